From an optimization exercise on the open Yosys and OpenROAD flow, aimed at small area, a short achievable clock period and few clock cycles; shortcuts taken in it are not production practice. RTL that was checked went through simulation tests only; none was proved equivalent to the original. Runs are listed by start time; runs that overlapped did not see each other's results, and the first one shown may already differ from the original design. Some runs may be left out. An edit can pass the tests and still lose a function that they never use. Only the layout flow was run in run 2; the RTL was not checked for function there. No activity file was given, so power comes from the tool's default toggle rates.

==> flow/design.v <==
`timescale 1ns/1ns
package rv_pkg;
    parameter int XLEN = 32;
    typedef logic [XLEN-1:0] word_t;
    typedef logic [4:0] reg_addr_t;
    typedef enum logic [3:0] {
        ALU_ADD  = 4'd0,
        ALU_SUB  = 4'd1,
        ALU_AND  = 4'd2,
        ALU_OR   = 4'd3,
        ALU_XOR  = 4'd4,
        ALU_SLT  = 4'd5,
        ALU_SLTU = 4'd6,
        ALU_SLL  = 4'd7,
        ALU_SRL  = 4'd8,
        ALU_SRA  = 4'd9
    } alu_op_e;
    typedef enum logic [1:0] {
        FWD_NONE = 2'd0,
        FWD_MEM  = 2'd1,
        FWD_WB   = 2'd2
    } fwd_sel_e;
    parameter logic [6:0] OPC_OP     = 7'b0110011;
    parameter logic [6:0] OPC_OP_IMM = 7'b0010011;
    parameter logic [6:0] OPC_LOAD   = 7'b0000011;
    parameter logic [6:0] OPC_STORE  = 7'b0100011;
endpackage
`timescale 1ns/1ns
module fetch_stage #(
    parameter rv_pkg::word_t RESET_PC = 32'h0000_0000
) (
    input  logic          clk,
    input  logic          rst_n,
    input  logic          stall,
    output rv_pkg::word_t imem_addr,
    input  rv_pkg::word_t imem_data,
    output rv_pkg::word_t instr_id
);
    localparam rv_pkg::word_t NOP = 32'h0000_0013;
    rv_pkg::word_t pc;
    assign imem_addr = pc;
    always_ff @(posedge clk or negedge rst_n) begin
        if (!rst_n) begin
            pc       <= RESET_PC;
            instr_id <= NOP;
        end else if (!stall) begin
            pc       <= pc + 32'd4;
            instr_id <= imem_data;
        end
    end
endmodule
`timescale 1ns/1ns
module decode_stage (
    input  rv_pkg::word_t     instr_id,
    output rv_pkg::reg_addr_t rs1_addr,
    output rv_pkg::reg_addr_t rs2_addr,
    input  rv_pkg::word_t     rs1_data,
    input  rv_pkg::word_t     rs2_data,
    output rv_pkg::word_t     op_a_id,
    output rv_pkg::word_t     op_b_id,
    input  rv_pkg::reg_addr_t rd_ex,
    input  logic              mem_read_ex,
    output logic              stall,
    output rv_pkg::reg_addr_t rd_id,
    output rv_pkg::word_t     imm_id,
    output rv_pkg::alu_op_e   alu_op_id,
    output logic              alu_src_id,
    output logic              reg_write_id,
    output logic              mem_read_id,
    output logic              mem_write_id,
    output logic              mem_to_reg_id
);
    logic [6:0] opcode;
    logic [2:0] funct3;
    logic       bit30;
    assign opcode = instr_id[6:0];
    assign funct3 = instr_id[14:12];
    assign bit30  = instr_id[30];
    assign op_a_id = rs1_data;
    assign op_b_id = rs2_data;
    always_comb begin
        rs1_addr      = '0;
        rs2_addr      = '0;
        rd_id         = '0;
        imm_id        = {{20{instr_id[31]}}, instr_id[31:20]};
        alu_op_id     = rv_pkg::ALU_ADD;
        alu_src_id    = 1'b0;
        reg_write_id  = 1'b0;
        mem_read_id   = 1'b0;
        mem_write_id  = 1'b0;
        mem_to_reg_id = 1'b0;
        case (opcode)
            rv_pkg::OPC_OP, rv_pkg::OPC_OP_IMM: begin
                rs1_addr     = instr_id[19:15];
                rd_id        = instr_id[11:7];
                reg_write_id = 1'b1;
                rs2_addr     = (opcode == rv_pkg::OPC_OP) ? instr_id[24:20] : '0;
                alu_src_id   = (opcode == rv_pkg::OPC_OP_IMM);
                case (funct3)
                    3'b000: alu_op_id = (opcode == rv_pkg::OPC_OP && bit30) ? rv_pkg::ALU_SUB : rv_pkg::ALU_ADD;
                    3'b001: alu_op_id = rv_pkg::ALU_SLL;
                    3'b010: alu_op_id = rv_pkg::ALU_SLT;
                    3'b011: alu_op_id = rv_pkg::ALU_SLTU;
                    3'b100: alu_op_id = rv_pkg::ALU_XOR;
                    3'b101: alu_op_id = bit30 ? rv_pkg::ALU_SRA : rv_pkg::ALU_SRL;
                    3'b110: alu_op_id = rv_pkg::ALU_OR;
                    default: alu_op_id = rv_pkg::ALU_AND;
                endcase
            end
            rv_pkg::OPC_LOAD: begin
                rs1_addr      = instr_id[19:15];
                rd_id         = instr_id[11:7];
                alu_src_id    = 1'b1;
                reg_write_id  = 1'b1;
                mem_read_id   = 1'b1;
                mem_to_reg_id = 1'b1;
            end
            rv_pkg::OPC_STORE: begin
                rs1_addr     = instr_id[19:15];
                rs2_addr     = instr_id[24:20];
                imm_id       = {{20{instr_id[31]}}, instr_id[31:25], instr_id[11:7]};
                alu_src_id   = 1'b1;
                mem_write_id = 1'b1;
            end
            default: ;
        endcase
    end
    assign stall = mem_read_ex && (rd_ex != '0) &&
                   ((rd_ex == rs1_addr) || (rd_ex == rs2_addr));
endmodule
`timescale 1ns/1ns
module register_file (
    input  logic              clk,
    input  logic              rst_n,
    input  rv_pkg::reg_addr_t rs1_addr,
    input  rv_pkg::reg_addr_t rs2_addr,
    output rv_pkg::word_t     rs1_data,
    output rv_pkg::word_t     rs2_data,
    input  rv_pkg::reg_addr_t rd_wb,
    input  rv_pkg::word_t     wb_data,
    input  logic              reg_write_wb
);
    rv_pkg::word_t regs [32];
    logic  wr_en;
    assign wr_en = reg_write_wb && (rd_wb != '0);
    always_ff @(posedge clk or negedge rst_n) begin
        if (!rst_n) begin
            for (int i = 0; i < 32; i++) begin
                regs[i] <= '0;
            end
        end else if (wr_en) begin
            regs[rd_wb] <= wb_data;
        end
    end
    assign rs1_data = (wr_en && rd_wb == rs1_addr) ? wb_data : regs[rs1_addr];
    assign rs2_data = (wr_en && rd_wb == rs2_addr) ? wb_data : regs[rs2_addr];
endmodule
`timescale 1ns/1ns
module execute_stage (
    input  logic              clk,
    input  logic              rst_n,
    input  logic              stall,
    input  rv_pkg::reg_addr_t rs1_addr,
    input  rv_pkg::reg_addr_t rs2_addr,
    input  rv_pkg::word_t     rs1_data,
    input  rv_pkg::word_t     rs2_data,
    input  rv_pkg::reg_addr_t rd_id,
    input  rv_pkg::word_t     imm_id,
    input  rv_pkg::alu_op_e   alu_op_id,
    input  logic              alu_src_id,
    input  logic              reg_write_id,
    input  logic              mem_read_id,
    input  logic              mem_write_id,
    input  logic              mem_to_reg_id,
    output rv_pkg::reg_addr_t rd_ex,
    output logic              mem_read_ex,
    input  rv_pkg::word_t     wb_data,
    input  rv_pkg::reg_addr_t rd_wb,
    input  logic              reg_write_wb,
    output rv_pkg::word_t     dmem_addr,
    output rv_pkg::word_t     dmem_wdata,
    output logic              dmem_we,
    output logic              dmem_re,
    output rv_pkg::word_t     alu_result_mem,
    output rv_pkg::reg_addr_t rd_mem,
    output logic              reg_write_mem,
    output logic              mem_to_reg_mem
);
    rv_pkg::reg_addr_t rs1_ex;
    rv_pkg::reg_addr_t rs2_ex;
    rv_pkg::word_t     a_ex;
    rv_pkg::word_t     b_ex;
    rv_pkg::word_t     imm_ex;
    rv_pkg::alu_op_e   alu_op_ex;
    logic      alu_src_ex;
    logic      reg_write_ex;
    logic      mem_write_ex;
    logic      mem_to_reg_ex;
    logic [1:0] fwd_a;
    logic [1:0] fwd_b;
    rv_pkg::word_t     opa;
    rv_pkg::word_t     store_data;
    rv_pkg::word_t     opb;
    rv_pkg::word_t     alu_result;
    function automatic logic [1:0] pick_fwd(input logic [4:0] rs);
        if (reg_write_mem && rd_mem != '0 && rd_mem == rs) begin
            pick_fwd = rv_pkg::FWD_MEM;
        end else if (reg_write_wb && rd_wb != '0 && rd_wb == rs) begin
            pick_fwd = rv_pkg::FWD_WB;
        end else begin
            pick_fwd = rv_pkg::FWD_NONE;
        end
    endfunction
    function automatic logic [31:0] fwd_mux(input logic [1:0] sel, input logic [31:0] reg_val);
        case (sel)
            rv_pkg::FWD_MEM: fwd_mux = alu_result_mem;
            rv_pkg::FWD_WB:  fwd_mux = wb_data;
            default: fwd_mux = reg_val;
        endcase
    endfunction
    always_ff @(posedge clk or negedge rst_n) begin
        if (!rst_n) begin
            rd_ex         <= '0;
            reg_write_ex  <= 1'b0;
            mem_read_ex   <= 1'b0;
            mem_write_ex  <= 1'b0;
            mem_to_reg_ex <= 1'b0;
        end else if (stall) begin
            rd_ex         <= '0;
            reg_write_ex  <= 1'b0;
            mem_read_ex   <= 1'b0;
            mem_write_ex  <= 1'b0;
            mem_to_reg_ex <= 1'b0;
        end else begin
            rd_ex         <= rd_id;
            reg_write_ex  <= reg_write_id;
            mem_read_ex   <= mem_read_id;
            mem_write_ex  <= mem_write_id;
            mem_to_reg_ex <= mem_to_reg_id;
        end
    end
    always_ff @(posedge clk) begin
        rs1_ex     <= rs1_addr;
        rs2_ex     <= rs2_addr;
        a_ex       <= rs1_data;
        b_ex       <= rs2_data;
        imm_ex     <= imm_id;
        alu_op_ex  <= alu_op_id;
        alu_src_ex <= alu_src_id;
    end
    always_comb begin
        fwd_a      = pick_fwd(rs1_ex);
        fwd_b      = pick_fwd(rs2_ex);
        opa        = fwd_mux(fwd_a, a_ex);
        store_data = fwd_mux(fwd_b, b_ex);
        opb        = alu_src_ex ? imm_ex : store_data;
    end
    always_comb begin
        case (alu_op_ex)
            rv_pkg::ALU_SUB:  alu_result = opa - opb;
            rv_pkg::ALU_AND:  alu_result = opa & opb;
            rv_pkg::ALU_OR:   alu_result = opa | opb;
            rv_pkg::ALU_XOR:  alu_result = opa ^ opb;
            rv_pkg::ALU_SLT:  alu_result = {31'd0, $signed(opa) < $signed(opb)};
            rv_pkg::ALU_SLTU: alu_result = {31'd0, opa < opb};
            rv_pkg::ALU_SLL:  alu_result = opa << opb[4:0];
            rv_pkg::ALU_SRL:  alu_result = opa >> opb[4:0];
            rv_pkg::ALU_SRA:  alu_result = rv_pkg::word_t'($signed(opa) >>> opb[4:0]);
            default:  alu_result = opa + opb;
        endcase
    end
    always_ff @(posedge clk or negedge rst_n) begin
        if (!rst_n) begin
            rd_mem         <= '0;
            reg_write_mem  <= 1'b0;
            mem_to_reg_mem <= 1'b0;
            dmem_we        <= 1'b0;
            dmem_re        <= 1'b0;
        end else begin
            rd_mem         <= rd_ex;
            reg_write_mem  <= reg_write_ex;
            mem_to_reg_mem <= mem_to_reg_ex;
            dmem_we        <= mem_write_ex;
            dmem_re        <= mem_read_ex;
        end
    end
    always_ff @(posedge clk) begin
        alu_result_mem <= alu_result;
        dmem_wdata     <= store_data;
    end
    assign dmem_addr = alu_result_mem;
endmodule
`timescale 1ns/1ns
module writeback_stage (
    input  logic              clk,
    input  logic              rst_n,
    input  rv_pkg::word_t     alu_result_mem,
    input  rv_pkg::word_t     dmem_rdata,
    input  rv_pkg::reg_addr_t rd_mem,
    input  logic              reg_write_mem,
    input  logic              mem_to_reg_mem,
    output rv_pkg::reg_addr_t rd_wb,
    output logic              reg_write_wb,
    output rv_pkg::word_t     wb_data
);
    rv_pkg::word_t alu_result_wb;
    rv_pkg::word_t load_data_wb;
    logic  mem_to_reg_wb;
    always_ff @(posedge clk or negedge rst_n) begin
        if (!rst_n) begin
            rd_wb         <= '0;
            reg_write_wb  <= 1'b0;
            mem_to_reg_wb <= 1'b0;
        end else begin
            rd_wb         <= rd_mem;
            reg_write_wb  <= reg_write_mem;
            mem_to_reg_wb <= mem_to_reg_mem;
        end
    end
    always_ff @(posedge clk) begin
        alu_result_wb <= alu_result_mem;
        load_data_wb  <= dmem_rdata;
    end
    assign wb_data = mem_to_reg_wb ? load_data_wb : alu_result_wb;
endmodule
`timescale 1ns/1ns
module cpu_top #(
    parameter rv_pkg::word_t RESET_PC = 32'h0000_0000
) (
    input  logic          clk,
    input  logic          rst_n,
    output rv_pkg::word_t imem_addr,
    input  rv_pkg::word_t imem_data,
    output rv_pkg::word_t dmem_addr,
    output rv_pkg::word_t dmem_wdata,
    input  rv_pkg::word_t dmem_rdata,
    output logic          dmem_we,
    output logic          dmem_re
);
    rv_pkg::word_t     instr_id;
    logic      stall;
    rv_pkg::reg_addr_t rs1_addr;
    rv_pkg::reg_addr_t rs2_addr;
    rv_pkg::word_t     rs1_data;
    rv_pkg::word_t     rs2_data;
    rv_pkg::word_t     op_a_id;
    rv_pkg::word_t     op_b_id;
    rv_pkg::reg_addr_t rd_id;
    rv_pkg::word_t     imm_id;
    rv_pkg::alu_op_e   alu_op_id;
    logic      alu_src_id;
    logic      reg_write_id;
    logic      mem_read_id;
    logic      mem_write_id;
    logic      mem_to_reg_id;
    rv_pkg::reg_addr_t rd_ex;
    logic      mem_read_ex;
    rv_pkg::word_t     alu_result_mem;
    rv_pkg::reg_addr_t rd_mem;
    logic      reg_write_mem;
    logic      mem_to_reg_mem;
    rv_pkg::word_t     wb_data;
    rv_pkg::reg_addr_t rd_wb;
    logic      reg_write_wb;
    fetch_stage #(
        .RESET_PC (RESET_PC)
    ) u_fetch (
        .clk       (clk),
        .rst_n     (rst_n),
        .stall     (stall),
        .imem_addr (imem_addr),
        .imem_data (imem_data),
        .instr_id  (instr_id)
    );
    decode_stage u_decode (
        .instr_id      (instr_id),
        .rs1_addr      (rs1_addr),
        .rs2_addr      (rs2_addr),
        .rs1_data      (rs1_data),
        .rs2_data      (rs2_data),
        .op_a_id       (op_a_id),
        .op_b_id       (op_b_id),
        .rd_ex         (rd_ex),
        .mem_read_ex   (mem_read_ex),
        .stall         (stall),
        .rd_id         (rd_id),
        .imm_id        (imm_id),
        .alu_op_id     (alu_op_id),
        .alu_src_id    (alu_src_id),
        .reg_write_id  (reg_write_id),
        .mem_read_id   (mem_read_id),
        .mem_write_id  (mem_write_id),
        .mem_to_reg_id (mem_to_reg_id)
    );
    register_file u_regs (
        .clk          (clk),
        .rst_n        (rst_n),
        .rs1_addr     (rs1_addr),
        .rs2_addr     (rs2_addr),
        .rs1_data     (rs1_data),
        .rs2_data     (rs2_data),
        .rd_wb        (rd_wb),
        .wb_data      (wb_data),
        .reg_write_wb (reg_write_wb)
    );
    execute_stage u_execute (
        .clk            (clk),
        .rst_n          (rst_n),
        .stall          (stall),
        .rs1_addr       (rs1_addr),
        .rs2_addr       (rs2_addr),
        .rs1_data       (op_a_id),
        .rs2_data       (op_b_id),
        .rd_id          (rd_id),
        .imm_id         (imm_id),
        .alu_op_id      (alu_op_id),
        .alu_src_id     (alu_src_id),
        .reg_write_id   (reg_write_id),
        .mem_read_id    (mem_read_id),
        .mem_write_id   (mem_write_id),
        .mem_to_reg_id  (mem_to_reg_id),
        .rd_ex          (rd_ex),
        .mem_read_ex    (mem_read_ex),
        .wb_data        (wb_data),
        .rd_wb          (rd_wb),
        .reg_write_wb   (reg_write_wb),
        .dmem_addr      (dmem_addr),
        .dmem_wdata     (dmem_wdata),
        .dmem_we        (dmem_we),
        .dmem_re        (dmem_re),
        .alu_result_mem (alu_result_mem),
        .rd_mem         (rd_mem),
        .reg_write_mem  (reg_write_mem),
        .mem_to_reg_mem (mem_to_reg_mem)
    );
    writeback_stage u_writeback (
        .clk            (clk),
        .rst_n          (rst_n),
        .alu_result_mem (alu_result_mem),
        .dmem_rdata     (dmem_rdata),
        .rd_mem         (rd_mem),
        .reg_write_mem  (reg_write_mem),
        .mem_to_reg_mem (mem_to_reg_mem),
        .rd_wb          (rd_wb),
        .reg_write_wb   (reg_write_wb),
        .wb_data        (wb_data)
    );
endmodule
==> flow/run.sh <==
#!/bin/bash
# synth_recipe.tcl (not shown) runs the flow's synth.tcl, then flattens the netlist and writes it again
# the make line also repeats each setting of config.mk as NAME=value (left out here)
make -C /OpenROAD-flow-scripts/flow DESIGN_CONFIG=/design/flow/config.mk WORK_HOME=/design/flow/orfs CLKGATE_MAP_FILE= SYNTH_SCRIPT=/design/flow/synth_recipe.tcl finish
==> flow/config.mk <==
export PLATFORM = sky130hd
export DESIGN_NAME = cpu_top
export DESIGN_NICKNAME = cpu_top
export VERILOG_FILES = /design/flow/design.v
export SDC_FILE = /design/flow/constraint.sdc
export NUM_CORES = 4
export LEC_CHECK = 0
export CAP_MARGIN = 20
export CORE_MARGIN = 2
export CORE_UTILIZATION = 40
export SLEW_MARGIN = 20
==> flow/constraint.sdc <==
create_clock -name core_clock -period 7.0 [get_ports {clk}]
set_input_delay 1.4000 -clock core_clock [delete_from_list [all_inputs] [get_ports {clk}]]
set_output_delay 1.4000 -clock core_clock [all_outputs]
set_load 0.01 [all_outputs]
==> qor.yml, run 1 <==
status:
  status: "complete, no violations"
power_and_ir_drop:
  pwr-share-seq_pct: 47.0
  powerDensity_nw_per_um2: 217
  p_clk_share_pct: 47.4
  p_switching_mw: 4.19
  power.leakage_nw: 32.2
  combPwrFrac_pct: 5.6
  vdd_ir_drop_max_v: 0.000279
  total_power_mw: 16.7
  intPower_mw: 12.5
  p_sw_share_pct: 25.1
cts:
  clock_latency_ns: 0.83
  cts_max_level: 4
  ctsHoldBuffers: 0
  clk_pin_slew_ns: 0.07
  cts_sinks: 1328
  root_buffer: "clkbuf_16"
  clockBufferDepth: 3
  cts_setup_buffers: 0
  cts_tree: "done"
  numCtsBuffers: 144
synthesis:
  yosysWarnings: 6
  netlist_area_um2: 66700
  synth_compound_area_share_pct: 26.2
  synth-adder-area-share_pct: 1.90
  synth_top_cell_by_area: "dfrtp_1"
  synth_ff_type: "dfrtp_1"
  synth_comb_area_leader: "compound AO/OA/AOI/OAI gates"
  avgSynthCellArea_um2: 9.09
  synth_xor_area_share_pct: 1.05
  synth_edf_count: 0
  ys_ff_latch: 1328
  synth_common_cells: "dfrtp_1 (1,106), nor2_1 (824), a21oi_1 (775)"
  ys_types: 97
  synthMuxAreaShare_pct: 4.12
  synthTopCellsByArea: "dfrtp_1 (41%), a22oi_1 (6.7%), dfxtp_1 (6.6%)"
  synth_simple_gate_area_share_pct: 13.7
  synth.most_common_cell: "dfrtp_1"
  synth_top_cell_area_share_pct: 41.5
  async_flop_share_pct: 83.5
  ys_seq_area_share_pct: 48.2
  synthCells: 7340
setup_path:
  cp-end-kind: "flop"
  cp_max_fo: 54
  worstPathArrival_ns: 7.16
  start_kind: "flop"
  crit_type: "flop to flop"
  required_ns: 7.71
global_routing:
  grt_max_degree: 177
  antenna_found_initial: 22
  grt_use_total_pct: 39.6
  grt.overflow.total: 0
  grt_first_pass_wirelength_mm: 479
  grt_pass1_vias: 62000
routing:
  num_vias: 66100
  via_per_inst: 6.92
  wl_met2_mm: 144
  ant_nets: 0
  dr_wl_met3_mm: 46.0
  wl_per_cell_um: 36.1
  topRoutingLayerUsed: "met5"
  drc_errors: 0
  drt_wl_total_mm: 345
  dr.pass1.iters: 9
  wl_met1_mm: 123
  drt_iter0_markers: 11900
die:
  die_y_um: 412
  rows: 149
  die_w_um: 412
  ioPinCount: 164
  dieArea_um2: 170000
  core_um2: 165000
  initial_core_util_pct: 40.3
run:
  max_cap_viol_count: 0
finish:
  syn_to_final_growth_pct: 15.2
  layout.nets: 7395
  fillerInstances: 15700
  final_util_pct: 46.5
  fin_area_um2: 76800
  final_cell_count_no_fill: 9550
  drive_gt1_share_pct: 10.5
sta:
  rsz0062_at_grt: "false"
  fin_setup_tns_ns: 0
  whs_ns: 0.368
  tightest_slew_ns: 1.28
  maxSlewHeadroom_pct: 14.6
  final-hold-violation-count: 0
  period_needed_ns: 6.45
  fin_skew_ns: 0.0307
  final-max-slew-violation-count: 0
  timing.fmax_mhz: 155
  finalCritPeriodShare_pct: 92.2
  fin_ws_ns: 0.546
  finalSetupViolCount: 0
place:
  place_inst: 9266
  gp_congestion: 1.01
  dpl_cell_area_um2: 71900
  dp_hpwl_mm: 218
  portBuffers: 161
  dp_slack_ns: 0.462
hold_path:
  hold_class: "flop to flop"
critical path: stages, from the launching register on:
cell,delay [ns]
dfrtp_1,0.44
xor2_1,0.17
nor3_1,0.55
and3_2,0.48
buf_12,0.25
nand2_1,0.07
o21ai_0,0.12
mux2i_1,0.17
ha_1,0.50
inv_1,0.17
a21oi_1,0.21
a211oi_1,0.12
a211oi_1,0.49
a31oi_1,0.30
a221o_1,0.40
a221oi_1,0.66
o21bai_1,0.10
a2111oi_0,0.48
a211oi_1,0.10
or4_1,0.55
state kept, by name (all words and copies together), names as in the netlist, 5 cells and up:
register and cells:
u_regs.regs 1024, u_execute.a_ex 32, u_execute.alu_result_mem 32, u_execute.b_ex 32, u_execute.dmem_wdata 32, u_fetch.instr_id 32
u_writeback.alu_result_wb 32, u_writeback.load_data_wb 32, u_fetch.pc 30, u_execute.imm_ex 12, u_execute.rd_ex 5, u_execute.rd_mem 5
u_execute.rs1_ex 5, u_execute.rs2_ex 5, u_writeback.rd_wb 5
final cells by class:
class | instances | area (um^2) | share of cell area [%]
Inverter | 106 | 402 | 0.523
Antenna cell | 16 | 40.0 | 0.0521
Timing Repair Buffer | 443 | 4230 | 5.50
Clock inverter | 47 | 547 | 0.712
Clock buffer | 215 | 4240 | 5.52
Multi-Input combinational cell | 5206 | 32500 | 42.3
Tap cell | 2189 | 2740 | 3.56
Sequential cell | 1328 | 32100 | 41.8
placed cells by master, fill, tap and decap left out, types with 98 or more instances in the layout:
cell type        synthesis  layout
dfrtp_1               1106    1105
a21oi_1                775     774
nor2_1                 824     765
nand2_1                668     656
a22oi_1                598     598
o21ai_0                589     587
nand4_1                250     250
buf_4                    6     243
dfxtp_1                219     219
a221oi_1               186     186
clkdlybuf4s50_1          0     160
mux2i_1                189     156
clkbuf_16                0     150
a22o_1                 126     126
inv_1                  101     101
ha_1                    98      98
final timing paths:
kind	start	to	slack, ns	cells past startpoint
min in group asynchronous	rst_n	u_regs.regs[10][1]	0.61	1
max reg2reg	u_execute.rd_mem[0]	u_execute.alu_result_mem[29]	0.55	19
max in group asynchronous	rst_n	u_regs.regs[21][19]	4.75	2
min	u_fetch.instr_id[28]	u_execute.imm_ex[8]	0.37	0
max	u_execute.rd_mem[0]	u_execute.alu_result_mem[29]	0.55	19
min reg2reg	u_fetch.instr_id[28]	u_execute.imm_ex[8]	0.37	0
layer usage:
metal,global-route usage (%),up-vias
li1,-,26800
met4,29.6,18
met5,0,-
met3,15.2,1732
met2,57.0,5536
met1,47.8,32100
power groups by stage:
stage | clock [mW] | sequential [mW] | combinational [mW]
5_1_grt | 8.23 | 7.85 | 0.996
3_5_place_dp | 0 | 7.99 | 0.916
4_1_cts | 7.94 | 7.84 | 0.919
2_1_floorplan | 0 | 7.94 | 0.422
3_3_place_gp | 0 | 7.99 | 0.913
6_report | 7.92 | 7.85 | 0.942
kinds of logic after synthesis:
group                    count (synthesis)
AO/OA/AOI/OAI                         2694
AND/OR/NAND/NOR                       2074
flip-flops                            1328
buffers and inverters                  807
multiplexers                           256
adder cells (fa/ha/maj)                100
XOR/XNOR                                80
other                                    1
repair_timing:
item / CTS / global route
endpoints found under the setup margin: 0 / 2
resized for setup: 0 / 2
hold endpoints to repair: 0 / 0
Testbench counts, summed over its fixed seeds: cycles 5,322.
==> inputs of run 2 (changes only) <==
==> flow/design.v (replaced) <==
`timescale 1ns/1ns
package rv_pkg;
    parameter int XLEN = 32;
    typedef logic [XLEN-1:0] word_t;
    typedef logic [4:0] reg_addr_t;
    parameter logic [6:0] OPC_OP     = 7'b0110011;
    parameter logic [6:0] OPC_OP_IMM = 7'b0010011;
    parameter logic [6:0] OPC_LOAD   = 7'b0000011;
    parameter logic [6:0] OPC_STORE  = 7'b0100011;
endpackage
`timescale 1ns/1ns
`timescale 1ns/1ns
`timescale 1ns/1ns
module register_file (
    input  logic              clk,
    input  logic              rst_n,
    input  rv_pkg::reg_addr_t rs1_addr,
    input  rv_pkg::reg_addr_t rs2_addr,
    output rv_pkg::word_t     rs1_data,
    output rv_pkg::word_t     rs2_data,
    input  rv_pkg::reg_addr_t rd_addr,
    input  rv_pkg::word_t     rd_data,
    input  logic              rd_we
);
    rv_pkg::word_t regs [1:31];
    logic [31:1]   valid;
    logic [31:1]   we;
    logic [31:1]   sel1;
    logic [31:1]   sel2;
    always_comb begin
        for (int i = 1; i < 32; i++) begin
            we[i]   = rd_we && (rd_addr == 5'(i));
            sel1[i] = valid[i] && (rs1_addr == 5'(i));
            sel2[i] = valid[i] && (rs2_addr == 5'(i));
        end
    end
    always_ff @(posedge clk or negedge rst_n) begin
        if (!rst_n) begin
            valid <= '0;
        end else begin
            valid <= valid | we;
        end
    end
    always_ff @(posedge clk) begin
        for (int i = 1; i < 32; i++) begin
            if (we[i]) regs[i] <= rd_data;
        end
    end
    always_comb begin
        rs1_data = '0;
        rs2_data = '0;
        for (int i = 1; i < 32; i++) begin
            rs1_data = rs1_data | ({32{sel1[i]}} & regs[i]);
            rs2_data = rs2_data | ({32{sel2[i]}} & regs[i]);
        end
    end
endmodule
`timescale 1ns/1ns
`timescale 1ns/1ns
`timescale 1ns/1ns
module cpu_top #(
    parameter rv_pkg::word_t RESET_PC = 32'h0000_0000
) (
    input  logic          clk,
    input  logic          rst_n,
    output rv_pkg::word_t imem_addr,
    input  rv_pkg::word_t imem_data,
    output rv_pkg::word_t dmem_addr,
    output rv_pkg::word_t dmem_wdata,
    input  rv_pkg::word_t dmem_rdata,
    output logic          dmem_we,
    output logic          dmem_re
);
    logic stall;
    logic [31:2]   pc;
    rv_pkg::word_t instr;
    assign imem_addr = {pc, 2'b00};
    always_ff @(posedge clk or negedge rst_n) begin
        if (!rst_n) begin
            pc       <= RESET_PC[31:2];
            instr[0] <= 1'b0;   
        end else if (!stall) begin
            pc       <= pc + 30'd1;
            instr[0] <= imem_data[0];
        end
    end
    always_ff @(posedge clk) begin
        if (!stall) instr[31:1] <= imem_data[31:1];
    end
    logic [6:0]        opc;
    logic [2:0]        f3;
    logic              is_op, is_imm, is_ld, is_st;
    rv_pkg::reg_addr_t rs1, rs2, rd;
    rv_pkg::word_t     imm;
    rv_pkg::word_t     rf1, rf2, rv1, rv2;
    assign opc    = instr[6:0];
    assign f3     = instr[14:12];
    assign rs1    = instr[19:15];
    assign rs2    = instr[24:20];
    assign rd     = instr[11:7];
    assign is_op  = (opc == rv_pkg::OPC_OP);
    assign is_imm = (opc == rv_pkg::OPC_OP_IMM);
    assign is_ld  = (opc == rv_pkg::OPC_LOAD);
    assign is_st  = (opc == rv_pkg::OPC_STORE);
    assign imm    = is_st ? {{20{instr[31]}}, instr[31:25], instr[11:7]}
                          : {{20{instr[31]}}, instr[31:20]};
    rv_pkg::reg_addr_t rd_ex;
    logic              wen_ex, ld_ex, st_ex;
    rv_pkg::reg_addr_t rd_mw;
    logic              wen_mw, ld_mw, st_mw;
    rv_pkg::word_t     res_mw, wd_mw;
    register_file u_regs (
        .clk      (clk),
        .rst_n    (rst_n),
        .rs1_addr (rs1),
        .rs2_addr (rs2),
        .rs1_data (rf1),
        .rs2_data (rf2),
        .rd_addr  (rd_mw),
        .rd_data  (wd_mw),
        .rd_we    (wen_mw)
    );
    assign rv1 = (wen_mw && rd_mw == rs1) ? wd_mw : rf1;
    assign rv2 = (wen_mw && rd_mw == rs2) ? wd_mw : rf2;
    logic dec_wen;
    logic hit1, hit2;
    assign dec_wen = (is_op || is_imm || is_ld) && (rd != 5'd0);
    assign hit1    = wen_ex && (rd_ex == rs1);
    assign hit2    = wen_ex && (rd_ex == rs2);
    assign stall = ld_ex && ((hit1 && (is_op || is_imm || is_ld || is_st)) || (hit2 && is_op));
    logic d_sub, d_add, d_slt, d_sltu, d_xor, d_or, d_and, d_sll, d_sr, d_sra;
    always_comb begin
        d_sub  = 1'b0;
        d_add  = 1'b0;
        d_slt  = 1'b0;
        d_sltu = 1'b0;
        d_xor  = 1'b0;
        d_or   = 1'b0;
        d_and  = 1'b0;
        d_sll  = 1'b0;
        d_sr   = 1'b0;
        d_sra  = 1'b0;
        if (is_op || is_imm) begin
            case (f3)
                3'b000: begin
                    d_add = 1'b1;
                    d_sub = is_op && instr[30];
                end
                3'b001: d_sll = 1'b1;
                3'b010: begin d_slt  = 1'b1; d_sub = 1'b1; end
                3'b011: begin d_sltu = 1'b1; d_sub = 1'b1; end
                3'b100: d_xor = 1'b1;
                3'b101: begin d_sr = 1'b1; d_sra = instr[30]; end
                3'b110: d_or  = 1'b1;
                default: d_and = 1'b1;
            endcase
        end else begin
            d_add = 1'b1;
        end
    end
    rv_pkg::word_t a_ex, b_ex, sd_ex;
    logic          fa_ex, fb_ex, fs_ex;
    logic          sub_ex, add_ex, slt_ex, sltu_ex, xor_ex, or_ex, and_ex, sll_ex, sr_ex, sra_ex;
    always_ff @(posedge clk or negedge rst_n) begin
        if (!rst_n) begin
            rd_ex  <= '0;
            wen_ex <= 1'b0;
            ld_ex  <= 1'b0;
            st_ex  <= 1'b0;
        end else if (stall) begin
            wen_ex <= 1'b0;
            ld_ex  <= 1'b0;
            st_ex  <= 1'b0;
        end else begin
            rd_ex  <= rd;
            wen_ex <= dec_wen;
            ld_ex  <= is_ld;
            st_ex  <= is_st;
        end
    end
    always_ff @(posedge clk) begin
        a_ex    <= rv1;
        b_ex    <= is_op ? rv2 : imm;
        sd_ex   <= rv2;
        fa_ex   <= hit1;
        fb_ex   <= hit2 && is_op;
        fs_ex   <= hit2;
        sub_ex  <= d_sub;
        add_ex  <= d_add;
        slt_ex  <= d_slt;
        sltu_ex <= d_sltu;
        xor_ex  <= d_xor;
        or_ex   <= d_or;
        and_ex  <= d_and;
        sll_ex  <= d_sll;
        sr_ex   <= d_sr;
        sra_ex  <= d_sra;
    end
    rv_pkg::word_t opa, opb, opb_x, sum, res, shl_in, shr, shl_out;
    logic          cout, lt, ltu;
    assign opa   = fa_ex ? res_mw : a_ex;
    assign opb   = fb_ex ? res_mw : b_ex;
    assign opb_x = opb ^ {32{sub_ex}};
    assign {cout, sum} = {1'b0, opa} + {1'b0, opb_x} + {32'd0, sub_ex};
    assign ltu   = !cout;
    assign lt    = (opa[31] != opb[31]) ? opa[31] : sum[31];
    always_comb begin
        for (int i = 0; i < 32; i++) shl_in[i] = opa[31 - i];
    end
    assign shr = rv_pkg::word_t'($signed({sra_ex && opa[31], sll_ex ? shl_in : opa}) >>> opb[4:0]);
    always_comb begin
        for (int i = 0; i < 32; i++) shl_out[i] = shr[31 - i];
    end
    assign res = ({32{add_ex}} & sum)
               | ({32{xor_ex}} & (opa ^ opb))
               | ({32{or_ex}}  & (opa | opb))
               | ({32{and_ex}} & (opa & opb))
               | ({32{sll_ex}} & shl_out)
               | ({32{sr_ex}}  & shr)
               | {31'd0, (slt_ex && lt) || (sltu_ex && ltu)};
    rv_pkg::word_t wdata_mw;
    always_ff @(posedge clk or negedge rst_n) begin
        if (!rst_n) begin
            rd_mw  <= '0;
            wen_mw <= 1'b0;
            ld_mw  <= 1'b0;
            st_mw  <= 1'b0;
        end else begin
            rd_mw  <= rd_ex;
            wen_mw <= wen_ex;
            ld_mw  <= ld_ex;
            st_mw  <= st_ex;
        end
    end
    always_ff @(posedge clk) begin
        res_mw   <= res;
        wdata_mw <= fs_ex ? wd_mw : sd_ex;
    end
    assign wd_mw      = ld_mw ? dmem_rdata : res_mw;
    assign dmem_addr  = res_mw;
    assign dmem_wdata = wdata_mw;
    assign dmem_re    = ld_mw;
    assign dmem_we    = st_mw;
endmodule
==> run 2 against run 1 <==
Effect of this change: clock power is 7.6% lower; hold slack lost 0.019 ns; combinational power is 26% lower; still clean; die area shrank 13%; design area is 14% lower; register-to-register slack improved by 1.5 ns.
==> qor.yml, run 2 <==
finish:
  layout.nets: 4604
  largest_reg_flops: 992
  final_cell_mix: "edfxtp_1 (1,023), a22oi_1 (336), a221oi_1 (296)"
  drive_gt1_share_pct: 13.7
  syn_to_final_growth_pct: 14.9
  final_common_cell: "edfxtp_1"
  largest-register: "u_regs.regs"
cts:
  cts_tree: "done"
  cts_max_level: 4
  clock_latency_ns: 0.80
  ctsHoldBuffers: 0
  clk_pin_slew_ns: 0.07
  numCtsBuffers: 135
  cts_setup_buffers: 0
  cts_sinks: 1274
  root_buffer: "clkbuf_16"
  cts_resized: 0
  clockBufferDepth: 3
die:
  initial_core_util_pct: 40.2
  ioPinCount: 164
  dieArea_um2: 147000
  die_w_um: 384
  rows: 139
  die_y_um: 384
  core_um2: 143000
routing:
  drc_errors: 0
  num_vias: 47600
  via_per_inst: 7.37
  ant_nets: 0
  dr.pass1.iters: 12
  drt_wl_total_mm: 270
  wl_per_cell_um: 41.8
  drt_iter0_markers: 11400
sta:
  finalCritPeriodShare_pct: 70.2
  fin_skew_ns: 0.0194
  finalSetupViolCount: 0
  maxSlewHeadroom_pct: 12.6
  fin_setup_tns_ns: 0
  timing.fmax_mhz: 204
  period_needed_ns: 4.91
  tightest_slew_ns: 1.30
  rsz0062_at_grt: "false"
  final-hold-violation-count: 0
  final-max-slew-violation-count: 0
status:
  status: "complete, no violations"
synthesis:
  ys_ff_latch: 1274
  synth_common_cells: "edfxtp_1 (1,023), a22oi_1 (336), a221oi_1 (296)"
  synthCells: 4367
  synth.most_common_cell: "edfxtp_1"
  netlist_area_um2: 57700
  avgSynthCellArea_um2: 13.2
  synth_ff_type: "edfxtp_1"
  synth_top_cell_by_area: "edfxtp_1"
  synth_top_cell_area_share_pct: 53.2
  yosysWarnings: 3
  async_flop_share_pct: 6.12
  synthTopCellsByArea: "edfxtp_1 (53%), dfxtp_1 (6.0%), a221oi_1 (4.5%)"
  ys_types: 82
  synth_edf_count: 1023
  ys_seq_area_share_pct: 62.6
hold_path:
  holdPathStages: 0
  hold_class: "flop to flop"
run:
  max_cap_viol_count: 0
setup_path:
  crit_type: "flop to flop"
  cp_max_fo: 19
  r2r_cells: 13
  start_kind: "flop"
  worstPathArrival_ns: 5.60
  cp-end-kind: "flop"
  required_ns: 7.68
power_and_ir_drop:
  power.leakage_nw: 22.9
  vdd_ir_drop_max_v: 0.000225
  total_power_mw: 16.4
  powerDensity_nw_per_um2: 247
global_routing:
  grt_first_pass_wirelength_mm: 362
  grt_use_total_pct: 35.5
  grt.overflow.total: 0
  grt_max_degree: 79
  antenna_found_initial: 18
  grt_pass1_vias: 44500
place:
  gp_congestion: 0.979
  dp_hpwl_mm: 155
  portBuffers: 161
==> run 2: changes by cell type in the layout (fill, tap and decap cells not counted), moves of 159 or more <==
cell,delta
a21oi_1,-628
nor2_1,-608
edfxtp_1,+1023
o21ai_0,-500
nand2_1,-491
a22oi_1,-262
a22o_1,+159
dfrtp_1,-1028
==> run 2: final timing paths <==
| check | slack (ns) | from | endpoint |
|---|---|---|---|
| setup / recovery | 2.09 | fb_ex | res_mw[0] |
| hold / removal | 0.35 | st_ex | st_mw |
| setup reg to reg | 2.09 | fb_ex | res_mw[0] |
| hold reg to reg | 0.35 | st_ex | st_mw |
| max in group asynchronous | 5.80 | rst_n | ld_mw |
| min in group asynchronous | 0.66 | rst_n | pc[26] |
==> run 2: critical path: stages, from the launching register on <==
cell and delay, ns:
dfxtp_2 0.79, mux2i_4 0.72, a22oi_2 0.23, fa_1 0.49, nor2b_1 0.15, o21ai_0 0.15
a21o_1 0.21, o21ai_0 0.81, a2111oi_1 0.25, buf_4 0.24, nor2_1 0.16, a221oi_1 0.16
nor4bb_1 0.16, a311o_1 0.27
==> run 2: through the flow <==
step	instance area (um^2)	hold WS, ns	worst slack (ns)	util [%]	instances
floorplan	57800	0.331	2.62	-	4368
global placement	61800	0.344	2.09	43.1	6207
detailed placement	61800	0.339	2.16	43.1	6207
CTS	66300	0.351	2.16	46.2	6455
global route	66300	0.352	1.88	46.2	6455
finish	66300	0.349	2.09	46.2	6467
==> run 2: final cells by class <==
| type | count | area (um^2) |
|---|---|---|
| fill | 12700 | 77100 |
| sequential | 1274 | 36100 |
| multi-input combinational | 2654 | 20300 |
| clock buffer | 166 | 3660 |
| timing repair buffer | 295 | 2670 |
| tap | 1903 | 2380 |
| clock inverter | 82 | 810 |
| inverter | 81 | 307 |
| antenna | 12 | 30.0 |
==> run 2: logic make-up after synthesis <==
family / after synthesis / synth area share [%]
fa+ha+maj: 97 / 2.11
simple gates: 855 / 7.32
buf+inv: 440 / 3.06
mux: 229 / 4.89
flops: 1274 / 62.6
compound gates: 1365 / 18.4
xor+xnor: 106 / 1.61
other cells: 1 / 0.00649
==> run 2: per-layer routing <==
layer  track usage [%]  wire length (um)  vias to the layer above
met5             0.682               365                        -
met1              42.6             89800                    23000
li1                  -                 -                    17900
met2              52.5            115000                     5204
met3              14.9             43200                     1505
met4              22.5             21900                       30
==> run 2: where the power goes <==
part	switching [mW]	internal (mW)	total, mW
clock network	3.18	4.14	7.32
logic	0.473	0.223	0.696
registers	0.0837	8.27	8.36
total	3.74	12.6	16.4
==> inputs of run 3 (changes only) <==
--- a/flow/design.v
+++ b/flow/design.v
@@ -159,7 +159,7 @@
         end
     end
     rv_pkg::word_t a_ex, b_ex, sd_ex;
-    logic          fa_ex, fb_ex, fs_ex;
+    logic          fs_ex;
     logic          sub_ex, add_ex, slt_ex, sltu_ex, xor_ex, or_ex, and_ex, sll_ex, sr_ex, sra_ex;
     always_ff @(posedge clk or negedge rst_n) begin
         if (!rst_n) begin
@@ -178,13 +178,14 @@
             st_ex  <= is_st;
         end
     end
-    always_ff @(posedge clk) begin
-        a_ex    <= rv1;
-        b_ex    <= is_op ? rv2 : imm;
-        sd_ex   <= rv2;
-        fa_ex   <= hit1;
-        fb_ex   <= hit2 && is_op;
-        fs_ex   <= hit2;
+    rv_pkg::word_t res;
+    rv_pkg::word_t b_id;
+    assign b_id = is_op ? rv2 : imm;
+    always_ff @(posedge clk) begin
+        a_ex    <= hit1 ? res : rv1;
+        b_ex    <= (hit2 && is_op) ? res : b_id;
+        sd_ex   <= hit2 ? res : rv2;
+        fs_ex   <= hit2 && ld_ex;
         sub_ex  <= d_sub;
         add_ex  <= d_add;
         slt_ex  <= d_slt;
@@ -196,10 +197,10 @@
         sr_ex   <= d_sr;
         sra_ex  <= d_sra;
     end
-    rv_pkg::word_t opa, opb, opb_x, sum, res, shl_in, shr, shl_out;
+    rv_pkg::word_t opa, opb, opb_x, sum, shl_in, shr, shl_out;
     logic          cout, lt, ltu;
-    assign opa   = fa_ex ? res_mw : a_ex;
-    assign opb   = fb_ex ? res_mw : b_ex;
+    assign opa   = a_ex;
+    assign opb   = b_ex;
     assign opb_x = opb ^ {32{sub_ex}};
     assign {cout, sum} = {1'b0, opa} + {1'b0, opb_x} + {32'd0, sub_ex};
     assign ltu   = !cout;
@@ -234,7 +235,7 @@
     end
     always_ff @(posedge clk) begin
         res_mw   <= res;
-        wdata_mw <= fs_ex ? wd_mw : sd_ex;
+        wdata_mw <= fs_ex ? dmem_rdata : sd_ex;
     end
     assign wd_mw      = ld_mw ? dmem_rdata : res_mw;
     assign dmem_addr  = res_mw;
--- a/flow/config.mk
+++ b/flow/config.mk
@@ -7,5 +7,7 @@
 export LEC_CHECK = 0
 export CAP_MARGIN = 20
 export CORE_MARGIN = 2
-export CORE_UTILIZATION = 40
+export CORE_UTILIZATION = 55
+export SETUP_SLACK_MARGIN = 4.4
 export SLEW_MARGIN = 20
+export TNS_END_PERCENT = 5
==> run 3 against run 2 <==
Effect of this change: sequential share of layout area shrank 4.3 points; sequential power is essentially flat; first-iteration DRC count grew 19%; non-clock buffer count grew 258; critical path depth shrank 2; critical endpoint is now sd_ex[19]; largest power group unchanged.
==> qor.yml, run 3 <==
power_and_ir_drop:
  power.leakage_nw: 25.6
  total_power_mw: 16.5
  powerDensity_nw_per_um2: 229
  vdd_ir_drop_max_v: 0.000281
cts:
  numCtsBuffers: 132
  ctsHoldBuffers: 0
  clk_pin_slew_ns: 0.06
  cts_max_level: 4
  clock_latency_ns: 0.81
  root_buffer: "clkbuf_16"
  cts_sinks: 1272
  cts_tree: "done"
  clockBufferDepth: 3
die:
  rows: 120
  core_um2: 107000
  die_y_um: 331
  die_w_um: 331
  ioPinCount: 164
  initial_core_util_pct: 55.2
  dieArea_um2: 110000
sta:
  final-max-slew-violation-count: 0
  rsz0062_at_grt: "true"
  fin_setup_tns_ns: 0
  timing.fmax_mhz: 301
  finalSetupViolCount: 0
  period_needed_ns: 3.32
  fin_skew_ns: 0.0403
  whs_ns: 0.360
  finalCritPeriodShare_pct: 47.5
  final-hold-violation-count: 0
  tightest_slew_ns: 1.20
  maxSlewHeadroom_pct: 19.8
finish:
  final_util_pct: 67.5
  fin_area_um2: 72000
  syn_to_final_growth_pct: 22.3
  final_common_cell: "edfxtp_1"
  fillerInstances: 7692
  largest_reg_flops: 992
  final_cell_mix: "edfxtp_1 (1,023), a22oi_1 (724), buf_4 (273)"
  layout.nets: 5105
  drive_gt1_share_pct: 23.7
  regArea_um2: 36100
  largest-register: "u_regs.regs"
  multiInputGateArea_um2: 23700
place:
  gp_congestion: 1.05
  portBuffers: 161
  dpl_cell_area_um2: 62600
  dp_hpwl_mm: 165
setup_path:
  crit_type: "flop to flop"
  crit_chain: "buf_12, buf_16, xor2_4, ha_4, nand3_1, nor2_4, o31a_1, nor2_1, xor2_1, o2111ai_2, mux2_2"
  cp_max_fo: 9
  cp-end-kind: "flop"
  worstPathArrival_ns: 4.00
  cp_num_buf_inv: 2
  required_ns: 7.68
  start_kind: "flop"
  crit_path_top_delay_cell: "o31a_1"
  slowest_delay_ns: 0.51
  critPathTopFamily: "compound AO/OA/AOI/OAI gates"
synthesis:
  synthTopCellsByArea: "edfxtp_1 (52%), a22oi_1 (9.3%), dfxtp_1 (5.8%)"
  synth.most_common_cell: "edfxtp_1"
  synth_ff_type: "edfxtp_1"
  synth_edf_count: 1023
  ys_seq_area_share_pct: 61.3
  synth_top_cell_area_share_pct: 52.2
  synthCells: 4612
  synth_top_cell_by_area: "edfxtp_1"
  ys_ff_latch: 1272
  netlist_area_um2: 58900
  async_flop_share_pct: 6.13
  synth_common_cells: "edfxtp_1 (1,023), a22oi_1 (730), clkbuf_1 (291)"
  yosysWarnings: 3
  ys_types: 85
  avgSynthCellArea_um2: 12.8
routing:
  drc_errors: 0
  via_per_inst: 8.22
  ant_nets: 0
  drt_iter0_markers: 13600
  num_vias: 53100
  wl_per_cell_um: 46.2
  dr.pass1.iters: 19
  drt_wl_total_mm: 298
hold_path:
  hold_class: "flop to flop"
global_routing:
  grt_pass1_vias: 48300
  grt_max_degree: 52
  antenna_found_initial: 9
  grt_first_pass_wirelength_mm: 390
  grt.overflow.total: 0
  grt_use_total_pct: 52.4
run:
  max_cap_viol_count: 0
status:
  status: "complete, no violations"
[run 3: cells by family (layout without fill, tap and decap cells)]
family	Yosys count	in the layout	share of synthesized area, %
adders and majority gates	97	97	2.07
buffers and inverters	472	899	3.10
xor gates and xnor gates	96	96	1.43
AOI/OAI and AO/OA	1412	1412	17.9
DFF	1272	1272	61.3
muxes	210	210	4.89
and+or+nand+nor	1052	1055	9.30
other	1	16	0.00637
[run 3: worst paths after layout]
kind	startpoint	endpoint	slack, ns	depth (start not counted)
min in group asynchronous	rst_n	instr[0]	0.59	1
max in group asynchronous	rst_n	ld_mw	5.34	2
hold reg to reg	st_ex	st_mw	0.36	0
setup reg to reg	sub_ex	sd_ex[19]	3.68	11
setup / recovery	sub_ex	sd_ex[19]	3.68	11
hold / removal	st_ex	st_mw	0.36	0
[run 3: per-stage QoR]
| stage | std cells | worst slack [ns] |
|---|---|---|
| 2_1_floorplan | 4613 | 4.07 |
| 3_3_place_gp | 5961 | 2.72 |
| 3_5_place_dp | 5962 | 2.71 |
| 4_1_cts | 6320 | 3.71 |
| 5_1_grt | 6447 | 3.70 |
| 6_report | 6460 | 3.68 |
[run 3: layer usage]
metal	GRT usage, %	vias up	wire [um]
met5	3.30	-	317
met3	27.9	2193	54800
met1	61.1	25300	92300
li1	-	19300	-
met2	72.4	6345	118000
met4	39.3	14	32900
[run 3: worst register-to-register path: stages (launching register included)]
cell and delay, ns:
dfxtp_4 0.40, buf_12 0.15, buf_16 0.16, xor2_4 0.20, ha_4 0.34, nand3_1 0.25, nor2_4 0.30, o31a_1 0.52
nor2_1 0.11, xor2_1 0.18, o2111ai_2 0.25, mux2_2 0.36
[run 3: repair_timing]
item,in CTS,in global routing
gates resized for setup,302,303
pin swaps,57,90
cloned,9,4
endpoints found under the hold margin,0,0
setup buffers,114,122
setup endpoints to repair,454,1274
[run 3: cell type report]
type,count,area share [%]
Sequential cell,1272,50.2
Multi-Input combinational cell,2872,32.9
Timing Repair Buffer,553,7.81
Clock buffer,150,4.77
Tap cell,1403,2.44
Clock inverter,85,1.30
Inverter,111,0.586
Antenna cell,14,0.0487
[run 3: power breakdown]
group / leakage, nW / total [mW] / switching, mW / internal [mW]
combinational: 11.7 / 0.911 / 0.582 / 0.329
clock: 2.12 / 7.25 / 3.19 / 4.06
sequential: 11.8 / 8.35 / 0.0827 / 8.27
total: 25.6 / 16.5 / 3.86 / 12.7
Testbench counts for the RTL of run 3, summed over its fixed seeds: cycles 5,289.
==> inputs of run 4 (changes only) <==
==> flow/flow/run.sh (new file) <==
#!/bin/bash
# Standard layout with one change: the port buffers that buffer_ports adds
# are sky130_fd_sc_hd__buf_2 rather than the cell it picks by default.
# Synthesis is the standard one, unchanged. Each step's full output goes to
# a log file of its own in this folder.
set -euo pipefail
bash standard.sh synth > synth.log 2>&1
bash standard.sh 'BUFFER_PORTS_ARGS=-buffer_cell sky130_fd_sc_hd__buf_2' finish > layout.log 2>&1
==> flow/standard.sh (new file) <==
#!/bin/bash
# synth_recipe.tcl (not shown) runs the flow's synth.tcl, then flattens the netlist and writes it again
# the make line also repeats each setting of config.mk as NAME=value (left out here)
make -C /OpenROAD-flow-scripts/flow DESIGN_CONFIG=/design/flow/config.mk WORK_HOME=/design/flow/orfs CLKGATE_MAP_FILE= SYNTH_SCRIPT=/design/flow/synth_recipe.tcl "${@:-finish}"
--- a/flow/config.mk
+++ b/flow/config.mk
@@ -7,7 +7,9 @@
 export LEC_CHECK = 0
 export CAP_MARGIN = 20
 export CORE_MARGIN = 2
-export CORE_UTILIZATION = 55
+export CORE_UTILIZATION = 50
+export CTS_CLUSTER_DIAMETER = 80
+export CTS_CLUSTER_SIZE = 24
 export SETUP_SLACK_MARGIN = 4.4
 export SLEW_MARGIN = 20
 export TNS_END_PERCENT = 5
removed: flow/run.sh
==> run 4 against run 3 <==
Effect of this change: via count fell by 3.4%; setup slack got worse by 0.077 ns; still clean; routed wire length fell by 0.91%; first-iteration DRC count fell by 7.4%; design area fell by 5.3%; largest power group unchanged; sequential power barely moved; global-route usage fell by 5.0 points; synthesized area did not move; count of clock-buffer cells in the layout fell by 58.
==> qor.yml, run 4 <==
status:
  status: "complete, no violations"
run:
  max_cap_viol_count: 0
setup_path:
  cp_max_fo: 12
  required_ns: 7.61
  crit_chain: "nor2b_4, and3_4, buf_4, buf_6, a22oi_1, nand3_1, nor2_1, a31oi_1, nor2_1, a31oi_1"
  worstPathArrival_ns: 4.01
  crit_path_top_delay_cell: "edfxtp_1"
  slowest_delay_ns: 0.56
  start_kind: "flop"
  crit_type: "flop to flop"
  cp-end-kind: "flop"
synthesis:
  synth_edf_count: 1023
  synthCells: 4612
  synthTopCellsByArea: "edfxtp_1 (52%), a22oi_1 (9.3%), dfxtp_1 (5.8%)"
  netlist_area_um2: 58900
  ys_seq_area_share_pct: 61.3
  synth_top_cell_area_share_pct: 52.2
  synth.most_common_cell: "edfxtp_1"
  avgSynthCellArea_um2: 12.8
  synth_common_cells: "edfxtp_1 (1,023), a22oi_1 (730), clkbuf_1 (291)"
  ys_types: 85
  synth_top_cell_by_area: "edfxtp_1"
  synth_ff_type: "edfxtp_1"
  yosysWarnings: 3
  ys_ff_latch: 1272
  async_flop_share_pct: 6.13
finish:
  largest_reg_flops: 992
  drive_gt1_share_pct: 23.6
  final_util_pct: 58.5
  layout.nets: 5008
  fin_area_um2: 68200
  final_common_cell: "edfxtp_1"
  final_cell_count_no_fill: 6418
  syn_to_final_growth_pct: 15.8
  final_cell_mix: "edfxtp_1 (1,023), a22oi_1 (728), buf_4 (254)"
  largest-register: "u_regs.regs"
power_and_ir_drop:
  p_clk_share_pct: 34.1
  intPower_mw: 10.6
  p_sw_share_pct: 24.0
  combPwrFrac_pct: 6.1
  vdd_ir_drop_max_v: 0.000168
  power.leakage_nw: 24.4
  p_switching_mw: 3.34
  pwr-share-seq_pct: 59.9
  powerDensity_nw_per_um2: 204
  total_power_mw: 13.9
cts:
  clock_latency_ns: 0.73
  cts_max_level: 3
  root_buffer: "clkbuf_16"
  clk_pin_slew_ns: 0.10
  numCtsBuffers: 70
  cts_tree: "done"
  clockBufferDepth: 3
  cts_sinks: 1272
sta:
  finalSetupViolCount: 0
  whs_ns: 0.356
  fin_skew_ns: 0.0516
  rsz0062_at_grt: "true"
  period_needed_ns: 3.40
  final-max-slew-violation-count: 0
  fin_ws_ns: 3.60
  timing.fmax_mhz: 294
  finalCritPeriodShare_pct: 48.6
  maxSlewHeadroom_pct: 19.8
  tightest_slew_ns: 1.20
  final-hold-violation-count: 0
  fin_setup_tns_ns: 0
die:
  dieArea_um2: 121000
  die_w_um: 347
  ioPinCount: 164
  rows: 125
  core_um2: 117000
  initial_core_util_pct: 50.5
  die_y_um: 347
global_routing:
  grt_max_degree: 59
  grt_pass1_vias: 47100
  grt.overflow.total: 0
  antenna_found_initial: 13
  grt_use_total_pct: 47.4
  grt_first_pass_wirelength_mm: 392
place:
  dp_slack_ns: 2.83
  dp_hpwl_mm: 171
  place_inst: 6100
  dpl_cell_area_um2: 62000
  gp_congestion: 1.04
  portBuffers: 161
routing:
  ant_nets: 0
  drc_errors: 0
  wl_per_cell_um: 46.0
  dr.pass1.iters: 11
  drt_iter0_markers: 12600
  num_vias: 51300
  drt_wl_total_mm: 296
  via_per_inst: 7.99
hold_path:
  hold_class: "flop to flop"
==> run 4: cell types whose count changed in the layout (fill, tap and decap cells not counted), moves of 19 or more <==
cell             change
buf_2              +161
clkdlybuf4s50_1    -158
clkbuf_16           -61
clkinv_2            -22
clkinv_1            -20
buf_4               -19
==> run 4: routing by layer <==
metal  vias to the layer above  global-route usage [%]  part of all wire [%]
met4                        16                    34.4                    10
met3                      1890                    22.1                    17
li1                      19000                       -                     -
met1                     24600                    56.2                    32
met5                         -                    2.16                  0.18
met2                      5776                    67.4                    41
==> run 4: cells by family (layout without fill, tap and decap cells) <==
kind of cell,count (synthesis),in the layout,share of synthesized area (%)
other,1,11,0.00637
multiplexers,210,210,4.89
XOR/XNOR,96,96,1.43
flip-flops,1272,1272,61.3
AND/OR/NAND/NOR,1052,1055,9.30
buffers and inverters,472,741,3.10
AO/OA/AOI/OAI,1412,1412,17.9
adder cells (fa/ha/maj),97,97,2.07
==> run 4: final timing paths <==
path / startpoint / to / slack (ns) / cells past startpoint
min in group asynchronous: rst_n / u_regs.valid[22] / 0.55 / 1
worst min-delay path: st_ex / st_mw / 0.36 / 0
max in group asynchronous: rst_n / ld_mw / 5.13 / 2
worst max register to register: instr[17] / a_ex[0] / 3.60 / 10
worst min register to register: st_ex / st_mw / 0.36 / 0
worst max-delay path: instr[17] / a_ex[0] / 3.60 / 10
==> run 4: layout make-up <==
type	instances	area, um^2
clock buffers	92	1890
diodes	9	22.5
flip-flops and latches	1272	36100
multi-input cells	2872	23100
clock inverters	20	322
fillers	9263	48300
inverters	111	417
repair buffers	518	4380
well taps	1524	1910
==> run 4: critical path, delay by kind of cell (launching register included) <==
kind                   cells  cell delay (ns)
DFF                        1             0.56
buffers and inverters      2             0.81
AOI/OAI and AO/OA          3             0.75
and+or+nand+nor            5             1.15
==> run 4: timing repair <==
| action | 4_1_cts | 5_1_grt |
|---|---|---|
| setup buffers | 92 | 92 |
| resized for setup | 268 | 202 |
| endpoints found under the setup margin | 363 | 1230 |
| pin swaps | 47 | 66 |
| endpoints found under the hold margin | 0 | 0 |
| gates cloned | 7 | 5 |
| hold buffers | 0 | 0 |
==> run 4: power by group through the flow <==
stage,Clock [mW],Combinational [mW],Sequential [mW]
floorplan,0,0.390,8.47
finish,4.75,0.844,8.34
detailed placement,0,0.670,8.51
global placement,0,0.666,8.51
CTS,4.71,0.743,8.34
global route,4.95,0.871,8.35
==> inputs of run 5 (changes only) <==
==> flow/run.sh (new file) <==
#!/bin/bash
# synth_recipe.tcl (not shown) runs the flow's synth.tcl, then flattens the netlist and writes it again
# the make line also repeats each setting of config.mk as NAME=value (left out here)
make -C /OpenROAD-flow-scripts/flow DESIGN_CONFIG=/design/flow/config.mk WORK_HOME=/design/flow/orfs CLKGATE_MAP_FILE= SYNTH_SCRIPT=/design/flow/synth_recipe.tcl finish
removed: flow/flow/run.sh
removed: flow/standard.sh
==> run 5 against run 4 <==
Effect of this change: hold slack improved by 0.013 ns; non-clock buffer count shrank 13; synthesized cell count stayed put.
==> qor.yml, run 5 <==
setup_path:
  cp_max_fo: 17
  cp-end-kind: "flop"
  start_kind: "flop"
  worstPathArrival_ns: 4.12
  crit_type: "flop to flop"
  required_ns: 7.65
finish:
  largest_reg_flops: 992
  drive_gt1_share_pct: 19.6
  final_common_cell: "edfxtp_1"
  layout.nets: 4999
  final_cell_count_no_fill: 6411
  final_cell_mix: "edfxtp_1 (1,023), a22oi_1 (722), buf_4 (247)"
  largest-register: "u_regs.regs"
  syn_to_final_growth_pct: 16.8
  regArea_um2: 36100
  multiInputGateArea_um2: 23000
  fillerInstances: 9243
power_and_ir_drop:
  pwr-share-seq_pct: 59.7
  power.leakage_nw: 24.2
  p_sw_share_pct: 23.8
  combPwrFrac_pct: 6.2
  p_switching_mw: 3.33
  vdd_ir_drop_max_v: 0.000220
  powerDensity_nw_per_um2: 203
  intPower_mw: 10.6
  p_clk_share_pct: 34.0
  total_power_mw: 14.0
synthesis:
  synth_common_cells: "edfxtp_1 (1,023), a22oi_1 (730), clkbuf_1 (291)"
  synth_ff_type: "edfxtp_1"
  synth_edf_count: 1023
  synth_top_cell_area_share_pct: 52.2
  async_flop_share_pct: 6.13
  synth_top_cell_by_area: "edfxtp_1"
  avgSynthCellArea_um2: 12.8
  ys_types: 85
  netlist_area_um2: 58900
  synth.most_common_cell: "edfxtp_1"
  synthCells: 4612
  yosysWarnings: 3
  synthTopCellsByArea: "edfxtp_1 (52%), a22oi_1 (9.3%), dfxtp_1 (5.8%)"
  ys_seq_area_share_pct: 61.3
  ys_ff_latch: 1272
sta:
  finalSetupViolCount: 0
  final-max-slew-violation-count: 0
  tightest_slew_ns: 1.23
  finalCritPeriodShare_pct: 49.6
  rsz0062_at_grt: "true"
  fin_setup_tns_ns: 0
  fin_skew_ns: 0.0490
  final-hold-violation-count: 0
  period_needed_ns: 3.47
  timing.fmax_mhz: 288
  maxSlewHeadroom_pct: 18.0
  whs_ns: 0.369
cts:
  cts_tree: "done"
  root_buffer: "clkbuf_16"
  cts_sinks: 1272
  cts_max_level: 3
  clock_latency_ns: 0.73
  clockBufferDepth: 3
  numCtsBuffers: 70
  clk_pin_slew_ns: 0.09
die:
  initial_core_util_pct: 50.5
  die_w_um: 347
  core_um2: 117000
  ioPinCount: 164
  rows: 125
  dieArea_um2: 121000
  die_y_um: 347
global_routing:
  grt.overflow.total: 0
  antenna_found_initial: 13
  grt_use_total_pct: 47.6
  grt_first_pass_wirelength_mm: 394
  grt_pass1_vias: 47500
  grt_max_degree: 41
routing:
  num_vias: 51500
  drt_iter0_markers: 12600
  ant_nets: 0
  wl_per_cell_um: 46.3
  via_per_inst: 8.03
  drc_errors: 0
  drt_wl_total_mm: 297
  dr.pass1.iters: 14
status:
  status: "complete, no violations"
place:
  gp_congestion: 1.03
  place_inst: 6096
  portBuffers: 161
  dp_hpwl_mm: 168
hold_path:
  hold_class: "flop to flop"
run:
  max_cap_viol_count: 0
run 5: cell counts after synthesis:
No cell type changed its count.
run 5: path summary, 6_finish.rpt:
kind / startpoint / end / slack (ns) / cells after the start
worst max-delay path: instr[17] / a_ex[15] / 3.53 / 8
worst min-delay path: st_ex / st_mw / 0.37 / 0
worst max register to register: instr[17] / a_ex[15] / 3.53 / 8
worst min register to register: st_ex / st_mw / 0.37 / 0
max in group asynchronous: rst_n / pc[28] / 5.20 / 2
min in group asynchronous: rst_n / u_regs.valid[6] / 0.68 / 1
run 5: logic make-up after synthesis:
family / synth area share (%)
AND/OR/NAND/NOR: 9.30
XOR/XNOR: 1.43
other: 0.00637
adder cells (fa/ha/maj): 2.07
multiplexers: 4.89
flip-flops: 61.3
AO/OA/AOI/OAI: 17.9
buffers and inverters: 3.10
run 5: stage by stage:
| step | utilization [%] | cell area [um^2] | setup WS (ns) |
|---|---|---|---|
| after global routing | 59.0 | 68700 | 3.56 |
| after CTS | 57.7 | 67300 | 3.75 |
| after floorplan | - | 59200 | 4.07 |
| final | 59.0 | 68800 | 3.53 |
| after global placement | 53.9 | 62800 | 2.90 |
| after detailed placement | 53.9 | 62800 | 2.94 |
run 5: worst max-delay path: stages, from the launching register on:
cell	delay, ns
edfxtp_1	0.49
nor2_2	0.56
and3_4	0.55
buf_4	0.51
a22oi_1	0.15
nand4_1	0.18
nor4_1	0.10
a211oi_2	0.69
a21o_1	0.14
run 5: cell type report:
cell class / count / share of cell area (%)
flip-flops and latches: 1272 / 52.5
multi-input cells: 2876 / 33.4
repair buffers: 505 / 7.39
well taps: 1524 / 2.77
clock buffers: 82 / 2.72
inverters: 111 / 0.617
clock inverters: 24 / 0.511
diodes: 17 / 0.0619
run 5: metal layers:
layer | vias to the layer above | global-route usage (%) | wire length, um
met2 | 5904 | 67.4 | 120000
met3 | 1860 | 22.2 | 51100
li1 | 19000 | - | -
met4 | 24 | 34.1 | 29600
met1 | 24700 | 56.7 | 94700
met5 | - | 3.92 | 865
run 5: power groups by stage:
stage	clock network (mW)	logic (mW)	registers, mW
5_1_grt	4.96	0.898	8.35
3_5_place_dp	0	0.698	8.51
3_3_place_gp	0	0.693	8.51
4_1_cts	4.72	0.790	8.33
2_1_floorplan	0	0.390	8.47
6_report	4.76	0.872	8.34
run 5: timing repair:
action | 4_1_cts | 5_1_grt
setup endpoints to repair | 350 | 1269
gates cloned | 12 | 5
resized for setup | 250 | 169
pin swaps | 46 | 42
hold buffers | 0 | 0
hold endpoints to repair | 0 | 0
setup buffers | 99 | 76
==> inputs of run 6 (changes only) <==
==> flow/flow/run.sh (new file) <==
#!/bin/bash
# Standard layout with one change: the port buffers that buffer_ports adds
# are sky130_fd_sc_hd__buf_2 rather than the cell it picks by default.
# Synthesis is the standard one, unchanged. Each step's full output goes to
# a log file of its own in this folder.
set -euo pipefail
bash standard.sh synth > synth.log 2>&1
bash standard.sh 'BUFFER_PORTS_ARGS=-buffer_cell sky130_fd_sc_hd__buf_2' finish > layout.log 2>&1
==> flow/standard.sh (new file) <==
#!/bin/bash
# synth_recipe.tcl (not shown) runs the flow's synth.tcl, then flattens the netlist and writes it again
# the make line also repeats each setting of config.mk as NAME=value (left out here)
make -C /OpenROAD-flow-scripts/flow DESIGN_CONFIG=/design/flow/config.mk WORK_HOME=/design/flow/orfs CLKGATE_MAP_FILE= SYNTH_SCRIPT=/design/flow/synth_recipe.tcl "${@:-finish}"
--- a/flow/config.mk
+++ b/flow/config.mk
@@ -7,7 +7,7 @@
 export LEC_CHECK = 0
 export CAP_MARGIN = 20
 export CORE_MARGIN = 2
-export CORE_UTILIZATION = 50
+export CORE_UTILIZATION = 55
 export CTS_CLUSTER_DIAMETER = 80
 export CTS_CLUSTER_SIZE = 24
 export SETUP_SLACK_MARGIN = 4.4
removed: flow/run.sh
==> run 6 against run 5 <==
Effect of this change: still clean on timing, DRC and antenna; critical path type unchanged; die area fell by 9.0%; total power shrank 0.29%; critical endpoint is now u_regs.regs[15][27]; largest cell class unchanged; first-iteration DRC count grew 7.9%; flip-flop and latch count did not move; register-to-register slack worse by 0.03 ns.
==> qor.yml, run 6 <==
status:
  status: "complete, no violations"
sta:
  rsz0062_at_grt: "true"
  finalSetupViolCount: 0
  maxSlewHeadroom_pct: 20.4
  period_needed_ns: 3.50
  final-hold-violation-count: 0
  finalCritPeriodShare_pct: 49.9
  fin_skew_ns: 0.0407
  fin_setup_tns_ns: 0
  tightest_slew_ns: 1.19
  final-max-slew-violation-count: 0
  timing.fmax_mhz: 286
  whs_ns: 0.356
synthesis:
  synth_top_cell_by_area: "edfxtp_1"
  ys_ff_latch: 1272
  avgSynthCellArea_um2: 12.8
  ys_seq_area_share_pct: 61.3
  synthTopCellsByArea: "edfxtp_1 (52%), a22oi_1 (9.3%), dfxtp_1 (5.8%)"
  ys_types: 85
  yosysWarnings: 3
  async_flop_share_pct: 6.13
  synthCells: 4612
  synth_common_cells: "edfxtp_1 (1,023), a22oi_1 (730), clkbuf_1 (291)"
  synth_edf_count: 1023
  synth.most_common_cell: "edfxtp_1"
  synth_ff_type: "edfxtp_1"
  netlist_area_um2: 58900
  synth_top_cell_area_share_pct: 52.2
die:
  initial_core_util_pct: 55.2
  dieArea_um2: 110000
  rows: 120
  die_y_um: 331
  ioPinCount: 164
  die_w_um: 331
  core_um2: 107000
finish:
  final_util_pct: 63.8
  final_common_cell: "edfxtp_1"
  syn_to_final_growth_pct: 15.5
  regArea_um2: 36100
  layout.nets: 5005
  fillerInstances: 8161
  multiInputGateArea_um2: 23200
  largest_reg_flops: 992
  drive_gt1_share_pct: 23.4
  final_cell_mix: "edfxtp_1 (1,023), a22oi_1 (729), buf_4 (265)"
  largest-register: "u_regs.regs"
setup_path:
  start_kind: "flop"
  worstPathArrival_ns: 3.82
  required_ns: 7.32
  critPathTopFamily: "simple AND/OR/NAND/NOR gates"
  slowest_delay_ns: 0.99
  cp_num_buf_inv: 1
  crit_type: "flop to flop"
  cp-end-kind: "flop"
  cp_max_fo: 19
  crit_chain: "nand3_1, nor2_4, buf_4"
  crit_path_top_delay_cell: "nor2_4"
  r2r_cells: 3
  r2r_setup_slack_ns: 3.50
  r2r-end: "u_regs.regs[15][27]"
  r2r-start: "wen_mw"
global_routing:
  grt_use_total_pct: 52.1
  antenna_found_initial: 20
  grt_first_pass_wirelength_mm: 388
  grt_max_degree: 74
  grt_pass1_vias: 46900
  grt.overflow.total: 0
place:
  gp_congestion: 1.01
  portBuffers: 161
  dp_hpwl_mm: 165
routing:
  drt_wl_total_mm: 292
  wl_per_cell_um: 46.4
  via_per_inst: 8.16
  dr.pass1.iters: 13
  drc_errors: 0
  drt_iter0_markers: 13600
  num_vias: 51400
  ant_nets: 0
cts:
  cts_tree: "done"
  clockBufferDepth: 3
  cts_max_level: 3
  clock_latency_ns: 0.71
  cts_sinks: 1272
  numCtsBuffers: 70
  clk_pin_slew_ns: 0.10
  root_buffer: "clkbuf_16"
  ctsHoldBuffers: 0
hold_path:
  hold_class: "flop to flop"
  min_from: "st_ex"
  holdPathStages: 0
  min_to: "st_mw"
power_and_ir_drop:
  powerDensity_nw_per_um2: 205
  power.leakage_nw: 24.4
  vdd_ir_drop_max_v: 0.000248
run:
  max_cap_viol_count: 0
## run 6: timing repair
item,CTS,global route
hold endpoints to repair,0,0
resized for setup,293,183
pin swaps,55,65
cloned,6,1
setup buffers,139,56
endpoints found under the setup margin,381,1200
## run 6: cell type report
| class | instances | area share, % |
|---|---|---|
| Clock inverter | 16 | 0.416 |
| Tap cell | 1403 | 2.58 |
| Timing Repair Buffer | 516 | 6.25 |
| Sequential cell | 1272 | 53.1 |
| Inverter | 111 | 0.622 |
| Multi-Input combinational cell | 2871 | 34.1 |
| Clock buffer | 88 | 2.86 |
| Antenna cell | 19 | 0.0699 |
## run 6: how the worst max path moves through the flow
| stage | start | endpoint | slack, ns | cells past startpoint |
|---|---|---|---|---|
| final | wen_mw | u_regs.regs[15][27] | 3.50 | 3 |
| after global routing | wen_mw | u_regs.regs[15][30] | 3.69 | 3 |
| after CTS | sub_ex | sd_ex[30] | 3.76 | 11 |
| after detailed placement | sll_ex | sd_ex[16] | 2.90 | 9 |
| after global placement | sll_ex | sd_ex[16] | 2.94 | 9 |
| after floorplan | b_ex[2] | a_ex[24] | 4.07 | 13 |
## run 6: power breakdown
group          internal (mW)  total, mW  switching [mW]  leakage [nW]
combinational          0.275      0.836           0.561          11.5
sequential              8.26       8.34          0.0819          11.8
clock                   2.07       4.75            2.69          1.08
## run 6: cell families (layout without fill, tap and decap cells)
logic type,Yosys count,in the layout,share of synthesized area [%]
AO/OA/AOI/OAI,1412,1412,17.9
multiplexers,210,210,4.89
adder cells (fa/ha/maj),97,97,2.07
AND/OR/NAND/NOR,1052,1054,9.30
other,1,21,0.00637
flip-flops,1272,1272,61.3
buffers and inverters,472,731,3.10
XOR/XNOR,96,96,1.43
## run 6: metal layers
metal / up-vias / track usage (%) / share of wire, %
li1: 19000 / - / -
met1: 24700 / 61.7 / 31
met2: 5803 / 71.9 / 40
met3: 1909 / 25.8 / 18
met4: 27 / 40.4 / 11
met5: - / 3.22 / 0.29
## run 6: through the flow
step	setup slack, ns	cell area, um^2	power, mW	cells
CTS	3.76	66600	13.8	6219
global placement	2.94	61800	9.16	5969
floorplan	4.07	59200	8.86	4613
finish	3.50	68000	13.9	6296
detailed placement	2.90	61800	9.17	5970
global route	3.69	68000	14.2	6282
## run 6: worst register-to-register path: stages, from the launching register on
cell and delay (ns):
dfrtp_1 0.84, nand3_1 0.53, nor2_4 0.99, buf_4 0.75
==> inputs of run 7 (changes only) <==
--- a/flow/design.v
+++ b/flow/design.v
@@ -14,13 +14,15 @@
 module register_file (
     input  logic              clk,
     input  logic              rst_n,
-    input  rv_pkg::reg_addr_t rs1_addr,
-    input  rv_pkg::reg_addr_t rs2_addr,
+    input  logic [3:0]        rs1_lo,
+    input  logic [7:0]        rs1_hi,
+    input  logic [3:0]        rs2_lo,
+    input  logic [7:0]        rs2_hi,
     output rv_pkg::word_t     rs1_data,
     output rv_pkg::word_t     rs2_data,
-    input  rv_pkg::reg_addr_t rd_addr,
-    input  rv_pkg::word_t     rd_data,
-    input  logic              rd_we
+    input  logic [3:0]        rd_lo,
+    input  logic [7:0]        rd_hi,
+    input  rv_pkg::word_t     rd_data
 );
     rv_pkg::word_t regs [1:31];
     logic [31:1]   valid;
@@ -29,9 +31,9 @@
     logic [31:1]   sel2;
     always_comb begin
         for (int i = 1; i < 32; i++) begin
-            we[i]   = rd_we && (rd_addr == 5'(i));
-            sel1[i] = valid[i] && (rs1_addr == 5'(i));
-            sel2[i] = valid[i] && (rs2_addr == 5'(i));
+            we[i]   = rd_lo[i % 4] && rd_hi[i / 4];
+            sel1[i] = valid[i] && rs1_lo[i % 4] && rs1_hi[i / 4];
+            sel2[i] = valid[i] && rs2_lo[i % 4] && rs2_hi[i / 4];
         end
     end
     always_ff @(posedge clk or negedge rst_n) begin
@@ -84,8 +86,20 @@
             instr[0] <= imem_data[0];
         end
     end
-    always_ff @(posedge clk) begin
-        if (!stall) instr[31:1] <= imem_data[31:1];
+    logic [3:0] rs1_lo, rs2_lo;
+    logic [7:0] rs1_hi, rs2_hi;
+    always_ff @(posedge clk) begin
+        if (!stall) begin
+            instr[31:1] <= imem_data[31:1];
+            for (int k = 0; k < 4; k++) begin
+                rs1_lo[k] <= (imem_data[16:15] == 2'(k));
+                rs2_lo[k] <= (imem_data[21:20] == 2'(k));
+            end
+            for (int m = 0; m < 8; m++) begin
+                rs1_hi[m] <= (imem_data[19:17] == 3'(m));
+                rs2_hi[m] <= (imem_data[24:22] == 3'(m));
+            end
+        end
     end
     logic [6:0]        opc;
     logic [2:0]        f3;
@@ -109,16 +123,20 @@
     rv_pkg::reg_addr_t rd_mw;
     logic              wen_mw, ld_mw, st_mw;
     rv_pkg::word_t     res_mw, wd_mw;
+    logic [3:0] rd_lo_mw;
+    logic [7:0] rd_hi_mw;
     register_file u_regs (
         .clk      (clk),
         .rst_n    (rst_n),
-        .rs1_addr (rs1),
-        .rs2_addr (rs2),
+        .rs1_lo   (rs1_lo),
+        .rs1_hi   (rs1_hi),
+        .rs2_lo   (rs2_lo),
+        .rs2_hi   (rs2_hi),
         .rs1_data (rf1),
         .rs2_data (rf2),
-        .rd_addr  (rd_mw),
-        .rd_data  (wd_mw),
-        .rd_we    (wen_mw)
+        .rd_lo    (rd_lo_mw),
+        .rd_hi    (rd_hi_mw),
+        .rd_data  (wd_mw)
     );
     assign rv1 = (wen_mw && rd_mw == rs1) ? wd_mw : rf1;
     assign rv2 = (wen_mw && rd_mw == rs2) ? wd_mw : rf2;
@@ -224,17 +242,20 @@
         if (!rst_n) begin
             rd_mw  <= '0;
             wen_mw <= 1'b0;
+            rd_lo_mw <= '0;
             ld_mw  <= 1'b0;
             st_mw  <= 1'b0;
         end else begin
             rd_mw  <= rd_ex;
             wen_mw <= wen_ex;
+            for (int k = 0; k < 4; k++) rd_lo_mw[k] <= wen_ex && (rd_ex[1:0] == 2'(k));
             ld_mw  <= ld_ex;
             st_mw  <= st_ex;
         end
     end
     always_ff @(posedge clk) begin
         res_mw   <= res;
+        for (int m = 0; m < 8; m++) rd_hi_mw[m] <= (rd_ex[4:2] == 3'(m));
         wdata_mw <= fs_ex ? dmem_rdata : sd_ex;
     end
     assign wd_mw      = ld_mw ? dmem_rdata : res_mw;
==> run 7 against run 6 <==
Effect of this change: still clean; final cell count decreased by 5.8%; critical path depth increased by 7; sequential power rose by 3.0%; highest routed layer unchanged.
==> qor.yml, run 7 <==
status:
  status: "complete, no violations"
synthesis:
  synthCells: 4399
  synth_top_cell_by_area: "edfxtp_1"
  netlist_area_um2: 59000
  synth.most_common_cell: "edfxtp_1"
  async_flop_share_pct: 6.27
  synth_edf_count: 1047
  synth_common_cells: "edfxtp_1 (1,047), a22oi_1 (397), clkbuf_1 (294)"
  synth_top_cell_area_share_pct: 53.3
  yosysWarnings: 3
  ys_ff_latch: 1308
  ys_types: 80
  synth_ff_type: "edfxtp_1"
  ys_seq_area_share_pct: 62.9
  synthTopCellsByArea: "edfxtp_1 (53%), dfxtp_1 (6.1%), a22oi_1 (5.1%)"
  avgSynthCellArea_um2: 13.4
routing:
  drc_errors: 0
  via_per_inst: 8.26
  dr.pass1.iters: 11
  drt_wl_total_mm: 279
  num_vias: 49000
  wl_per_cell_um: 47.0
  drt_iter0_markers: 12800
  ant_nets: 0
place:
  portBuffers: 161
  place_inst: 5735
  dp_hpwl_mm: 154
  gp_congestion: 1.00
  dp_slack_ns: 2.56
setup_path:
  crit_path_top_delay_cell: "or4_1"
  worstPathArrival_ns: 4.13
  required_ns: 7.60
  r2r_cells: 10
  cp-end-kind: "flop"
  crit_type: "flop to flop"
  crit_chain: "buf_4, and3_2, buf_6, a22o_1, a221oi_1, nand3_1, or4_1, mux2i_1, mux2i_1, o21a_1"
  cp.depth: 10
  critPathTopFamily: "simple AND/OR/NAND/NOR gates"
  slowest_delay_ns: 0.73
  cp_max_fo: 26
  crit_top_cell: "mux2i_1"
  cp_num_buf_inv: 2
  start_kind: "flop"
cts:
  root_buffer: "clkbuf_16"
  cts_max_level: 3
  clockBufferDepth: 3
  cts_tree: "done"
  numCtsBuffers: 68
  ctsHoldBuffers: 0
  clk_pin_slew_ns: 0.10
  clock_latency_ns: 0.72
  cts_sinks: 1308
sta:
  maxSlewHeadroom_pct: 17.8
  finalCritPeriodShare_pct: 50.4
  fin_ws_ns: 3.48
  period_needed_ns: 3.52
  whs_ns: 0.369
  tightest_slew_ns: 1.23
  rsz0062_at_grt: "true"
  finalSetupViolCount: 0
  final-max-slew-violation-count: 0
  fin_skew_ns: 0.0479
  fin_setup_tns_ns: 0
  final-hold-violation-count: 0
  timing.fmax_mhz: 284
power_and_ir_drop:
  total_power_mw: 14.0
  power.leakage_nw: 22.9
  powerDensity_nw_per_um2: 213
  vdd_ir_drop_max_v: 0.000246
global_routing:
  antenna_found_initial: 18
  grt.overflow.total: 0
  grt_first_pass_wirelength_mm: 370
  grt_max_degree: 71
  grt_use_total_pct: 49.0
  grt_pass1_vias: 45100
die:
  dieArea_um2: 110000
  core_um2: 107000
  die_w_um: 331
  ioPinCount: 164
  initial_core_util_pct: 55.2
  rows: 120
  die_y_um: 331
finish:
  syn_to_final_growth_pct: 11.0
  layout.nets: 4651
  largest_reg_flops: 992
  final_common_cell: "edfxtp_1"
  final_cell_count_no_fill: 5931
  final_cell_mix: "edfxtp_1 (1,047), a22oi_1 (396), a221oi_1 (257)"
  drive_gt1_share_pct: 20.3
  largest-register: "u_regs.regs"
run:
  max_cap_viol_count: 0
hold_path:
  holdPathStages: 0
  hold_class: "flop to flop"
## run 7: cell count changes after synthesis, moves of 44 or more
cell	change
nand4_1	+45
nand3_1	-75
and3_1	-44
a22oi_1	-333
nand2_1	-80
a22o_1	+181
nor2_1	-61
a221oi_1	+183
## run 7: cell type report
type | count | area (um^2)
Fill cell | 8250 | 41300
Sequential cell | 1308 | 37100
Multi-Input combinational cell | 2617 | 21200
Timing Repair Buffer | 376 | 2910
Clock buffer | 86 | 1850
Tap cell | 1403 | 1760
Inverter | 117 | 444
Clock inverter | 13 | 199
Antenna cell | 11 | 27.5
## run 7: worst paths after layout
path / to / start / slack (ns)
worst max-delay path: b_ex[24] / rs2_lo[2] / 3.48
max in group asynchronous: ld_mw / rst_n / 5.30
min in group asynchronous: st_mw / rst_n / 0.63
worst min-delay path: st_mw / st_ex / 0.37
worst min register to register: st_mw / st_ex / 0.37
worst max register to register: b_ex[24] / rs2_lo[2] / 3.48
## run 7: cells by family (layout without fill, tap and decap cells)
family / count (synthesis) / count (layout) / share of synthesized area [%]
adder cells (fa/ha/maj): 97 / 97 / 2.07
other: 1 / 13 / 0.00636
multiplexers: 203 / 203 / 4.60
AO/OA/AOI/OAI: 1405 / 1405 / 18.5
XOR/XNOR: 106 / 106 / 1.57
buffers and inverters: 476 / 592 / 3.13
AND/OR/NAND/NOR: 803 / 804 / 7.23
flip-flops: 1308 / 1308 / 62.9
## run 7: metrics by stage
| step | util [%] | instance area, um^2 |
|---|---|---|
| after floorplan | - | 59100 |
| after global placement | 57.4 | 61300 |
| after detailed placement | 57.5 | 61300 |
| after CTS | 60.2 | 64200 |
| after global routing | 61.3 | 65400 |
| final | 61.3 | 65500 |
## run 7: power breakdown
part / switching (mW) / internal (mW)
combinational: 0.500 / 0.234
clock: 2.66 / 1.97
sequential: 0.101 / 8.49
total: 3.26 / 10.7
## run 7: repair_timing
| action | in CTS | in global routing |
|---|---|---|
| setup endpoints to repair | 280 | 289 |
| gates resized for setup | 112 | 166 |
| gates cloned | 2 | 6 |
| pin swaps | 20 | 34 |
| setup buffers | 24 | 54 |
## run 7: metal layers
| metal | share of wire, % | global-route usage (%) | vias up | routed length, um |
|---|---|---|---|---|
| met5 | 0.094 | 0.825 | - | 261 |
| li1 | - | - | 18100 | - |
| met1 | 34 | 63.4 | 23700 | 94200 |
| met4 | 9.2 | 33.2 | 20 | 25700 |
| met2 | 40 | 66.9 | 5626 | 110000 |
| met3 | 17 | 20.3 | 1535 | 48100 |
## run 7: worst reg2reg max path, cell delays in order (launching register included)
cell and delay, ns:
edfxtp_1 0.47, buf_4 0.19, and3_2 0.35, buf_6 0.32
a22o_1 0.33, a221oi_1 0.33, nand3_1 0.11, or4_1 0.73
mux2i_1 0.25, mux2i_1 0.13, o21a_1 0.21
Testbench counts for the RTL of run 7, summed over its fixed seeds: cycles 5,289.
==> inputs of run 8 (changes only) <==
--- a/flow/config.mk
+++ b/flow/config.mk
@@ -10,6 +10,6 @@
 export CORE_UTILIZATION = 55
 export CTS_CLUSTER_DIAMETER = 80
 export CTS_CLUSTER_SIZE = 24
-export SETUP_SLACK_MARGIN = 4.4
+export SETUP_SLACK_MARGIN = 4.6
 export SLEW_MARGIN = 20
 export TNS_END_PERCENT = 5
==> run 8 against run 7 <==
Effect of this change: die area unchanged; design area hardly changed; highest routed layer unchanged; still clean; total power is 1.3% lower; critical endpoint is now b_ex[12]; clock skew fell by 0.013 ns; largest cell class unchanged; maximum frequency increased by 4.1%; non-clock buffer count shrank 14; critical path depth fell by 2; combinational power up 4.8%; critical path type unchanged.
==> qor.yml, run 8 <==
setup_path:
  crit_path_top_delay_cell: "o31ai_1"
  crit_top_cell: "mux2i_1"
  required_ns: 7.64
  endpoint: "b_ex[12]"
  r2r-start: "a_ex[15]"
  r2r_setup_slack_ns: 3.61
  crit_chain: "mux4_2, mux2i_1, mux2i_1, nor2_1, o31ai_1, a221oi_2, mux2i_1, o21a_1"
  slowest_delay_ns: 0.82
  cp-startpoint: "a_ex[15]"
  r2r-end: "b_ex[12]"
  crit_type: "flop to flop"
  worstPathArrival_ns: 4.03
  cp_max_fo: 8
  cp-end-kind: "flop"
  start_kind: "flop"
  r2r_cells: 8
cts:
  ctsHoldBuffers: 0
  clockBufferDepth: 3
  root_buffer: "clkbuf_16"
  cts_sinks: 1308
  cts_tree: "done"
  numCtsBuffers: 66
  clock_latency_ns: 0.72
  clk_pin_slew_ns: 0.10
  cts_max_level: 3
synthesis:
  synth_top_cell_by_area: "edfxtp_1"
  synth.most_common_cell: "edfxtp_1"
  synth_common_cells: "edfxtp_1 (1,047), a22oi_1 (397), clkbuf_1 (294)"
  async_flop_share_pct: 6.27
  synth_ff_type: "edfxtp_1"
  avgSynthCellArea_um2: 13.4
  netlist_area_um2: 59000
  synthCells: 4399
  synth_edf_count: 1047
  ys_ff_latch: 1308
  synth_top_cell_area_share_pct: 53.3
  yosysWarnings: 3
  ys_seq_area_share_pct: 62.9
  ys_types: 80
  synthTopCellsByArea: "edfxtp_1 (53%), dfxtp_1 (6.1%), a22oi_1 (5.1%)"
die:
  dieArea_um2: 110000
  die_y_um: 331
  die_w_um: 331
  core_um2: 107000
  initial_core_util_pct: 55.2
  ioPinCount: 164
  rows: 120
finish:
  final_cell_count_no_fill: 5919
  fillerInstances: 8275
  layout.nets: 4637
  syn_to_final_growth_pct: 11.1
  largest_reg_flops: 992
  final_cell_mix: "edfxtp_1 (1,047), a22oi_1 (396), a221oi_1 (256), a22o_1 (256), buf_2 (160)"
  fin_area_um2: 65500
  final_common_cell: "edfxtp_1"
  drive_gt1_share_pct: 20.9
  final_util_pct: 61.4
  largest-register: "u_regs.regs"
sta:
  fin_setup_tns_ns: 0
  fin_skew_ns: 0.0345
  final-hold-violation-count: 0
  period_needed_ns: 3.39
  finalSetupViolCount: 0
  final-max-slew-violation-count: 0
  tightest_slew_ns: 1.14
  timing.fmax_mhz: 295
  whs_ns: 0.369
  rsz0062_at_grt: "true"
  maxSlewHeadroom_pct: 24.1
  finalCritPeriodShare_pct: 48.4
routing:
  num_vias: 48800
  drc_errors: 0
  via_per_inst: 8.24
  drt_wl_total_mm: 275
  drt_iter0_markers: 11800
  wl_per_cell_um: 46.4
  ant_nets: 0
  dr.pass1.iters: 14
place:
  portBuffers: 161
  dp_hpwl_mm: 152
  place_inst: 5728
  gp_congestion: 1.00
  dpl_cell_area_um2: 61300
global_routing:
  grt_pass1_vias: 45300
  antenna_found_initial: 17
  grt_max_degree: 65
  grt_first_pass_wirelength_mm: 369
  grt_use_total_pct: 48.7
  grt.overflow.total: 0
power_and_ir_drop:
  powerDensity_nw_per_um2: 210
  power.leakage_nw: 22.9
  vdd_ir_drop_max_v: 0.000232
status:
  status: "complete, no violations"
hold_path:
  hold_class: "flop to flop"
run:
  max_cap_viol_count: 0
run 8: cell counts after synthesis:
No cell type changed its count.
run 8: metrics by stage:
stage                     setup slack (ns)  total power, mW
after floorplan                       3.94             9.08
after global placement                2.60             9.39
after detailed placement              2.57             9.39
after CTS                             3.78             13.7
after global routing                  3.66             14.0
final                                 3.61             13.8
run 8: critical path, delay by kind of cell (launching register included):
| family | cells | cell delay [ns] |
|---|---|---|
| multiplexers | 4 | 1.22 |
| AO/OA/AOI/OAI | 3 | 1.22 |
| flip-flops | 1 | 0.78 |
| AND/OR/NAND/NOR | 1 | 0.09 |
run 8: routing by layer:
layer / track usage (%) / share of wire [%]
met1: 63.0 / 34
met3: 18.0 / 17
met4: 34.5 / 9.2
met5: 1.09 / 0.067
met2: 67.4 / 40
run 8: worst min-delay path by stage:
stage	slack, ns	end	depth (start not counted)	start
floorplan	0.33	st_mw	0	st_ex
global placement	0.36	st_mw	0	st_ex
detailed placement	0.35	st_mw	0	st_ex
CTS	0.37	st_mw	0	st_ex
global route	0.38	st_mw	0	st_ex
finish	0.37	st_mw	0	st_ex
run 8: logic make-up (layout without fill, tap and decap cells):
kind of cell               Yosys count  after routing  share of synthesized area (%)
muxes                              203            203                           4.60
DFF                               1308           1308                           62.9
AOI/OAI and AO/OA                 1405           1406                           18.5
xor gates and xnor gates           106            106                           1.57
buffers and inverters              476            576                           3.13
adders and majority gates           97             97                           2.07
other                                1             17                        0.00636
and+or+nand+nor                    803            803                           7.23
run 8: timing repair:
action,in CTS,in global routing
setup buffers,38,34
endpoints found under the setup margin,319,319
endpoints found under the hold margin,0,0
pin swaps,18,57
gates resized for setup,189,145
cloned,7,2
run 8: final cells by class:
cell class / instances / area (um^2) / area share, %
Sequential cell: 1308 / 37100 / 56.7
Multi-Input combinational cell: 2617 / 21500 / 32.8
Timing Repair Buffer: 362 / 2720 / 4.15
Clock buffer: 84 / 1770 / 2.70
Tap cell: 1403 / 1760 / 2.68
Inverter: 117 / 452 / 0.689
Clock inverter: 11 / 130 / 0.199
Antenna cell: 15 / 37.5 / 0.0573
Timing Repair inverter: 2 / 12.5 / 0.0191
run 8: report_power, final:
part	internal (mW)	switching [mW]	leakage, nW
Combinational	0.253	0.516	9.84
Sequential	8.49	0.0941	12.1
Clock	1.83	2.59	0.927
==> inputs of run 9 (changes only) <==
--- a/flow/config.mk
+++ b/flow/config.mk
@@ -7,7 +7,7 @@
 export LEC_CHECK = 0
 export CAP_MARGIN = 20
 export CORE_MARGIN = 2
-export CORE_UTILIZATION = 55
+export CORE_UTILIZATION = 60
 export CTS_CLUSTER_DIAMETER = 80
 export CTS_CLUSTER_SIZE = 24
 export SETUP_SLACK_MARGIN = 4.6
==> run 9 against run 8 <==
Effect of this change: register-to-register slack got worse by 0.12 ns; count of clock-buffer cells in the layout decreased by 1; non-clock buffer count grew 14; setup slack worse by 0.12 ns; design area decreased by 0.14%; sequential share of layout area up 0.078 points; hold slack about the same; core utilization up 6.1 points; critical path depth increased by 1; synthesized area stayed put; flip-flop and latch count did not move; critical endpoint is now b_ex[31]; combinational power shrank 2.9%; highest routed layer unchanged.
==> qor.yml, run 9 <==
status:
  status: "complete, no violations"
hold_path:
  hold_class: "flop to flop"
power_and_ir_drop:
  vdd_ir_drop_max_v: 0.000271
  power.leakage_nw: 23.0
  p_switching_mw: 3.20
  powerDensity_nw_per_um2: 211
  p_sw_share_pct: 23.1
  intPower_mw: 10.6
  combPwrFrac_pct: 5.4
  pwr-share-seq_pct: 62.1
  p_clk_share_pct: 32.5
cts:
  cts_tree: "done"
  root_buffer: "clkbuf_16"
  clk_pin_slew_ns: 0.09
  cts_sinks: 1308
  clock_latency_ns: 0.71
  cts_max_level: 3
  numCtsBuffers: 68
  clockBufferDepth: 3
setup_path:
  required_ns: 7.62
  crit_path_top_delay_cell: "and3_4"
  slowest_delay_ns: 0.63
  critPathTopFamily: "compound AO/OA/AOI/OAI gates"
  cp-end-kind: "flop"
  start_kind: "flop"
  r2r_setup_slack_ns: 3.49
  crit_type: "flop to flop"
  crit_chain: "buf_4, and3_4, buf_4, a222oi_1, nand3_1, nor3_4, a21oi_1, o21ai_0, a21oi_1"
  cp_num_buf_inv: 2
  cp_max_fo: 18
  worstPathArrival_ns: 4.12
routing:
  wl_per_cell_um: 46.5
  dr.pass1.iters: 11
  via_per_inst: 8.48
  drt_wl_total_mm: 270
  drc_errors: 0
  drt_iter0_markers: 13300
  ant_nets: 0
  num_vias: 49300
finish:
  final_util_pct: 67.5
  final_common_cell: "edfxtp_1"
  layout.nets: 4651
  drive_gt1_share_pct: 20.6
  fillerInstances: 6935
  largest-register: "u_regs.regs"
  largest_reg_flops: 992
  syn_to_final_growth_pct: 11.0
  final_cell_mix: "edfxtp_1 (1,047), a22oi_1 (396), a22o_1 (256)"
die:
  die_y_um: 317
  rows: 114
  ioPinCount: 164
  die_w_um: 317
  core_um2: 97000
  dieArea_um2: 101000
  initial_core_util_pct: 60.8
synthesis:
  synthCells: 4399
  avgSynthCellArea_um2: 13.4
  synthTopCellsByArea: "edfxtp_1 (53%), dfxtp_1 (6.1%), a22oi_1 (5.1%)"
  synth_edf_count: 1047
  ys_seq_area_share_pct: 62.9
  yosysWarnings: 3
  ys_ff_latch: 1308
  synth_top_cell_by_area: "edfxtp_1"
  netlist_area_um2: 59000
  synth.most_common_cell: "edfxtp_1"
  synth_common_cells: "edfxtp_1 (1,047), a22oi_1 (397), clkbuf_1 (294)"
  synth_ff_type: "edfxtp_1"
  ys_types: 80
  async_flop_share_pct: 6.27
  synth_top_cell_area_share_pct: 53.3
place:
  gp_congestion: 0.999
  portBuffers: 161
  dp_slack_ns: 2.86
  dp_hpwl_mm: 146
global_routing:
  antenna_found_initial: 19
  grt_first_pass_wirelength_mm: 362
  grt_use_total_pct: 51.8
  grt_max_degree: 83
  grt_pass1_vias: 45600
  grt.overflow.total: 0
sta:
  tightest_slew_ns: 1.19
  final-max-slew-violation-count: 0
  maxSlewHeadroom_pct: 20.7
  finalSetupViolCount: 0
  final-hold-violation-count: 0
  period_needed_ns: 3.51
  fin_skew_ns: 0.0351
  timing.fmax_mhz: 285
  fin_setup_tns_ns: 0
  finalCritPeriodShare_pct: 50.1
  fin_ws_ns: 3.49
  rsz0062_at_grt: "true"
run:
  max_cap_viol_count: 0
-- run 9: logic make-up after synthesis --
family                     share of synthesized area [%]
xor gates and xnor gates                            1.57
DFF                                                 62.9
other                                            0.00636
buffers and inverters                               3.13
AOI/OAI and AO/OA                                   18.5
adders and majority gates                           2.07
muxes                                               4.60
and+or+nand+nor                                     7.23
-- run 9: worst paths after layout --
check / from / endpoint / cells past startpoint
max reg2reg: rs2_lo[3] / b_ex[31] / 9
min reg2reg: st_ex / st_mw / 0
max in group asynchronous: rst_n / ld_mw / 1
max: rs2_lo[3] / b_ex[31] / 9
min: st_ex / st_mw / 0
min in group asynchronous: rst_n / pc[5] / 1
-- run 9: final cells by class --
cell class                      count  area, um^2  share of cell area [%]
Timing Repair Buffer              376        2930                    4.48
Clock inverter                     16         178                   0.272
Multi-Input combinational cell   2617       21300                    32.6
Inverter                          117         448                   0.685
Sequential cell                  1308       37100                    56.7
Clock buffer                       83        1820                    2.78
Antenna cell                       14        35.0                  0.0535
Tap cell                         1276        1600                    2.44
-- run 9: timing repair --
| item | in CTS | in global routing |
|---|---|---|
| pin swaps | 36 | 26 |
| gates resized for setup | 177 | 132 |
| gates cloned | 2 | 5 |
| hold buffers | 0 | 0 |
| endpoints found under the setup margin | 318 | 319 |
| setup buffers | 52 | 38 |
-- run 9: worst reg2reg max path, delay by kind of cell (launching register included) --
kind                   cells  cell delay (ns)
and+or+nand+nor            3             0.91
DFF                        1             0.58
AOI/OAI and AO/OA          4             1.17
buffers and inverters      2             0.78
-- run 9: power by group through the flow --
stage                     Combinational, mW  Clock [mW]  Sequential, mW
after floorplan                       0.366           0            8.71
after global placement                0.621           0            8.76
after detailed placement              0.627           0            8.76
after CTS                             0.682        4.45            8.58
after global routing                  0.777        4.70            8.59
final                                 0.747        4.50            8.59
-- run 9: stage by stage --
step | instance area [um^2] | std cells | hold slack, ns | power, mW
3_3_place_gp | 61100 | 5596 | 0.343 | 9.38
5_1_grt | 65400 | 5798 | 0.385 | 14.1
6_report | 65400 | 5807 | 0.369 | 13.8
3_5_place_dp | 61100 | 5596 | 0.346 | 9.38
4_1_cts | 64400 | 5749 | 0.368 | 13.7
2_1_floorplan | 59100 | 4400 | 0.331 | 9.08
-- run 9: metal layers --
metal	part of all wire, %	global-route usage, %
met5	0.19	2.79
met4	10	37.0
met3	19	23.1
met2	39	70.3
met1	32	65.6
==> inputs of run 10 (changes only) <==
--- a/flow/config.mk
+++ b/flow/config.mk
@@ -7,9 +7,9 @@
 export LEC_CHECK = 0
 export CAP_MARGIN = 20
 export CORE_MARGIN = 2
-export CORE_UTILIZATION = 60
+export CORE_UTILIZATION = 55
 export CTS_CLUSTER_DIAMETER = 80
 export CTS_CLUSTER_SIZE = 24
 export SETUP_SLACK_MARGIN = 4.6
 export SLEW_MARGIN = 20
-export TNS_END_PERCENT = 5
+export TNS_END_PERCENT = 8
==> run 10 against run 9 <==
Effect of this change: sequential share of layout area down 0.24 points; register-to-register slack better by 0.15 ns; total power increased by 0.86%; largest power group unchanged; count of clock-buffer cells in the layout grew 5; critical path type unchanged.
==> qor.yml, run 10 <==
status:
  status: "complete, no violations"
power_and_ir_drop:
  total_power_mw: 14.0
  powerDensity_nw_per_um2: 212
  power.leakage_nw: 22.9
  vdd_ir_drop_max_v: 0.000260
hold_path:
  hold_class: "flop to flop"
synthesis:
  netlist_area_um2: 59000
  synth_edf_count: 1047
  synth_common_cells: "edfxtp_1 (1,047), a22oi_1 (397), clkbuf_1 (294)"
  ys_types: 80
  avgSynthCellArea_um2: 13.4
  ys_seq_area_share_pct: 62.9
  synthCells: 4399
  synthTopCellsByArea: "edfxtp_1 (53%), dfxtp_1 (6.1%), a22oi_1 (5.1%)"
  async_flop_share_pct: 6.27
  synth_top_cell_by_area: "edfxtp_1"
  ys_ff_latch: 1308
  synth.most_common_cell: "edfxtp_1"
  yosysWarnings: 3
  synth_top_cell_area_share_pct: 53.3
  synth_ff_type: "edfxtp_1"
global_routing:
  grt.overflow.total: 0
  grt_first_pass_wirelength_mm: 376
  antenna_found_initial: 10
  grt_max_degree: 55
  grt_pass1_vias: 45900
  grt_use_total_pct: 49.7
cts:
  cts_tree: "done"
  numCtsBuffers: 67
  root_buffer: "clkbuf_16"
  ctsHoldBuffers: 0
  cts_max_level: 3
  clock_latency_ns: 0.72
  clk_pin_slew_ns: 0.10
  clockBufferDepth: 3
  cts_sinks: 1308
place:
  place_inst: 5730
  portBuffers: 161
  dp_slack_ns: 2.81
  dp_hpwl_mm: 156
  gp_congestion: 1.06
die:
  core_um2: 107000
  ioPinCount: 164
  die_w_um: 331
  rows: 120
  dieArea_um2: 110000
  die_y_um: 331
  initial_core_util_pct: 55.2
finish:
  layout.nets: 4648
  syn_to_final_growth_pct: 11.4
  drive_gt1_share_pct: 20.8
  final_cell_mix: "edfxtp_1 (1,047), a22oi_1 (396), a221oi_1 (259)"
  fillerInstances: 8244
  largest_reg_flops: 992
  final_cell_count_no_fill: 5932
  final_util_pct: 61.5
  final_common_cell: "edfxtp_1"
  largest-register: "u_regs.regs"
setup_path:
  cp-startpoint: "rs1_lo[1]"
  r2r-start: "rs1_lo[1]"
  worstPathArrival_ns: 3.93
  slowest_delay_ns: 0.61
  crit_type: "flop to flop"
  r2r_setup_slack_ns: 3.64
  crit_path_top_delay_cell: "and3_2"
  start_kind: "flop"
  crit_chain: "and3_2, buf_4, a22o_1, a221oi_1, nand4_1, nor3_2, nand2_1, o211ai_1, o21ai_0"
  required_ns: 7.56
  cp-end-kind: "flop"
  r2r-end: "a_ex[31]"
  endpoint: "a_ex[31]"
  cp_max_fo: 18
  r2r_cells: 9
routing:
  dr.pass1.iters: 12
  drt_wl_total_mm: 280
  drt_iter0_markers: 11900
  via_per_inst: 8.28
  num_vias: 49100
  wl_per_cell_um: 47.1
  drc_errors: 0
  ant_nets: 0
sta:
  finalSetupViolCount: 0
  timing.fmax_mhz: 298
  final-max-slew-violation-count: 0
  fin_setup_tns_ns: 0
  finalCritPeriodShare_pct: 48.0
  fin_skew_ns: 0.0404
  rsz0062_at_grt: "true"
  tightest_slew_ns: 1.16
  maxSlewHeadroom_pct: 22.9
  fin_ws_ns: 3.64
  final-hold-violation-count: 0
  period_needed_ns: 3.36
run:
  max_cap_viol_count: 0
[run 10: cell counts after synthesis]
No cell type changed its count.
[run 10: what timing repair did]
action | CTS | global route
endpoints found under the setup margin | 301 | 261
gates cloned | 5 | 1
pin swaps | 58 | 27
setup buffers | 54 | 29
resized for setup | 238 | 81
[run 10: final cells by class]
class / instances / area [um^2] / share of cell area (%)
Antenna cell: 11 / 27.5 / 0.0419
Timing Repair inverter: 1 / 5.00 / 0.00762
Sequential cell: 1308 / 37100 / 56.5
Multi-Input combinational cell: 2616 / 21500 / 32.8
Clock buffer: 88 / 1820 / 2.78
Timing Repair Buffer: 374 / 2780 / 4.23
Tap cell: 1403 / 1760 / 2.67
Inverter: 117 / 447 / 0.680
Clock inverter: 14 / 220 / 0.335
[run 10: how the worst min path moves through the flow]
stage / startpoint / end / depth (start not counted)
6_report: st_ex / st_mw / 0
5_1_grt: st_ex / st_mw / 0
4_1_cts: st_ex / st_mw / 0
3_5_place_dp: st_ex / st_mw / 0
3_3_place_gp: st_ex / st_mw / 0
2_1_floorplan: st_ex / st_mw / 0
[run 10: stage by stage]
step | area [um^2] | hold WS [ns]
after global placement | 61300 | 0.334
final | 65700 | 0.358
after global routing | 65700 | 0.379
after detailed placement | 61300 | 0.336
after CTS | 65000 | 0.359
after floorplan | 59100 | 0.331
[run 10: worst max-delay path: cells and delay by family (launching register included)]
kind,cells,cell delay (ns)
compound gates,4,0.79
buf+inv,1,0.48
flops,1,0.48
simple gates,4,1.47
[run 10: layer usage]
| layer | wire [um] | global-route usage (%) |
|---|---|---|
| met5 | 162 | 0.391 |
| met4 | 26200 | 35.3 |
| met3 | 48100 | 20.2 |
| met2 | 112000 | 68.3 |
| met1 | 93400 | 63.6 |
[run 10: kinds of logic after synthesis]
family | Yosys count | share of synthesized area (%)
and+or+nand+nor | 803 | 7.23
buffers and inverters | 476 | 3.13
AOI/OAI and AO/OA | 1405 | 18.5
adders and majority gates | 97 | 2.07
muxes | 203 | 4.60
DFF | 1308 | 62.9
xor gates and xnor gates | 106 | 1.57
other | 1 | 0.00636
[run 10: report_power, final]
part / internal (mW) / switching, mW / total, mW
Clock: 1.98 / 2.61 / 4.59
Sequential: 8.49 / 0.103 / 8.59
Combinational: 0.247 / 0.521 / 0.768
Total: 10.7 / 3.24 / 14.0
==> inputs of run 11 (changes only) <==
--- a/flow/config.mk
+++ b/flow/config.mk
@@ -10,6 +10,6 @@
 export CORE_UTILIZATION = 55
 export CTS_CLUSTER_DIAMETER = 80
 export CTS_CLUSTER_SIZE = 24
-export SETUP_SLACK_MARGIN = 4.6
+export SETUP_SLACK_MARGIN = 4.7
 export SLEW_MARGIN = 20
 export TNS_END_PERCENT = 8
==> run 11 against run 10 <==
Effect of this change: sequential share of layout area is 0.74 points lower; first-iteration DRC count grew 0.23%; synthesized cell count did not move; flip-flop and latch count did not move; critical endpoint is now a_ex[0]; highest routed layer unchanged; routed wire length down 0.82%.
==> qor.yml, run 11 <==
routing:
  wl_met1_mm: 93.5
  dr.pass1.iters: 11
  dr_wl_met3_mm: 46.7
  wl_per_cell_um: 46.4
  drt_wl_total_mm: 277
  via_per_inst: 8.25
  topRoutingLayerUsed: "met5"
  num_vias: 49300
  drt_iter0_markers: 11900
  drc_errors: 0
  ant_nets: 0
  wl_met2_mm: 111
global_routing:
  antenna_found_initial: 11
  grt.overflow.total: 0
  grt_pass1_vias: 45400
  grt_first_pass_wirelength_mm: 372
  grt_max_degree: 71
  grt_use_total_pct: 49.2
hold_path:
  min_to: "st_mw"
  holdPathStages: 0
  min_from: "st_ex"
  hold_class: "flop to flop"
setup_path:
  r2r-end: "a_ex[0]"
  slowest_delay_ns: 0.50
  start_kind: "flop"
  crit_path_top_delay_cell: "nor3_2"
  worstPathArrival_ns: 3.98
  r2r_cells: 8
  r2r_setup_slack_ns: 3.62
  crit_type: "flop to flop"
  cp_max_fo: 19
  cp_num_buf_inv: 1
  crit_chain: "and3_4, buf_4, a22o_1, a221oi_1, nand4_1, nor3_2, a21oi_1, mux2_2"
  critPathTopFamily: "simple AND/OR/NAND/NOR gates"
  cp-end-kind: "flop"
  r2r-start: "rs1_lo[1]"
  required_ns: 7.60
power_and_ir_drop:
  total_power_mw: 13.9
  powerDensity_nw_per_um2: 208
  power.leakage_nw: 23.3
  vdd_ir_drop_max_v: 0.000197
sta:
  fin_setup_tns_ns: 0
  fin_skew_ns: 0.0512
  finalCritPeriodShare_pct: 48.2
  period_needed_ns: 3.38
  maxSlewHeadroom_pct: 23.0
  whs_ns: 0.377
  timing.fmax_mhz: 296
  final-hold-violation-count: 0
  tightest_slew_ns: 1.16
  finalSetupViolCount: 0
  rsz0062_at_grt: "true"
  final-max-slew-violation-count: 0
synthesis:
  ys_ff_latch: 1308
  synth.most_common_cell: "edfxtp_1"
  yosysWarnings: 3
  synth_top_cell_by_area: "edfxtp_1"
  synth_ff_type: "edfxtp_1"
  synthTopCellsByArea: "edfxtp_1 (53%), dfxtp_1 (6.1%), a22oi_1 (5.1%)"
  synth_top_cell_area_share_pct: 53.3
  ys_seq_area_share_pct: 62.9
  async_flop_share_pct: 6.27
  netlist_area_um2: 59000
  avgSynthCellArea_um2: 13.4
  ys_types: 80
  synth_edf_count: 1047
  synthCells: 4399
  synth_common_cells: "edfxtp_1 (1,047), a22oi_1 (397), clkbuf_1 (294)"
cts:
  numCtsBuffers: 67
  clockBufferDepth: 3
  cts_max_level: 3
  clk_pin_slew_ns: 0.09
  clock_latency_ns: 0.74
  cts_sinks: 1308
  root_buffer: "clkbuf_16"
  cts_tree: "done"
die:
  die_w_um: 331
  ioPinCount: 164
  dieArea_um2: 110000
  die_y_um: 331
  rows: 120
  initial_core_util_pct: 55.2
  core_um2: 107000
finish:
  layout.nets: 4700
  syn_to_final_growth_pct: 12.9
  largest-register: "u_regs.regs"
  final_cell_mix: "edfxtp_1 (1,047), a22oi_1 (396), a22o_1 (256)"
  fillerInstances: 8121
  final_common_cell: "edfxtp_1"
  drive_gt1_share_pct: 22.5
  largest_reg_flops: 992
place:
  gp_congestion: 1.02
  dp_hpwl_mm: 153
  portBuffers: 161
status:
  status: "complete, no violations"
run:
  max_cap_viol_count: 0
run 11: cell counts after synthesis:
No cell type changed its count.
run 11: metal layers:
layer,GRT usage (%),vias to the layer above
met5,1.74,-
met4,33.8,22
met3,19.2,1559
met2,67.8,5610
met1,63.7,24000
li1,-,18200
run 11: report_power, final:
group	leakage (nW)	switching [mW]	internal, mW	total, mW
combinational	10.2	0.520	0.268	0.788
sequential	12.1	0.0958	8.49	8.59
clock	0.956	2.61	1.88	4.49
run 11: layout make-up:
cell class / instances / area (um^2) / share of cell area, %
Sequential cell: 1308 / 37100 / 55.7
Multi-Input combinational cell: 2616 / 21800 / 32.7
Timing Repair Buffer: 425 / 3490 / 5.25
Clock buffer: 84 / 1800 / 2.71
Tap cell: 1403 / 1760 / 2.64
Inverter: 117 / 452 / 0.678
Clock inverter: 10 / 158 / 0.237
Antenna cell: 11 / 27.5 / 0.0413
Timing Repair inverter: 2 / 12.5 / 0.0188
run 11: through the flow:
stage | area (um^2) | util [%] | setup WS [ns] | std cells
4_1_cts | 65400 | 61.2 | 3.75 | 5905
5_1_grt | 66600 | 62.4 | 3.68 | 5965
3_5_place_dp | 61300 | 57.4 | 2.82 | 5731
3_3_place_gp | 61300 | 57.4 | 2.88 | 5730
6_report | 66600 | 62.4 | 3.62 | 5976
2_1_floorplan | 59100 | - | 3.94 | 4400
run 11: timing repair:
| action | CTS | global route |
|---|---|---|
| hold buffers | 0 | 0 |
| setup buffers | 70 | 55 |
| pin swaps | 48 | 51 |
| cloned | 10 | 5 |
| endpoints found under the setup margin | 318 | 319 |
| gates resized for setup | 264 | 147 |
run 11: cells by family (layout without fill, tap and decap cells):
family	after synthesis	after routing	synth area share (%)
buf+inv	476	638	3.13
fa+ha+maj	97	97	2.07
mux	203	203	4.60
simple gates	803	803	7.23
other cells	1	13	0.00636
compound gates	1405	1405	18.5
flops	1308	1308	62.9
xor+xnor	106	106	1.57
run 11: worst max-delay path by stage:
stage               from         to  slack, ns  cells after the start
2_1_floorplan    b_ex[1]    b_ex[0]       3.94                     14
4_1_cts          b_ex[0]   b_ex[15]       3.75                      9
3_3_place_gp     b_ex[1]    b_ex[9]       2.88                      7
3_5_place_dp     b_ex[1]    b_ex[9]       2.82                      7
5_1_grt           sub_ex  sd_ex[21]       3.68                     13
6_report       rs1_lo[1]    a_ex[0]       3.62                      8
==> inputs of run 12 (changes only) <==
--- a/flow/config.mk
+++ b/flow/config.mk
@@ -10,6 +10,6 @@
 export CORE_UTILIZATION = 55
 export CTS_CLUSTER_DIAMETER = 80
 export CTS_CLUSTER_SIZE = 24
-export SETUP_SLACK_MARGIN = 4.7
+export SETUP_SLACK_MARGIN = 4.8
 export SLEW_MARGIN = 20
 export TNS_END_PERCENT = 8
==> run 12 against run 11 <==
Effect of this change: routed wire length grew 2.8%; critical endpoint is now sd_ex[31]; non-clock buffer count grew 40; largest cell class unchanged; combinational power rose by 5.1%.
==> qor.yml, run 12 <==
status:
  status: "complete, no violations"
global_routing:
  grt_pass1_vias: 45300
  grt.overflow.total: 0
  grt_max_degree: 83
  antenna_found_initial: 13
  grt_first_pass_wirelength_mm: 374
  grt_use_total_pct: 49.6
power_and_ir_drop:
  vdd_ir_drop_max_v: 0.000295
  pwr-share-seq_pct: 61.2
  powerDensity_nw_per_um2: 208
  intPower_mw: 10.8
  p_sw_share_pct: 23.4
  p_clk_share_pct: 32.9
  combPwrFrac_pct: 5.9
  p_switching_mw: 3.28
  power.leakage_nw: 23.8
sta:
  whs_ns: 0.371
  period_needed_ns: 3.30
  finalCritPeriodShare_pct: 47.2
  final-hold-violation-count: 0
  timing.fmax_mhz: 303
  finalSetupViolCount: 0
  fin_setup_tns_ns: 0
  fin_skew_ns: 0.0403
  maxSlewHeadroom_pct: 21.0
  rsz0062_at_grt: "true"
  tightest_slew_ns: 1.19
  final-max-slew-violation-count: 0
synthesis:
  ys_ff_latch: 1308
  avgSynthCellArea_um2: 13.4
  synthCells: 4399
  synth.most_common_cell: "edfxtp_1"
  synthTopCellsByArea: "edfxtp_1 (53%), dfxtp_1 (6.1%), a22oi_1 (5.1%)"
  yosysWarnings: 3
  synth_edf_count: 1047
  netlist_area_um2: 59000
  ys_seq_area_share_pct: 62.9
  synth_common_cells: "edfxtp_1 (1,047), a22oi_1 (397), clkbuf_1 (294)"
  ys_types: 80
  synth_top_cell_area_share_pct: 53.3
  synth_top_cell_by_area: "edfxtp_1"
  synth_ff_type: "edfxtp_1"
  async_flop_share_pct: 6.27
setup_path:
  cp-end-kind: "flop"
  crit_type: "flop to flop"
  worstPathArrival_ns: 3.84
  required_ns: 7.54
  r2r_cells: 12
  endpoint: "sd_ex[31]"
  r2r-end: "sd_ex[31]"
  r2r-start: "rs2_lo[3]"
  cp-startpoint: "rs2_lo[3]"
  cp_max_fo: 17
  r2r_setup_slack_ns: 3.70
  start_kind: "flop"
finish:
  largest_reg_flops: 992
  final_cell_mix: "edfxtp_1 (1,047), a22oi_1 (395), a22o_1 (256)"
  syn_to_final_growth_pct: 14.5
  drive_gt1_share_pct: 23.8
  fillerInstances: 8049
  final_util_pct: 63.2
  layout.nets: 4739
  largest-register: "u_regs.regs"
  final_common_cell: "edfxtp_1"
die:
  die_y_um: 331
  dieArea_um2: 110000
  ioPinCount: 164
  rows: 120
  die_w_um: 331
  core_um2: 107000
  initial_core_util_pct: 55.2
routing:
  drt_iter0_markers: 11900
  dr.pass1.iters: 10
  wl_per_cell_um: 47.3
  drc_errors: 0
  ant_nets: 0
  num_vias: 49600
  drt_wl_total_mm: 285
  via_per_inst: 8.24
place:
  portBuffers: 161
  gp_congestion: 1.03
  dp_hpwl_mm: 151
cts:
  clk_pin_slew_ns: 0.10
  cts_tree: "done"
  cts_max_level: 3
  cts_sinks: 1308
  root_buffer: "clkbuf_16"
  numCtsBuffers: 68
  clockBufferDepth: 3
  clock_latency_ns: 0.70
hold_path:
  min_from: "st_ex"
  holdPathStages: 0
  hold_class: "flop to flop"
run:
  max_cap_viol_count: 0
-- run 12: worst max-delay path, stage by stage (launching register included) --
cell and delay, ns:
edfxtp_1 0.45, buf_4 0.18, and3_2 0.23, buf_12 0.20, buf_16 0.20, buf_4 0.17, a22o_1 0.23, a221oi_1 0.22
nand4_1 0.17, nor3_2 0.49, a21oi_1 0.22, nand2_1 0.21, o21ai_0 0.13
-- run 12: layout make-up --
type | count | area [um^2] | area share (%)
flip-flops and latches | 1308 | 37100 | 55.0
multi-input cells | 2616 | 21900 | 32.5
repair buffers | 465 | 4160 | 6.16
clock buffers | 88 | 1910 | 2.83
well taps | 1403 | 1760 | 2.60
inverters | 117 | 444 | 0.658
clock inverters | 12 | 164 | 0.243
diodes | 9 | 22.5 | 0.0334
-- run 12: layer usage --
metal / GRT usage [%] / share of wire, %
met5: 1.30 / 0.12
met4: 33.5 / 8.9
met3: 20.8 / 18
met2: 68.9 / 40
met1: 63.1 / 33
-- run 12: worst min path at each step --
stage	endpoint	slack [ns]
floorplan	st_mw	0.33
global placement	st_mw	0.34
detailed placement	st_mw	0.36
CTS	st_mw	0.38
global route	st_mw	0.39
finish	st_mw	0.37
-- run 12: logic make-up (layout without fill, tap and decap cells) --
group	after synthesis	count (layout)	synth area share, %
other	1	11	0.00636
multiplexers	203	203	4.60
XOR/XNOR	106	106	1.57
AO/OA/AOI/OAI	1405	1405	18.5
AND/OR/NAND/NOR	803	803	7.23
flip-flops	1308	1308	62.9
adder cells (fa/ha/maj)	97	97	2.07
buffers and inverters	476	682	3.13
-- run 12: timing repair --
| action | CTS | global route |
|---|---|---|
| hold buffers | 0 | 0 |
| gates resized for setup | 215 | 321 |
| pin swaps | 37 | 96 |
| gates cloned | 6 | 8 |
| endpoints found under the setup margin | 301 | 319 |
| setup buffers | 66 | 99 |
-- run 12: per-stage QoR --
| stage | std cells | instance area (um^2) | power, mW | worst slack [ns] |
|---|---|---|---|---|
| after floorplan | 4400 | 59100 | 9.08 | 3.94 |
| after global placement | 5729 | 61300 | 9.40 | 2.83 |
| after detailed placement | 5730 | 61300 | 9.41 | 2.72 |
| after CTS | 5902 | 65200 | 13.9 | 3.74 |
| after global routing | 6012 | 67500 | 14.2 | 3.65 |
| final | 6018 | 67500 | 14.0 | 3.70 |
-- run 12: power groups by stage --
stage / Combinational, mW / Clock [mW] / Sequential (mW)
after floorplan: 0.368 / 0 / 8.71
after global placement: 0.641 / 0 / 8.76
after detailed placement: 0.642 / 0 / 8.76
after CTS: 0.721 / 4.57 / 8.59
after global routing: 0.854 / 4.80 / 8.60
final: 0.828 / 4.61 / 8.59

-- afterwards: timing with drivers on the ports --
The flow's constraints put no driver on any port. The routed layouts listed below were extracted and timed again, unchanged, in two steps. Step 1 assumes that a clkbuf_16 drives the clock port and a buf_2 every other input. Step 2 times the ports against the registers' clock, not the clock port: input delays grow and output delays shrink by t, the midpoint of the rising clock arrivals with the driver on. Three values: ideal, step 1, step 2; two values: the first two.
| run | t, ns | slack for setup (ns) | worst slew at a driven data input, ns |
|---|---|---|---|
| run 1 | 0.905 | 0.546 / 0.546 / 0.546 | 0.11 |
| run 2 | 0.877 | 2.087 / 2.087 / 2.087 | 0.08 |
| run 3 | 0.859 | 3.675 / 3.675 / 3.132 | 0.07 |
| run 4 | 0.780 | 3.599 / 3.599 / 3.599 | 0.05 |
| run 5 | 0.784 | 3.530 / 3.530 / 3.143 | 0.07 |
| run 6 | 0.760 | 3.505 / 3.505 / 3.505 | 0.05 |
| run 7 | 0.774 | 3.475 / 3.475 / 3.475 | 0.06 |
| run 8 | 0.780 | 3.613 / 3.613 / 3.613 | 0.07 |
| run 9 | 0.764 | 3.493 / 3.493 / 3.493 | 0.09 |
| run 10 | 0.780 | 3.639 / 3.639 / 3.639 | 0.10 |
| run 11 | 0.788 | 3.625 / 3.625 / 3.625 | 0.10 |
| run 12 | 0.769 | 3.698 / 3.698 / 3.698 | 0.13 |
After both steps setup and hold are still met in every run listed. For run 3, which loses most, drivers alone change the setup slack by 0.000 ns; drivers and shift together by -0.543 ns.
